Background: an optimization exercise with open tools, aiming at a short achievable clock period and few clock cycles. Do not read the settings as production practice. Function was checked by simulation only, so behaviour that the tests miss may differ from the original. Order is by start time. A run may have started before the one above it ended, and the first run may already hold edits. Not every run is shown, and edits may drop behaviour that the tests do not exercise. Power and IR drop assume default switching activity.

## flow/config.mk

```make
export PLATFORM = sky130hd
export DESIGN_NAME = pipelineCpu
export DESIGN_NICKNAME = pipelineCpu
export VERILOG_FILES = /design/flow/design.v
export SDC_FILE = /design/flow/constraint.sdc
export NUM_CORES = 4
export LEC_CHECK = 0
export CAP_MARGIN = 20
export CORE_MARGIN = 2
export CORE_UTILIZATION = 35
export SLEW_MARGIN = 20
```

## flow/constraint.sdc

```tcl
create_clock -name core_clock -period 5.5 [get_ports {clk}]
set_input_delay 1.1000 -clock core_clock [delete_from_list [all_inputs] [get_ports {clk}]]
set_output_delay 1.1000 -clock core_clock [all_outputs]
set_load 0.01 [all_outputs]
```

## flow/design.v

```verilog
package cpuPkg;
  localparam int DataWidth    = 16;
  localparam int RegAddrWidth = 3;
  localparam int DmemDepth    = 256;
  localparam int OpcodeWidth  = 5;
  localparam logic [OpcodeWidth-1:0] OpHalt = 5'b00000;
  localparam logic [OpcodeWidth-1:0] OpNop  = 5'b00001;
  localparam logic [OpcodeWidth-1:0] OpAddi = 5'b01000;
  localparam logic [OpcodeWidth-1:0] OpSubi = 5'b01001;
  localparam logic [OpcodeWidth-1:0] OpBeqz = 5'b01100;
  localparam logic [OpcodeWidth-1:0] OpBnez = 5'b01101;
  localparam logic [OpcodeWidth-1:0] OpSt   = 5'b10000;
  localparam logic [OpcodeWidth-1:0] OpLd   = 5'b10001;
  localparam logic [OpcodeWidth-1:0] OpAlu  = 5'b11011;
  localparam logic [1:0] FnAdd = 2'd0;
  localparam logic [1:0] FnSub = 2'd1;
  localparam logic [1:0] FnXor = 2'd2;
  localparam logic [1:0] FnAnd = 2'd3;
  localparam logic [1:0] FwdNone  = 2'd0;
  localparam logic [1:0] FwdExMem = 2'd1;
  localparam logic [1:0] FwdMemWb = 2'd2;
  typedef union packed {
    struct packed {
      logic [OpcodeWidth-1:0]  opcode;
      logic [RegAddrWidth-1:0] rs;
      logic [RegAddrWidth-1:0] rt;
      logic [RegAddrWidth-1:0] rd;
      logic [1:0]              funct;
    } r;
    struct packed {
      logic [OpcodeWidth-1:0]  opcode;
      logic [RegAddrWidth-1:0] rs;
      logic [RegAddrWidth-1:0] rd;
      logic [4:0]              imm5;
    } i;
    struct packed {
      logic [OpcodeWidth-1:0]  opcode;
      logic [RegAddrWidth-1:0] rs;
      logic [7:0]              imm8;
    } b;
  } instrT;
endpackage
`timescale 1ns/1ps
module fetchStage (
  input  logic                         clk,
  input  logic                         rst,
  input  logic                         stallDecode,
  input  logic                         haltSeen,
  input  logic                         branchTaken,
  input  logic [cpuPkg::DataWidth-1:0] branchTarget,
  input  logic [cpuPkg::DataWidth-1:0] imemData,
  output logic [cpuPkg::DataWidth-1:0] imemAddr,
  output logic [cpuPkg::DataWidth-1:0] ifidInstr,
  output logic [cpuPkg::DataWidth-1:0] ifidPcNext,
  output logic                         ifidValid
);
  logic [cpuPkg::DataWidth-1:0] pc;
  logic [cpuPkg::DataWidth-1:0] pcNext;
  assign pcNext   = pc + cpuPkg::DataWidth'(2);
  assign imemAddr = pc;
  always_ff @(posedge clk) begin
    if (rst) begin
      pc        <= '0;
      ifidValid <= 1'b0;
    end else if (branchTaken) begin
      pc        <= branchTarget;
      ifidValid <= 1'b0;
    end else if (haltSeen && !stallDecode) begin
      ifidValid <= 1'b0;
    end else if (!stallDecode) begin
      pc        <= pcNext;
      ifidValid <= 1'b1;
    end
  end
  always_ff @(posedge clk) begin
    if (!stallDecode) begin
      ifidInstr  <= imemData;
      ifidPcNext <= pcNext;
    end
  end
endmodule
`timescale 1ns/1ps
module decodeStage (
  input  logic                            clk,
  input  logic                            rst,
  input  cpuPkg::instrT                   ifidInstr,
  input  logic [cpuPkg::DataWidth-1:0]    ifidPcNext,
  input  logic                            ifidValid,
  input  logic                            stallDecode,
  input  logic                            branchTaken,
  input  logic                            wbValid,
  input  logic [cpuPkg::RegAddrWidth-1:0] wbReg,
  input  logic [cpuPkg::DataWidth-1:0]    wbData,
  output logic                            haltSeen,
  output cpuPkg::instrT                   idexInstr,
  output logic [cpuPkg::DataWidth-1:0]    idexPcNext,
  output logic [cpuPkg::DataWidth-1:0]    idexRsData,
  output logic [cpuPkg::DataWidth-1:0]    idexRtData,
  output logic [cpuPkg::RegAddrWidth-1:0] idexRd,
  output logic [cpuPkg::DataWidth-1:0]    idexImm,
  output logic                            idexRegWrite,
  output logic                            idexMemRead,
  output logic                            idexMemWrite,
  output logic                            idexAluImm,
  output logic                            idexIsBranch,
  output logic                            idexIsHalt,
  output logic                            idexValid
);
  logic [cpuPkg::DataWidth-1:0]    regFile [1 << cpuPkg::RegAddrWidth];
  logic [cpuPkg::DataWidth-1:0]    rsData;
  logic [cpuPkg::DataWidth-1:0]    rtData;
  logic [cpuPkg::DataWidth-1:0]    immExt;
  logic [cpuPkg::RegAddrWidth-1:0] rdSel;
  logic                    regWrite;
  logic                    memRead;
  logic                    memWrite;
  logic                    aluImm;
  logic                    isBranch;
  logic                    isHalt;
  logic                    loadId;
  logic                    haltLatched;
  always_comb begin
    regWrite = 1'b0;
    memRead  = 1'b0;
    memWrite = 1'b0;
    aluImm   = 1'b0;
    isBranch = 1'b0;
    isHalt   = 1'b0;
    rdSel    = ifidInstr.i.rd;
    immExt   = {{(cpuPkg::DataWidth-5){ifidInstr.i.imm5[4]}}, ifidInstr.i.imm5};
    case (ifidInstr.r.opcode)
      cpuPkg::OpAlu: begin
        regWrite = 1'b1;
        rdSel    = ifidInstr.r.rd;
      end
      cpuPkg::OpAddi, cpuPkg::OpSubi: begin
        regWrite = 1'b1;
        aluImm   = 1'b1;
      end
      cpuPkg::OpLd: begin
        regWrite = 1'b1;
        memRead  = 1'b1;
        aluImm   = 1'b1;
      end
      cpuPkg::OpSt: begin
        memWrite = 1'b1;
        aluImm   = 1'b1;
      end
      cpuPkg::OpBeqz, cpuPkg::OpBnez: begin
        isBranch = 1'b1;
        immExt   = {{(cpuPkg::DataWidth-8){ifidInstr.b.imm8[7]}}, ifidInstr.b.imm8};
      end
      cpuPkg::OpHalt: isHalt = 1'b1;
      default: regWrite = 1'b0;
    endcase
  end
  always_ff @(posedge clk) begin
    if (wbValid) begin
      regFile[wbReg] <= wbData;
    end
  end
  assign rsData = (wbValid && wbReg == ifidInstr.r.rs) ? wbData : regFile[ifidInstr.r.rs];
  assign rtData = (wbValid && wbReg == ifidInstr.r.rt) ? wbData : regFile[ifidInstr.r.rt];
  assign loadId   = ifidValid && !stallDecode && !branchTaken;
  assign haltSeen = haltLatched || (ifidValid && isHalt);
  always_ff @(posedge clk) begin
    if (rst) begin
      idexValid    <= 1'b0;
      idexRegWrite <= 1'b0;
      idexMemRead  <= 1'b0;
      idexMemWrite <= 1'b0;
      idexAluImm   <= 1'b0;
      idexIsBranch <= 1'b0;
      idexIsHalt   <= 1'b0;
      haltLatched  <= 1'b0;
    end else begin
      idexValid    <= loadId;
      idexRegWrite <= loadId && regWrite;
      idexMemRead  <= loadId && memRead;
      idexMemWrite <= loadId && memWrite;
      idexAluImm   <= aluImm;
      idexIsBranch <= loadId && isBranch;
      idexIsHalt   <= loadId && isHalt;
      haltLatched  <= haltLatched || (loadId && isHalt);
    end
  end
  always_ff @(posedge clk) begin
    idexInstr  <= ifidInstr;
    idexPcNext <= ifidPcNext;
    idexRsData <= rsData;
    idexRtData <= rtData;
    idexRd     <= rdSel;
    idexImm    <= immExt;
  end
endmodule
`timescale 1ns/1ps
module hazardUnit (
  input  cpuPkg::instrT                   ifidInstr,
  input  logic                            ifidValid,
  input  cpuPkg::instrT                   idexInstr,
  input  logic                            idexValid,
  input  logic                            idexMemRead,
  input  logic [cpuPkg::RegAddrWidth-1:0] idexRd,
  input  logic [cpuPkg::RegAddrWidth-1:0] exmemRd,
  input  logic                            exmemRegWrite,
  input  logic                            exmemValid,
  input  logic [cpuPkg::RegAddrWidth-1:0] memwbRd,
  input  logic                            memwbRegWrite,
  input  logic                            memwbValid,
  output logic                            stallDecode,
  output logic [1:0]                      fwdSelA,
  output logic [1:0]                      fwdSelB
);
  logic usesRs;
  logic usesRt;
  function automatic logic [1:0] pickSource(input logic [cpuPkg::RegAddrWidth-1:0] src);
    logic [1:0] sel;
    sel = cpuPkg::FwdNone;
    if (exmemValid && exmemRegWrite && exmemRd == src) begin
      sel = cpuPkg::FwdExMem;
    end else if (memwbValid && memwbRegWrite && memwbRd == src) begin
      sel = cpuPkg::FwdMemWb;
    end
    pickSource = sel;
  endfunction
  always_comb begin
    usesRs = 1'b1;
    usesRt = 1'b0;
    case (ifidInstr.r.opcode)
      cpuPkg::OpAlu, cpuPkg::OpSt: usesRt = 1'b1;
      cpuPkg::OpHalt, cpuPkg::OpNop: usesRs = 1'b0;
      default: usesRt = 1'b0;
    endcase
  end
  assign stallDecode = ifidValid && idexValid && idexMemRead &&
                       ((usesRs && ifidInstr.r.rs == idexRd) ||
                        (usesRt && ifidInstr.r.rt == idexRd));
  always_comb begin
    fwdSelA = cpuPkg::FwdNone;
    fwdSelB = cpuPkg::FwdNone;
    if (idexValid) begin
      fwdSelA = pickSource(idexInstr.r.rs);
      fwdSelB = pickSource(idexInstr.r.rt);
    end
  end
endmodule
`timescale 1ns/1ps
module executeStage (
  input  logic                            clk,
  input  logic                            rst,
  input  cpuPkg::instrT                   idexInstr,
  input  logic [cpuPkg::DataWidth-1:0]    idexPcNext,
  input  logic [cpuPkg::DataWidth-1:0]    idexRsData,
  input  logic [cpuPkg::DataWidth-1:0]    idexRtData,
  input  logic [cpuPkg::RegAddrWidth-1:0] idexRd,
  input  logic [cpuPkg::DataWidth-1:0]    idexImm,
  input  logic                            idexRegWrite,
  input  logic                            idexMemRead,
  input  logic                            idexMemWrite,
  input  logic                            idexAluImm,
  input  logic                            idexIsBranch,
  input  logic                            idexIsHalt,
  input  logic                            idexValid,
  input  logic [1:0]                      fwdSelA,
  input  logic [1:0]                      fwdSelB,
  input  logic [cpuPkg::DataWidth-1:0]    memwbData,
  output logic                            branchTaken,
  output logic [cpuPkg::DataWidth-1:0]    branchTarget,
  output logic                            exmemValid,
  output logic [cpuPkg::RegAddrWidth-1:0] exmemRd,
  output logic                            exmemRegWrite,
  output logic                            exmemMemRead,
  output logic                            exmemMemWrite,
  output logic                            exmemIsHalt,
  output logic [cpuPkg::DataWidth-1:0]    exmemAluResult,
  output logic [cpuPkg::DataWidth-1:0]    exmemStoreData
);
  logic [cpuPkg::DataWidth-1:0] opA;
  logic [cpuPkg::DataWidth-1:0] regB;
  logic [cpuPkg::DataWidth-1:0] opB;
  logic [cpuPkg::DataWidth-1:0] aluOut;
  assign opA  = (fwdSelA == cpuPkg::FwdExMem) ? exmemAluResult :
                (fwdSelA == cpuPkg::FwdMemWb) ? memwbData : idexRsData;
  assign regB = (fwdSelB == cpuPkg::FwdExMem) ? exmemAluResult :
                (fwdSelB == cpuPkg::FwdMemWb) ? memwbData : idexRtData;
  assign opB  = idexAluImm ? idexImm : regB;
  always_comb begin
    aluOut = opA + opB;
    if (idexInstr.r.opcode == cpuPkg::OpSubi) begin
      aluOut = opA - opB;
    end else if (idexInstr.r.opcode == cpuPkg::OpAlu) begin
      case (idexInstr.r.funct)
        cpuPkg::FnAdd: aluOut = opA + opB;
        cpuPkg::FnSub: aluOut = opA - opB;
        cpuPkg::FnXor: aluOut = opA ^ opB;
        cpuPkg::FnAnd: aluOut = opA & opB;
      endcase
    end
  end
  assign branchTaken  = idexValid && idexIsBranch &&
                        ((opA == '0) == (idexInstr.b.opcode == cpuPkg::OpBeqz));
  assign branchTarget = idexPcNext + {idexImm[cpuPkg::DataWidth-2:0], 1'b0};
  always_ff @(posedge clk) begin
    if (rst) begin
      exmemValid    <= 1'b0;
      exmemRegWrite <= 1'b0;
      exmemMemRead  <= 1'b0;
      exmemMemWrite <= 1'b0;
      exmemIsHalt   <= 1'b0;
    end else begin
      exmemValid    <= idexValid;
      exmemRegWrite <= idexRegWrite;
      exmemMemRead  <= idexMemRead;
      exmemMemWrite <= idexMemWrite;
      exmemIsHalt   <= idexIsHalt;
    end
  end
  always_ff @(posedge clk) begin
    exmemRd        <= idexRd;
    exmemAluResult <= aluOut;
    exmemStoreData <= regB;
  end
endmodule
`timescale 1ns/1ps
module memoryStage (
  input  logic                            clk,
  input  logic                            rst,
  input  logic                            exmemValid,
  input  logic [cpuPkg::RegAddrWidth-1:0] exmemRd,
  input  logic                            exmemRegWrite,
  input  logic                            exmemMemRead,
  input  logic                            exmemMemWrite,
  input  logic                            exmemIsHalt,
  input  logic [cpuPkg::DataWidth-1:0]    exmemAluResult,
  input  logic [cpuPkg::DataWidth-1:0]    exmemStoreData,
  output logic                            wbValid,
  output logic [cpuPkg::RegAddrWidth-1:0] wbReg,
  output logic [cpuPkg::DataWidth-1:0]    wbData,
  output logic                            halted
);
  localparam int IndexWidth = $clog2(cpuPkg::DmemDepth);
  logic [cpuPkg::DataWidth-1:0]  dmem [cpuPkg::DmemDepth];
  logic [IndexWidth-1:0] wordIndex;
  logic [cpuPkg::DataWidth-1:0]  loadData;
  assign wordIndex = exmemAluResult[IndexWidth:1];
  assign loadData  = dmem[wordIndex];
  always_ff @(posedge clk) begin
    if (exmemValid && exmemMemWrite) begin
      dmem[wordIndex] <= exmemStoreData;
    end
  end
  always_ff @(posedge clk) begin
    if (rst) begin
      wbValid <= 1'b0;
      halted  <= 1'b0;
    end else begin
      wbValid <= exmemValid && exmemRegWrite;
      halted  <= halted || (exmemValid && exmemIsHalt);
    end
  end
  always_ff @(posedge clk) begin
    wbReg  <= exmemRd;
    wbData <= exmemMemRead ? loadData : exmemAluResult;
  end
endmodule
`timescale 1ns/1ps
module pipelineCpu (
  input  logic                            clk,
  input  logic                            rst,
  output logic [cpuPkg::DataWidth-1:0]    imemAddr,
  input  logic [cpuPkg::DataWidth-1:0]    imemData,
  output logic                            wbValid,
  output logic [cpuPkg::RegAddrWidth-1:0] wbReg,
  output logic [cpuPkg::DataWidth-1:0]    wbData,
  output logic                            halted
);
  cpuPkg::instrT                   ifidInstr;
  logic [cpuPkg::DataWidth-1:0]    ifidPcNext;
  logic                    ifidValid;
  logic                    stallDecode;
  logic                    haltSeen;
  logic [1:0]              fwdSelA;
  logic [1:0]              fwdSelB;
  logic                    branchTaken;
  logic [cpuPkg::DataWidth-1:0]    branchTarget;
  cpuPkg::instrT                   idexInstr;
  logic [cpuPkg::DataWidth-1:0]    idexPcNext;
  logic [cpuPkg::DataWidth-1:0]    idexRsData;
  logic [cpuPkg::DataWidth-1:0]    idexRtData;
  logic [cpuPkg::RegAddrWidth-1:0] idexRd;
  logic [cpuPkg::DataWidth-1:0]    idexImm;
  logic                    idexRegWrite;
  logic                    idexMemRead;
  logic                    idexMemWrite;
  logic                    idexAluImm;
  logic                    idexIsBranch;
  logic                    idexIsHalt;
  logic                    idexValid;
  logic                    exmemValid;
  logic [cpuPkg::RegAddrWidth-1:0] exmemRd;
  logic                    exmemRegWrite;
  logic                    exmemMemRead;
  logic                    exmemMemWrite;
  logic                    exmemIsHalt;
  logic [cpuPkg::DataWidth-1:0]    exmemAluResult;
  logic [cpuPkg::DataWidth-1:0]    exmemStoreData;
  fetchStage fetchStage_inst (
    .clk(clk), .rst(rst), .stallDecode(stallDecode), .haltSeen(haltSeen),
    .branchTaken(branchTaken), .branchTarget(branchTarget), .imemData(imemData),
    .imemAddr(imemAddr), .ifidInstr(ifidInstr), .ifidPcNext(ifidPcNext),
    .ifidValid(ifidValid)
  );
  decodeStage decodeStage_inst (
    .clk(clk), .rst(rst), .ifidInstr(ifidInstr), .ifidPcNext(ifidPcNext),
    .ifidValid(ifidValid), .stallDecode(stallDecode), .branchTaken(branchTaken),
    .wbValid(wbValid), .wbReg(wbReg), .wbData(wbData), .haltSeen(haltSeen),
    .idexInstr(idexInstr), .idexPcNext(idexPcNext), .idexRsData(idexRsData),
    .idexRtData(idexRtData), .idexRd(idexRd), .idexImm(idexImm),
    .idexRegWrite(idexRegWrite), .idexMemRead(idexMemRead), .idexMemWrite(idexMemWrite),
    .idexAluImm(idexAluImm), .idexIsBranch(idexIsBranch), .idexIsHalt(idexIsHalt),
    .idexValid(idexValid)
  );
  hazardUnit hazardUnit_inst (
    .ifidInstr(ifidInstr), .ifidValid(ifidValid), .idexInstr(idexInstr),
    .idexValid(idexValid), .idexMemRead(idexMemRead), .idexRd(idexRd),
    .exmemRd(exmemRd), .exmemRegWrite(exmemRegWrite), .exmemValid(exmemValid),
    .memwbRd(wbReg), .memwbRegWrite(wbValid), .memwbValid(wbValid),
    .stallDecode(stallDecode), .fwdSelA(fwdSelA), .fwdSelB(fwdSelB)
  );
  executeStage executeStage_inst (
    .clk(clk), .rst(rst), .idexInstr(idexInstr), .idexPcNext(idexPcNext),
    .idexRsData(idexRsData), .idexRtData(idexRtData), .idexRd(idexRd),
    .idexImm(idexImm), .idexRegWrite(idexRegWrite), .idexMemRead(idexMemRead),
    .idexMemWrite(idexMemWrite), .idexAluImm(idexAluImm), .idexIsBranch(idexIsBranch),
    .idexIsHalt(idexIsHalt), .idexValid(idexValid), .fwdSelA(fwdSelA),
    .fwdSelB(fwdSelB), .exmemAluResult(exmemAluResult), .memwbData(wbData),
    .branchTaken(branchTaken), .branchTarget(branchTarget), .exmemValid(exmemValid),
    .exmemRd(exmemRd), .exmemRegWrite(exmemRegWrite), .exmemMemRead(exmemMemRead),
    .exmemMemWrite(exmemMemWrite), .exmemIsHalt(exmemIsHalt),
    .exmemStoreData(exmemStoreData)
  );
  memoryStage memoryStage_inst (
    .clk(clk), .rst(rst), .exmemValid(exmemValid), .exmemRd(exmemRd),
    .exmemRegWrite(exmemRegWrite), .exmemMemRead(exmemMemRead),
    .exmemMemWrite(exmemMemWrite), .exmemIsHalt(exmemIsHalt),
    .exmemAluResult(exmemAluResult), .exmemStoreData(exmemStoreData),
    .wbValid(wbValid), .wbReg(wbReg), .wbData(wbData), .halted(halted)
  );
endmodule
```

## flow/run.sh

```bash
#!/bin/bash
# synth_recipe.tcl (not shown) runs the flow's synth.tcl, then flattens the netlist and writes it again
# the make line also repeats each setting of config.mk as NAME=value (left out here)
make -C /OpenROAD-flow-scripts/flow DESIGN_CONFIG=/design/flow/config.mk WORK_HOME=/design/flow/orfs CLKGATE_MAP_FILE= SYNTH_SCRIPT=/design/flow/synth_recipe.tcl finish
```

==> flow_metrics.tcl, run 1 <==
set metrics [dict create \
    status "no timing/DRC/antenna violations" \
    place_inst 14050 \
    synth_most_common_cell "edfxtp_1" \
    yosys.cell_types.count 73 \
    vias_per_cell 5.601 \
    final_area_mm2 0.1960 \
    rsz0062_at_grt "false" \
    synth_top_area_share_pct 74.94 \
    async_flop_share_pct 0 \
    wl_per_cell_um 30.36 \
    power.density_mw_per_mm2 411.8 \
    cts_sinks 4380 \
    routabilityCongestion 0.8857 \
    reg2reg_slack_ps 460 \
    cts.clk_slew.worst_paths_ps 60 \
    hold_viol 0 \
    dr.pass1.iters 8 \
    die_w_um 702.0 \
    fill_cells 42170 \
    path_class "flip-flop to flip-flop" \
    fin_nets 8098 \
    initial_utilization_pct 35.12 \
    leakage_nw 60.57 \
    finalCritPeriodShare_pct 91.65 \
    slew_headroom_pct 19.79 \
    fmax_mhz 198.4 \
    post-cts-setup-buffer-count 0 \
    synth_fp_nets 7570 \
    core-area_mm2 0.4856 \
    critPathLaunchType "flip-flop" \
    fin_ws_ps 459.2 \
    hold_path_depth 0 \
    final_core_util_pct 40.36 \
    yosys-top-cells-count "edfxtp_1, mux4_2, nor2_1" \
    cts_max_level 5 \
    synth_area_per_cell_um2 22.74 \
    syn_inst 7499 \
    pre_cts_ws_ps 440.1 \
    insertion_delay_ps 1000 \
    grt_max_degree 203 \
    overflow 0 \
    cp-end-kind "flip-flop" \
    tritoncts "done" \
    synth_edf_count 4256 \
    yosysWarnings 5 \
    yosysTopAreaCell "edfxtp_1" \
    die_area_mm2 0.4928 \
    ant_nets 0 \
    worstMarginPinSlew_ps 1199 \
    mappedNetlistArea_mm2 0.1705 \
    ff2ff_path_depth 15 \
    dieHeight_um 702.0 \
    drtIter0Drc 10930 \
    synth_area_leaders "edfxtp_1, mux4_2, dfxtp_1, nor2_1, clkbuf_1" \
    total_power_mw 80.70 \
    grt_first_pass_wirelength_mm 635.6 \
    drc 0 \
    worstPathRequired_ps 6430 \
    cts_buffers 426 \
    yosys_most_used_dff "edfxtp_1" \
    grt_pass1_vias 82760 \
    vdd_drop_max_mv 0.3216 \
    drv_cap 0 \
    drive_above_1_share_pct 32.59 \
    report.final.setup_viol 0 \
    grt_use_total_pct 17.97 \
    critPathMaxFanout 28 \
    holdWs_ps 333.0 \
    cts_root_buffer "clkbuf_16" \
    arrival_ps 5970 \
    hp-class "flip-flop to flip-flop" \
    rows 256 \
    seq_area_frac_synth_pct 76.40 \
    multi_input_area_mm2 0.03910 \
    hpwl_mm 263.8 \
    ys_ff_latch 4380 \
    io_buffers 54 \
    ctsLongestPathBuffers 4 \
    layout_min_cycle_time_ps 5041 \
    antenna_found_initial 20 \
    io_pins 55 \
    setup_tns_ps 0 \
    num_vias 83090 \
    drt_wl_total_mm 450.4 \
    drv_slew 0 \
    dpl_cell_area_mm2 0.1824 \
    regArea_mm2 0.1304 \
    syn_to_final_growth_pct 14.91 \
    stdcell_count 14840 \
    finClkSkew_ps 95.24 \
]
==> logic make-up (layout without fill, tap and decap cells) <==
family | Yosys count | in the layout | share of synthesized area [%]
AOI/OAI and AO/OA | 296 | 296 | 1.167
buffers and inverters | 481 | 1356 | 1.136
muxes | 1452 | 1452 | 18.54
DFF | 4380 | 4380 | 76.40
and+or+nand+nor | 771 | 771 | 2.016
other | 0 | 11 | 0
xor gates and xnor gates | 66 | 66 | 0.3390
adders and majority gates | 53 | 53 | 0.4021
==> final timing paths <==
path / endpoint / from
hold / removal: decodeStage_inst.idexInstr[2]$_DFF_P_ / fetchStage_inst.ifidInstr[2]$_DFFE_PN_
setup reg to reg: executeStage_inst.exmemAluResult[14]$_DFF_P_ / executeStage_inst.exmemRd[0]$_DFF_P_
hold reg to reg: decodeStage_inst.idexInstr[2]$_DFF_P_ / fetchStage_inst.ifidInstr[2]$_DFFE_PN_
setup / recovery: executeStage_inst.exmemAluResult[14]$_DFF_P_ / executeStage_inst.exmemRd[0]$_DFF_P_
==> critical path: stages (launching register included) <==
cell	delay, ps
dfxtp_1	390
xor2_1	230
nor4_1	110
or4_1	630
buf_4	270
o211ai_1	210
o21ai_0	180
mux2_2	340
ha_1	470
a221oi_1	170
or4_1	450
a31oi_1	440
o211ai_1	250
a2111oi_1	550
nor3_1	120
o211ai_1	190
==> report_power, final <==
part	internal (mW)	switching, mW
sequential	37.0	0.632
clock	15.9	12.5
combinational	6.37	8.32
total	59.3	21.4
==> repair_timing <==
action,in CTS,in global routing
hold buffers,0,0
resized for setup,0,2
endpoints found under the setup margin,0,1
==> cell type report <==
| cell class | instances | area share [%] |
|---|---|---|
| timing repair buffer | 520 | 2.420 |
| clock inverter | 251 | 1.181 |
| sequential | 4380 | 66.52 |
| multi-input combinational | 2638 | 19.95 |
| clock buffer | 524 | 5.670 |
| tap | 6450 | 4.118 |
| antenna | 11 | 0.01405 |
| inverter | 61 | 0.1213 |
==> sequential cells by signal, summed over array words and instances (netlist names), 3 cells and up <==
name	cells
memoryStage_inst.dmem	4096
decodeStage_inst.regFile	128
decodeStage_inst.idexInstr	16
decodeStage_inst.idexPcNext	16
executeStage_inst.exmemAluResult	16
executeStage_inst.exmemStoreData	16
fetchStage_inst.ifidInstr	16
fetchStage_inst.ifidPcNext	16
fetchStage_inst.pc	16
memoryStage_inst.wbData	16
decodeStage_inst.idexImm	3
decodeStage_inst.idexRd	3
executeStage_inst.exmemRd	3
memoryStage_inst.wbReg	3
==> layer usage <==
metal	global-route usage [%]	vias to the layer above	wire length, um
met5	0	-	42
met4	5.052	6	14010
met3	3.509	728	39930
met2	28.93	4002	215200
met1	24.98	45400	181200
li1	-	32950	-
==> placed cells by master, fill, tap and decap left out, drive strengths merged, types with 20 or more instances in the layout <==
master         instances
nand2                144
mux2i                 71
nor2b                 20
o211ai                26
dfxtp                124
xnor2                 27
clkdlybuf4s50         54
inv                   74
nor2                 362
nor3                  56
edfxtp              4256
o21ai                 51
xor2                  39
ha                    50
nand3                 92
clkbuf               524
clkinv               201
a31oi                 27
a21oi                 59
nand4                 20
a22oi                 23
a221oi                20
mux4                1363
buf                  466
bufinv                32
Testbench counts, summed over its fixed seeds: cycles 102,923.
==> inputs of run 2 (changes only) <==
==> flow/design.v (replaced) <==
package cpuPkg;
  localparam int DataWidth    = 16;
  localparam int RegAddrWidth = 3;
  localparam int DmemDepth    = 256;
  localparam int OpcodeWidth  = 5;
  localparam logic [OpcodeWidth-1:0] OpHalt = 5'b00000;
  localparam logic [OpcodeWidth-1:0] OpNop  = 5'b00001;
  localparam logic [OpcodeWidth-1:0] OpAddi = 5'b01000;
  localparam logic [OpcodeWidth-1:0] OpSubi = 5'b01001;
  localparam logic [OpcodeWidth-1:0] OpBeqz = 5'b01100;
  localparam logic [OpcodeWidth-1:0] OpBnez = 5'b01101;
  localparam logic [OpcodeWidth-1:0] OpSt   = 5'b10000;
  localparam logic [OpcodeWidth-1:0] OpLd   = 5'b10001;
  localparam logic [OpcodeWidth-1:0] OpAlu  = 5'b11011;
  localparam logic [1:0] FnAdd = 2'd0;
  localparam logic [1:0] FnSub = 2'd1;
  localparam logic [1:0] FnXor = 2'd2;
  localparam logic [1:0] FnAnd = 2'd3;
  localparam logic [1:0] FwdNone  = 2'd0;
  localparam logic [1:0] FwdExMem = 2'd1;
  localparam logic [1:0] FwdMemWb = 2'd2;
  typedef union packed {
    struct packed {
      logic [OpcodeWidth-1:0]  opcode;
      logic [RegAddrWidth-1:0] rs;
      logic [RegAddrWidth-1:0] rt;
      logic [RegAddrWidth-1:0] rd;
      logic [1:0]              funct;
    } r;
    struct packed {
      logic [OpcodeWidth-1:0]  opcode;
      logic [RegAddrWidth-1:0] rs;
      logic [RegAddrWidth-1:0] rd;
      logic [4:0]              imm5;
    } i;
    struct packed {
      logic [OpcodeWidth-1:0]  opcode;
      logic [RegAddrWidth-1:0] rs;
      logic [7:0]              imm8;
    } b;
  } instrT;
endpackage
`timescale 1ns/1ps
module pipelineCpu (
  input  logic        clk,
  input  logic        rst,
  output logic [15:0] imemAddr,
  input  logic [15:0] imemData,
  output logic        wbValid,
  output logic [2:0]  wbReg,
  output logic [15:0] wbData,
  output logic        halted
);
  function automatic logic [15:0] ksAdd(input logic [15:0] a, input logic [15:0] b,
                                        input logic cin);
    logic [15:0] g;
    logic [15:0] p;
    logic [15:0] gg;
    logic [15:0] pp;
    logic [15:0] g2;
    logic [15:0] p2;
    g = a & b;
    p = a ^ b;
    gg = g;
    pp = p;
    gg[0] = g[0] | (p[0] & cin);
    for (int d = 1; d < 16; d = d * 2) begin
      g2 = gg;
      p2 = pp;
      for (int i = d; i < 16; i++) begin
        g2[i] = gg[i] | (pp[i] & gg[i - d]);
        p2[i] = pp[i] & pp[i - d];
      end
      gg = g2;
      pp = p2;
    end
    ksAdd = p ^ {gg[14:0], cin};
  endfunction
  function automatic logic sumZero(input logic [15:0] a, input logic [15:0] b,
                                   input logic cin);
    sumZero = (a ^ b) == {a[14:0] | b[14:0], cin};
  endfunction
  logic [15:1]        pc;          
  logic               haltLatched;
  logic [7:0][15:0]   regFile;
  logic [255:0][15:0] dmem;
  logic        eValid;
  logic        eRegWrite;
  logic        eStore;
  logic        eHalt;
  logic        eIsSum;      
  logic        eIsXor;
  logic        eIsAnd;
  logic        eIsLoad;
  logic        eCin;        
  logic [2:0]  eRd;
  logic [15:0] eA;
  logic [15:0] eB;          
  logic        eFwdA;       
  logic        eSelBW;      
  logic        eSelBWn;     
  logic        eSelBR;      
  logic [15:0] eLo;         
  logic [15:0] eHi;         
  logic [4:0]  fOp;
  logic [2:0]  fRs;
  logic [2:0]  fRt;
  logic [2:0]  fRd;
  logic        fRegWrite;
  logic        fLoad;
  logic        fStore;
  logic        fBr;
  logic        fHalt;
  logic        fAluImm;
  logic        fSub;
  logic        fXor;
  logic        fAnd;
  logic [15:0] fImm;
  logic [15:0] fRsData;
  logic [15:0] fRtData;
  logic [15:0] fBVal;
  logic [15:0] fAddr;
  logic [15:1] pcInc;
  logic [15:1] fTarget;
  logic        fRsFromE;
  logic        fRtFromE;
  logic        fRsZero;
  logic        fTaken;
  logic        stall;
  logic        fGo;
  logic        eResZero;
  assign fOp = imemData[15:11];
  assign fRs = imemData[10:8];
  assign fRt = imemData[7:5];
  always_comb begin
    fRegWrite = 1'b0;
    fLoad     = 1'b0;
    fStore    = 1'b0;
    fBr       = 1'b0;
    fHalt     = 1'b0;
    fAluImm   = 1'b1;
    fSub      = 1'b0;
    fXor      = 1'b0;
    fAnd      = 1'b0;
    fRd       = imemData[7:5];
    case (fOp)
      cpuPkg::OpAlu: begin
        fRegWrite = 1'b1;
        fAluImm   = 1'b0;
        fSub      = imemData[1:0] == 2'd1;
        fXor      = imemData[1:0] == 2'd2;
        fAnd      = imemData[1:0] == 2'd3;
        fRd       = imemData[4:2];
      end
      cpuPkg::OpAddi: fRegWrite = 1'b1;
      cpuPkg::OpSubi: begin
        fRegWrite = 1'b1;
        fSub      = 1'b1;
      end
      cpuPkg::OpLd: begin
        fRegWrite = 1'b1;
        fLoad     = 1'b1;
      end
      cpuPkg::OpSt: begin
        fStore    = 1'b1;
        fAluImm   = 1'b0;
      end
      cpuPkg::OpBeqz, cpuPkg::OpBnez: fBr = 1'b1;
      cpuPkg::OpHalt: fHalt  = 1'b1;
      default: ;
    endcase
  end
  assign fImm = {{11{imemData[4]}}, imemData[4:0]};
  assign fRsFromE = eValid && eRegWrite && eRd == fRs;
  assign fRtFromE = eValid && eRegWrite && eRd == fRt;
  assign fRsData = (wbValid && wbReg == fRs) ? wbData : regFile[fRs];
  assign fRtData = (wbValid && wbReg == fRt) ? wbData : regFile[fRt];
  assign fBVal   = (fAluImm ? fImm : fRtData) ^ {16{fSub}};
  assign fAddr = ksAdd(fRsData, fImm, 1'b0);
  assign fRsZero = fRsFromE ? eResZero : fRsData == 16'd0;
  assign fTaken  = fBr && (fRsZero != fOp[0]);
  assign stall = fRsFromE && ((fLoad || fStore) || (fBr && eIsLoad));
  assign fGo   = !haltLatched && !stall;
  assign imemAddr = {pc, 1'b0};
  assign pcInc    = 15'(ksAdd({1'b0, pc}, 16'd0, 1'b1));
  assign fTarget  = 15'(ksAdd({1'b0, pc}, {{8{imemData[7]}}, imemData[7:0]}, 1'b1));
  logic [15:0] opA;
  logic [15:0] opB;
  logic [15:0] sum;
  logic [15:0] loadData;
  logic [15:0] eResult;
  assign opA = eFwdA ? wbData : eA;
  assign opB = ({16{eSelBW}} & wbData) | ({16{eSelBWn}} & ~wbData) | ({16{eSelBR}} & eB);
  assign sum = ksAdd(opA, opB, eCin);
  always_comb begin
    if (eIsXor)      eResZero = opA == opB;
    else if (eIsAnd) eResZero = (opA & opB) == 16'd0;
    else             eResZero = sumZero(opA, opB, eCin);
  end
  always_comb begin
    logic [15:0] row;
    loadData = 16'd0;
    for (int h = 0; h < 16; h++) begin
      row = 16'd0;
      for (int l = 0; l < 16; l++) begin
        row = row | (dmem[h * 16 + l] & {16{eLo[l]}});
      end
      loadData = loadData | (row & {16{eHi[h]}});
    end
  end
  assign eResult = ({16{eIsSum}}  & sum) |
                   ({16{eIsXor}}  & (opA ^ opB)) |
                   ({16{eIsAnd}}  & (opA & opB)) |
                   ({16{eIsLoad}} & loadData);
  always_ff @(posedge clk) begin
    if (rst) begin
      pc          <= 15'd0;
      haltLatched <= 1'b0;
    end else if (fGo) begin
      haltLatched <= fHalt;
      if (!fHalt) pc <= fTaken ? fTarget : pcInc;
    end
  end
  always_ff @(posedge clk) begin
    if (rst) begin
      eValid    <= 1'b0;
      eRegWrite <= 1'b0;
      eStore    <= 1'b0;
      eHalt     <= 1'b0;
    end else begin
      eValid    <= fGo;
      eRegWrite <= fGo && fRegWrite;
      eStore    <= fGo && fStore;
      eHalt     <= fGo && fHalt;
    end
  end
  always_ff @(posedge clk) begin
    eIsLoad <= fLoad;
    eIsXor  <= fXor;
    eIsAnd  <= fAnd;
    eIsSum  <= !(fLoad || fXor || fAnd);
    eCin    <= fSub;
    eRd     <= fRd;
    eA      <= fRsData;
    eB      <= fBVal;
    eFwdA   <= fRsFromE;
    eSelBW  <= fRtFromE && !fAluImm && !fSub;
    eSelBWn <= fRtFromE && !fAluImm && fSub;
    eSelBR  <= !fRtFromE || fAluImm;
    for (int i = 0; i < 16; i++) begin
      eLo[i] <= fAddr[4:1] == 4'(i);
      eHi[i] <= fAddr[8:5] == 4'(i);
    end
  end
  always_ff @(posedge clk) begin
    for (int h = 0; h < 16; h++) begin
      for (int l = 0; l < 16; l++) begin
        if (eStore && eHi[h] && eLo[l]) dmem[h * 16 + l] <= opB;
      end
    end
  end
  always_ff @(posedge clk) begin
    if (rst) begin
      wbValid <= 1'b0;
      halted  <= 1'b0;
    end else begin
      wbValid <= eValid && eRegWrite;
      halted  <= halted || (eValid && eHalt) ||
                 (fGo && fHalt && !(eValid && eRegWrite));
    end
  end
  always_ff @(posedge clk) begin
    wbReg  <= eRd;
    wbData <= eResult;
  end
  always_ff @(posedge clk) begin
    if (wbValid) begin
      regFile[wbReg] <= wbData;
    end
  end
endmodule
--- a/flow/config.mk
+++ b/flow/config.mk
@@ -7,5 +7,7 @@
 export LEC_CHECK = 0
 export CAP_MARGIN = 20
 export CORE_MARGIN = 2
-export CORE_UTILIZATION = 35
+export CORE_UTILIZATION = 40
+export SETUP_SLACK_MARGIN = 2.0
 export SLEW_MARGIN = 20
+export TNS_END_PERCENT = 100
==> run 2 against run 1 <==
Against the previous run:
- synthesized area shrank 5.1%
- global-route usage grew 8.5 points
- largest cell class unchanged
- critical path depth shrank 4
==> flow_metrics.tcl, run 2 <==
set metrics [dict create \
    drive_above_1_share_pct 18.43 \
    vdd_drop_max_mv 0.3088 \
    path_cells "buf_12, buf_16, buf_8, buf_4, a22o_1, a221oi_1, nand4_1, a22oi_1, nand4_1, o21ai_1, nand2_1" \
    cts.clk_slew.worst_paths_ps 60 \
    setup_tns_ps 0 \
    initial_utilization_pct 40.17 \
    largest_reg_flops 4096 \
    layout_commonest_cell "edfxtp_1" \
    busiest_layer "met2" \
    crit_end "wbData[4]$_DFF_P_" \
    async_flop_share_pct 0 \
    syn_to_final_growth_pct 17.97 \
    clock_power_share_pct 36.8 \
    drv_slew 0 \
    grt_use_total_pct 26.42 \
    crit_top_cell "nand4_1" \
    overflow 0 \
    use_met1_pct 35.66 \
    switching_share_pct 27.64 \
    slew_headroom_pct 15.51 \
    rows 233 \
    synth_area_per_cell_um2 18.37 \
    hp-class "flip-flop to flip-flop" \
    largestRegisters "dmem x4096, regFile x128" \
    synth_edf_count 4224 \
    hpwl_mm 299.4 \
    use_met3_pct 6.792 \
    p_seq_share_pct 47.5 \
    synth_fp_nets 8887 \
    mappedNetlistArea_mm2 0.1618 \
    num_vias 99350 \
    die_area_mm2 0.4097 \
    finalCritPeriodShare_pct 69.65 \
    critPathSlowestCell "a22oi_1" \
    fmax_mhz 261.0 \
    drtIter0Drc 15930 \
    core-area_mm2 0.4029 \
    layout_min_cycle_time_ps 3831 \
    cp-end-kind "flip-flop" \
    synth_most_common_cell "edfxtp_1" \
    cts_root_buffer "clkbuf_16" \
    ys_ff_latch 4341 \
    hold_viol 0 \
    yosysTopAreaCell "edfxtp_1" \
    grt_pass1_vias 93850 \
    regMostFlops "dmem" \
    power.density_mw_per_mm2 410.6 \
    p_comb_share_pct 15.7 \
    cp-startpoint "eLo[7]$_DFF_P_" \
    grt.met2_usage_pct 40.15 \
    dieHeight_um 640.1 \
    reg2reg_slack_ps 1670 \
    vias_per_cell 6.548 \
    leakage_nw 61.79 \
    fin_nets 9465 \
    syn_inst 8808 \
    worstPathRequired_ps 6350 \
    ff2ff_path_depth 11 \
    p_sw_mw 21.67 \
    critPathLaunchType "flip-flop" \
    cts_buffers 431 \
    drv_cap 0 \
    cts_sinks 4341 \
    cts_max_level 5 \
    critPathMaxFanout 7 \
    io_pins 55 \
    r2r_start "eLo[7]$_DFF_P_" \
    antenna_found_initial 28 \
    synth_top_area_share_pct 78.38 \
    layout_common_cells "edfxtp_1, a22o_1, a221oi_1" \
    status "no timing/DRC/antenna violations" \
    insertion_delay_ps 1010 \
    worstMarginPinSlew_ps 1254 \
    arrival_ps 4680 \
    report.final.setup_viol 0 \
    r2r-end "wbData[4]$_DFF_P_" \
    pre_cts_ws_ps 587.2 \
    wl_per_cell_um 37.00 \
    yosys.cell_types.count 70 \
    yosys-top-cells-count "edfxtp_1, a22o_1, a221oi_1" \
    dr.pass1.iters 6 \
    ant_nets 0 \
    io_buffers 53 \
    grt_first_pass_wirelength_mm 765.3 \
    p_int_mw 56.72 \
    seq_area_frac_synth_pct 79.82 \
    path_class "flip-flop to flip-flop" \
    ctsLongestPathBuffers 4 \
    die_w_um 640.1 \
    tritoncts "done" \
    drt_wl_total_mm 561.3 \
    fill_cells 33240 \
    drc 0 \
    yosys_most_used_dff "edfxtp_1" \
    synth_area_leaders "edfxtp_1, a22o_1, a221oi_1, a22oi_1, dfxtp_1" \
    grt_max_degree 193 \
    finClkSkew_ps 73.19 \
    routabilityCongestion 0.8652 \
    yosysWarnings 1 \
    critPathMaxStageDelay_ps 640 \
    fin_ws_ps 1669 \
    rsz0062_at_grt "true" \
]
## run 2: cell count changes in the layout (fill, tap and decap cells not counted), moves of 47 or more
cell	previous run	this run
mux4_2	1363	64
buf_12	54	110
and3_1	18	185
nor2_2	227	1
a22o_1	3	954
a221oi_2	0	63
buf_6	2	49
a22oi_1	23	451
o21ai_0	50	97
nand4_1	20	297
a221oi_1	20	775
nor2_1	118	61
and3_2	0	86
buf_4	409	495
## run 2: critical path, delay by kind of cell, from the launching register on
kind | cells | cell delay (ps)
compound gates | 4 | 1680
buf+inv | 4 | 680
flops | 1 | 430
simple gates | 3 | 850
## run 2: worst min path at each step
stage / endpoint / slack, ps / from / cells after the start
floorplan: wbReg[1]$_DFF_P_ / 370 / eRd[1]$_DFF_P_ / 0
global placement: wbReg[0]$_DFF_P_ / 400 / eRd[0]$_DFF_P_ / 0
detailed placement: wbReg[0]$_DFF_P_ / 400 / eRd[0]$_DFF_P_ / 0
CTS: wbReg[0]$_DFF_P_ / 400 / eRd[0]$_DFF_P_ / 0
global route: wbReg[0]$_DFF_P_ / 410 / eRd[0]$_DFF_P_ / 0
finish: wbReg[0]$_DFF_P_ / 400 / eRd[0]$_DFF_P_ / 0
## run 2: layer usage
metal	share of wire, %	vias to the layer above
li1	-	38970
met3	13	1143
met4	5.3	12
met2	45	7404
met1	37	51820
met5	0.017	-
## run 2: metrics by stage
step           std cells  hold WS, ps  total power [mW]  instance area, um2  util [%]
2_1_floorplan       8808        373.0             42.55              162400         -
3_3_place_gp       14040        399.5             48.03              171100     42.48
3_5_place_dp       14050        395.1             48.12              171300     42.53
4_1_cts            15080        397.8             77.64              189200     46.96
5_1_grt            15160        407.8             79.84              190900     47.38
6_report           15170        399.0             78.39              190900     47.39
## run 2: cell families after synthesis
family,Yosys count,synth area share (%)
muxes,127,1.307
DFF,4341,79.82
adders and majority gates,61,0.4902
and+or+nand+nor,925,3.279
buffers and inverters,728,1.716
other,1,0.002317
AOI/OAI and AO/OA,2555,13.00
xor gates and xnor gates,70,0.3788
## run 2: power by group through the flow
stage / Sequential [mW] / Clock, mW / Combinational (mW)
2_1_floorplan: 37.6 / 0 / 4.92
3_3_place_gp: 38.2 / 0 / 9.82
3_5_place_dp: 38.2 / 0 / 9.91
4_1_cts: 37.2 / 29.0 / 11.4
5_1_grt: 37.2 / 30.2 / 12.4
6_report: 37.2 / 28.9 / 12.3
## run 2: timing repair
action,in CTS,in global routing
hold buffers,0,0
resized for setup,246,133
setup buffers,202,56
pin swaps,88,103
endpoints found under the setup margin,464,47
cloned,33,10
## run 2: layout make-up
type	instances	area (um2)	area share [%]
antenna	16	40.04	0.02097
clock buffer	546	11390	5.968
clock inverter	253	2291	1.200
inverter	70	262.8	0.1376
multi-input combinational	3748	31680	16.60
sequential	4341	129300	67.75
tap	5405	6763	3.542
timing repair buffer	794	9144	4.789
Testbench counts for the RTL of run 2, summed over its fixed seeds: cycles 75,414.
==> inputs of run 3 (changes only) <==
==> flow/design.v (replaced) <==
package cpuPkg;
  localparam int DataWidth    = 16;
  localparam int RegAddrWidth = 3;
  localparam int DmemDepth    = 256;
  localparam int OpcodeWidth  = 5;
  localparam logic [OpcodeWidth-1:0] OpHalt = 5'b00000;
  localparam logic [OpcodeWidth-1:0] OpNop  = 5'b00001;
  localparam logic [OpcodeWidth-1:0] OpAddi = 5'b01000;
  localparam logic [OpcodeWidth-1:0] OpSubi = 5'b01001;
  localparam logic [OpcodeWidth-1:0] OpBeqz = 5'b01100;
  localparam logic [OpcodeWidth-1:0] OpBnez = 5'b01101;
  localparam logic [OpcodeWidth-1:0] OpSt   = 5'b10000;
  localparam logic [OpcodeWidth-1:0] OpLd   = 5'b10001;
  localparam logic [OpcodeWidth-1:0] OpAlu  = 5'b11011;
  localparam logic [1:0] FnAdd = 2'd0;
  localparam logic [1:0] FnSub = 2'd1;
  localparam logic [1:0] FnXor = 2'd2;
  localparam logic [1:0] FnAnd = 2'd3;
  localparam logic [1:0] FwdNone  = 2'd0;
  localparam logic [1:0] FwdExMem = 2'd1;
  localparam logic [1:0] FwdMemWb = 2'd2;
  typedef union packed {
    struct packed {
      logic [OpcodeWidth-1:0]  opcode;
      logic [RegAddrWidth-1:0] rs;
      logic [RegAddrWidth-1:0] rt;
      logic [RegAddrWidth-1:0] rd;
      logic [1:0]              funct;
    } r;
    struct packed {
      logic [OpcodeWidth-1:0]  opcode;
      logic [RegAddrWidth-1:0] rs;
      logic [RegAddrWidth-1:0] rd;
      logic [4:0]              imm5;
    } i;
    struct packed {
      logic [OpcodeWidth-1:0]  opcode;
      logic [RegAddrWidth-1:0] rs;
      logic [7:0]              imm8;
    } b;
  } instrT;
endpackage
`timescale 1ns/1ps
module pipelineCpu (
  input  logic        clk,
  input  logic        rst,
  output logic [15:0] imemAddr,
  input  logic [15:0] imemData,
  output logic        wbValid,
  output logic [2:0]  wbReg,
  output logic [15:0] wbData,
  output logic        halted
);
  function automatic logic [15:0] ksAdd(input logic [15:0] a, input logic [15:0] b);
    logic [15:0] gg;
    logic [15:0] tt;
    logic [15:0] g2;
    logic [15:0] t2;
    gg = a & b;
    tt = a | b;
    for (int d = 1; d < 16; d = d * 2) begin
      g2 = gg;
      t2 = tt;
      for (int i = d; i < 16; i++) begin
        g2[i] = gg[i] | (tt[i] & gg[i - d]);
        t2[i] = tt[i] & tt[i - d];
      end
      gg = g2;
      tt = t2;
    end
    ksAdd = a ^ b ^ {gg[14:0], 1'b0};
  endfunction
  function automatic logic sumZero(input logic [15:0] a, input logic [15:0] b);
    sumZero = (a ^ b) == {a[14:0] | b[14:0], 1'b0};
  endfunction
  function automatic logic resZero(input logic [15:0] a, input logic [15:0] b,
                                   input logic tAdd, input logic tEq, input logic tAnd);
    resZero = (tAdd && sumZero(a, b)) || (tEq && a == b) || (tAnd && (a & b) == 16'd0);
  endfunction
  function automatic logic [15:0] sumDecode(input logic [3:0] x, input logic [3:0] y,
                                            input logic cin);
    logic [3:0] k;
    logic       c;
    logic       ok;
    for (int v = 0; v < 16; v++) begin
      k  = 4'(v);
      c  = cin;
      ok = 1'b1;
      for (int i = 0; i < 4; i++) begin
        ok = ok && ((x[i] ^ y[i] ^ k[i]) == c);
        c  = (x[i] && y[i]) || ((x[i] || y[i]) && !k[i]);
      end
      sumDecode[v] = ok;
    end
  endfunction
  function automatic logic carry5(input logic [4:0] x, input logic [4:0] y);
    logic c;
    c = 1'b0;
    for (int i = 0; i < 5; i++) begin
      c = (x[i] && y[i]) || ((x[i] || y[i]) && c);
    end
    carry5 = c;
  endfunction
  function automatic logic [31:0] wordSelect(input logic [8:0] base, input logic [4:0] imm);
    wordSelect = {sumDecode(base[8:5], {4{imm[4]}}, carry5(base[4:0], imm)),
                  sumDecode(base[4:1], imm[4:1], base[0] && imm[0])};
  endfunction
  logic [15:1]        pc;          
  logic               haltLatched;
  logic [7:0][15:0]   regFile;
  logic [255:0][15:0] dmem;
  logic         eValid;
  logic         eRegWrite;
  logic         eHalt;
  logic         eLoad;
  logic         eIsSum;     
  logic         eIsXor;
  logic         eIsAnd;
  logic         eSub;       
  logic         eTAdd;      
  logic         eTEq;
  logic         eTAnd;
  logic [2:0]   eRd;
  logic [15:0]  eA;         
  logic [15:0]  eAx;        
  logic [15:0]  eB;         
  logic         eSelAM;     
  logic         eSelAMn;    
  logic         eSelAW;     
  logic         eSelAWn;    
  logic         eSelAR;     
  logic         eSelBM;     
  logic         eSelBW;     
  logic         eSelBR;     
  logic         eZRR;       
  logic [15:0]  eLo;        
  logic [15:0]  eHi;        
  logic [15:0]  eStLo;      
  logic [15:0]  eStHi;      
  logic              mValid;
  logic              mRegWrite;
  logic              mHalt;
  logic              mLoad;
  logic [2:0]        mRd;
  logic [15:0]       mAlu;
  logic [15:0][15:0] mRow;    
  logic [15:0]       mGroup;  
  logic [4:0]   fOp;
  logic [2:0]   fRs;
  logic [2:0]   fRt;
  logic [2:0]   fRd;
  logic         fRegWrite;
  logic         fLoad;
  logic         fStore;
  logic         fBr;
  logic         fHalt;
  logic         fAluImm;
  logic         fSub;
  logic         fXor;
  logic         fAnd;
  logic [15:0]  fImm;
  logic [15:0]  rfRs;
  logic [15:0]  rfRt;
  logic [7:0]   rfZero;
  logic [15:0]  fRsData;
  logic [15:0]  fRtData;
  logic [31:0]  fWord;
  logic         fRsFromE;
  logic         fRsFromM;
  logic         fRsFromW;
  logic         fRtFromE;
  logic         fRtFromM;
  logic         fRtFromW;
  logic         fRsZero;
  logic         stall;
  logic         fGo;
  logic         eResZero;
  logic [15:1]  pcInc;
  logic [15:1]  fTarget;
  logic [15:1]  pcIfZero;
  logic [15:1]  pcIfNonZero;
  assign fOp = imemData[15:11];
  assign fRs = imemData[10:8];
  assign fRt = imemData[7:5];
  always_comb begin
    fRegWrite = 1'b0;
    fLoad     = 1'b0;
    fStore    = 1'b0;
    fBr       = 1'b0;
    fHalt     = 1'b0;
    fAluImm   = 1'b1;
    fSub      = 1'b0;
    fXor      = 1'b0;
    fAnd      = 1'b0;
    fRd       = imemData[7:5];
    case (fOp)
      cpuPkg::OpAlu: begin
        fRegWrite = 1'b1;
        fAluImm   = 1'b0;
        fSub      = imemData[1:0] == 2'd1;
        fXor      = imemData[1:0] == 2'd2;
        fAnd      = imemData[1:0] == 2'd3;
        fRd       = imemData[4:2];
      end
      cpuPkg::OpAddi: fRegWrite = 1'b1;
      cpuPkg::OpSubi: begin
        fRegWrite = 1'b1;
        fSub      = 1'b1;
      end
      cpuPkg::OpLd: begin
        fRegWrite = 1'b1;
        fLoad     = 1'b1;
      end
      cpuPkg::OpSt: begin
        fStore    = 1'b1;
        fAluImm   = 1'b0;
      end
      cpuPkg::OpBeqz, cpuPkg::OpBnez: fBr = 1'b1;
      cpuPkg::OpHalt: fHalt  = 1'b1;
      default: ;
    endcase
  end
  assign fImm = {{11{imemData[4]}}, imemData[4:0]};
  assign fRsFromE = eValid && eRegWrite && eRd == fRs;
  assign fRtFromE = eValid && eRegWrite && eRd == fRt;
  assign fRsFromM = mValid && mRegWrite && mRd == fRs;
  assign fRtFromM = mValid && mRegWrite && mRd == fRt;
  assign fRsFromW = wbValid && wbReg == fRs;
  assign fRtFromW = wbValid && wbReg == fRt;
  always_comb begin
    rfRs = 16'd0;
    rfRt = 16'd0;
    for (int r = 0; r < 8; r++) begin
      rfRs      = rfRs | (regFile[r] & {16{fRs == 3'(r)}});
      rfRt      = rfRt | (regFile[r] & {16{fRt == 3'(r)}});
      rfZero[r] = regFile[r] == 16'd0;
    end
  end
  assign fRsData = fRsFromW ? wbData : rfRs;
  assign fRtData = fRtFromW ? wbData : rfRt;
  assign fWord = fRsFromM ? wordSelect(mAlu[8:0], imemData[4:0]) :
                 fRsFromW ? wordSelect(wbData[8:0], imemData[4:0]) :
                            wordSelect(rfRs[8:0], imemData[4:0]);
  assign fRsZero = fRsFromM ? mAlu == 16'd0 :
                   fRsFromW ? wbData == 16'd0 : rfZero[fRs];
  assign stall = (eLoad && ((fRsFromE && (fRegWrite || fStore || fBr)) ||
                            (fRtFromE && !fAluImm))) ||
                 (fRsFromE && (fLoad || fStore || (fBr && !eZRR))) ||
                 (fRsFromM && !fRsFromE && mLoad && (fLoad || fStore || fBr));
  assign fGo   = !haltLatched && !stall;
  assign imemAddr = {pc, 1'b0};
  assign pcInc    = pc + 15'd1;
  assign fTarget  = pc + {{7{imemData[7]}}, imemData[7:0]} + 15'd1;
  always_comb begin
    if (rst) begin
      pcIfZero    = 15'd0;
      pcIfNonZero = 15'd0;
    end else if (!fGo || fHalt) begin
      pcIfZero    = pc;
      pcIfNonZero = pc;
    end else if (!fBr) begin
      pcIfZero    = pcInc;
      pcIfNonZero = pcInc;
    end else if (fRsFromE) begin
      pcIfZero    = fOp[0] ? pcInc : fTarget;
      pcIfNonZero = fOp[0] ? fTarget : pcInc;
    end else begin
      pcIfZero    = (fRsZero != fOp[0]) ? fTarget : pcInc;
      pcIfNonZero = pcIfZero;
    end
  end
  logic [15:0] opA;
  logic [15:0] opB;
  logic [15:0] aluOut;
  assign opA = ({16{eSelAM}}  & mAlu)   | ({16{eSelAMn}} & ~mAlu) |
               ({16{eSelAW}}  & wbData) | ({16{eSelAWn}} & ~wbData) |
               ({16{eSelAR}}  & eAx);
  assign opB = ({16{eSelBM}}  & mAlu)   | ({16{eSelBW}}  & wbData) |
               ({16{eSelBR}}  & eB);
  assign eResZero = resZero(eA, eB, eTAdd, eTEq, eTAnd);
  assign aluOut = ({16{eIsSum}} & (ksAdd(opA, opB) ^ {16{eSub}})) |
                  ({16{eIsXor}} & (opA ^ opB)) |
                  ({16{eIsAnd}} & (opA & opB));
  always_ff @(posedge clk) begin
    pc <= eResZero ? pcIfZero : pcIfNonZero;
  end
  always_ff @(posedge clk) begin
    if (rst) begin
      haltLatched <= 1'b0;
    end else if (fGo) begin
      haltLatched <= fHalt;
    end
  end
  always_ff @(posedge clk) begin
    if (rst) begin
      eValid    <= 1'b0;
      eRegWrite <= 1'b0;
      eHalt     <= 1'b0;
      eLoad     <= 1'b0;
      eStLo     <= 16'd0;
      eStHi     <= 16'd0;
    end else begin
      eValid    <= fGo;
      eRegWrite <= fGo && fRegWrite;
      eHalt     <= fGo && fHalt;
      eLoad     <= fGo && fLoad;
      eStLo     <= (fGo && fStore) ? fWord[15:0] : 16'd0;
      eStHi     <= (fGo && fStore) ? fWord[31:16] : 16'd0;
    end
  end
  always_ff @(posedge clk) begin
    eIsXor  <= fXor;
    eIsAnd  <= fAnd;
    eIsSum  <= !(fXor || fAnd);
    eSub    <= fSub;
    eTAdd   <= !(fXor || fAnd || fSub);
    eTEq    <= fXor || fSub;
    eTAnd   <= fAnd;
    eRd     <= fRd;
    eA      <= fRsData;
    eAx     <= fRsData ^ {16{fSub}};
    eB      <= fAluImm ? fImm : fRtData;
    eSelAM  <= fRsFromE && !fSub;
    eSelAMn <= fRsFromE && fSub;
    eSelAW  <= !fRsFromE && fRsFromM && !fSub;
    eSelAWn <= !fRsFromE && fRsFromM && fSub;
    eSelAR  <= !fRsFromE && !fRsFromM;
    eSelBM  <= !fAluImm && fRtFromE;
    eSelBW  <= !fAluImm && !fRtFromE && fRtFromM;
    eSelBR  <= fAluImm || (!fRtFromE && !fRtFromM);
    eZRR    <= !fRsFromE && !fRsFromM && (fAluImm || (!fRtFromE && !fRtFromM));
    eLo     <= fWord[15:0];
    eHi     <= fWord[31:16];
  end
  always_ff @(posedge clk) begin
    for (int h = 0; h < 16; h++) begin
      for (int l = 0; l < 16; l++) begin
        if (eStHi[h] && eStLo[l]) dmem[h * 16 + l] <= opB;
      end
    end
  end
  always_ff @(posedge clk) begin
    if (rst) begin
      mValid    <= 1'b0;
      mRegWrite <= 1'b0;
      mHalt     <= 1'b0;
      mLoad     <= 1'b0;
    end else begin
      mValid    <= eValid;
      mRegWrite <= eRegWrite;
      mHalt     <= eHalt;
      mLoad     <= eLoad;
    end
  end
  always_ff @(posedge clk) begin
    mRd      <= eRd;
    mAlu     <= aluOut;
    for (int h = 0; h < 16; h++) begin
      logic [15:0] row;
      row = 16'd0;
      for (int l = 0; l < 16; l++) begin
        row = row | (dmem[h * 16 + l] & {16{eLo[l]}});
      end
      mRow[h] <= row;
    end
    mGroup <= eHi;
  end
  logic [15:0] loadData;
  always_comb begin
    loadData = 16'd0;
    for (int h = 0; h < 16; h++) begin
      loadData = loadData | (mRow[h] & {16{mGroup[h]}});
    end
  end
  always_ff @(posedge clk) begin
    if (rst) begin
      wbValid <= 1'b0;
      halted  <= 1'b0;
    end else begin
      wbValid <= mValid && mRegWrite;
      halted  <= halted || (mValid && mHalt) ||
                 (eValid && eHalt && !(mValid && mRegWrite)) ||
                 (fGo && fHalt && !(eValid && eRegWrite) && !(mValid && mRegWrite));
    end
  end
  always_ff @(posedge clk) begin
    wbReg  <= mRd;
    wbData <= mLoad ? loadData : mAlu;
  end
  always_ff @(posedge clk) begin
    if (wbValid) begin
      regFile[wbReg] <= wbData;
    end
  end
endmodule
--- a/flow/config.mk
+++ b/flow/config.mk
@@ -7,7 +7,7 @@
 export LEC_CHECK = 0
 export CAP_MARGIN = 20
 export CORE_MARGIN = 2
-export CORE_UTILIZATION = 40
-export SETUP_SLACK_MARGIN = 2.0
+export CORE_UTILIZATION = 60
+export SETUP_SLACK_MARGIN = 2.5
 export SLEW_MARGIN = 20
 export TNS_END_PERCENT = 100
==> run 3 against run 2 <==
Against the previous run:
- clock skew is 39 ps higher
- combinational power is 26% lower
- first-iteration DRC count is 4.2% higher
- clock-buffer cell count is 73 higher
- global-route usage is 12 points higher
- non-clock buffer count is 303 lower
- via count is 5.0% higher
- maximum frequency is 15% higher
- clock power is 11% higher
- final area is 3.2% higher
- flip-flop and latch count is 349 higher
- critical path type unchanged
==> flow_metrics.tcl, run 3 <==
set metrics [dict create \
    die_w_um 540.3 \
    mappedNetlistArea_mm2 0.1726 \
    critPathLaunchType "flip-flop" \
    yosys.cell_types.count 80 \
    drtIter0Drc 16600 \
    leakage_nw 64.29 \
    drc 0 \
    cts_root_buffer "clkbuf_16" \
    synth_most_common_cell "edfxtp_1" \
    regArea_mm2 0.1365 \
    synth_top_area_share_pct 73.76 \
    yosys_most_used_dff "edfxtp_1" \
    fmax_mhz 299.4 \
    path_class "flip-flop to flip-flop" \
    grt_max_degree 257 \
    fin_nets 10100 \
    vias_per_cell 7.344 \
    num_vias 104300 \
    io_pins 55 \
    yosysWarnings 1 \
    stdcell_count 14200 \
    async_flop_share_pct 0 \
    setup_tns_ps 0 \
    fin_ws_ps 2160 \
    layout_min_cycle_time_ps 3340 \
    synth_edf_count 4239 \
    path_cells "mux4_2, mux2i_4, inv_1, ha_4, o21bai_1, a21oi_2, o21bai_4, xnor2_2, or3_4, o22a_1, o22ai_2, nor4bb_4" \
    final_area_mm2 0.1970 \
    cts.clk_slew.worst_paths_ps 60 \
    crit_family "compound AO/OA/AOI/OAI gates" \
    syn_inst 9631 \
    ff2ff_path_depth 12 \
    ant_nets 0 \
    core-area_mm2 0.2857 \
    ys_ff_latch 4690 \
    drv_cap 0 \
    cts_max_level 5 \
    dr.pass1.iters 7 \
    layout_common_cells "edfxtp_1, a22o_1, a221oi_1" \
    dpl_cell_area_mm2 0.1792 \
    ctsLongestPathBuffers 4 \
    synth_fp_nets 9782 \
    fill_cells 18490 \
    critPathMaxStageDelay_ps 530 \
    overflow 0 \
    io_buffers 53 \
    worstMarginPinSlew_ps 1236 \
    layout_commonest_cell "edfxtp_1" \
    largestRegisters "dmem x4096, mRow x256, regFile x128" \
    grt_pass1_vias 98370 \
    cts_buffers 453 \
    vdd_drop_max_mv 0.3742 \
    drive_above_1_share_pct 15.03 \
    rsz0062_at_grt "true" \
    report.final.setup_viol 0 \
    synth_area_per_cell_um2 17.92 \
    power.density_mw_per_mm2 421.2 \
    pre_cts_ws_ps 657.3 \
    cp.depth 12 \
    multi_input_area_mm2 0.03467 \
    dieHeight_um 540.3 \
    cts_sinks 4690 \
    hold_buffers 0 \
    tritoncts "done" \
    initial_utilization_pct 60.40 \
    critPathBufInv 1 \
    die_area_mm2 0.2919 \
    critPathMaxFanout 3 \
    regMostFlops "dmem" \
    holdPathEnd "mGroup[8]$_DFF_P_" \
    hp-class "flip-flop to flip-flop" \
    hold_path_depth 0 \
    status "no timing/DRC/antenna violations" \
    routabilityCongestion 0.8892 \
    wl_per_cell_um 39.89 \
    r2r-end "eStHi[11]$_SDFF_PP0_" \
    holdWs_ps 329.3 \
    drv_slew 0 \
    worstPathRequired_ps 6340 \
    finClkSkew_ps 112.4 \
    grt_first_pass_wirelength_mm 778.7 \
    grt_use_total_pct 38.20 \
    yosys-top-cells-count "edfxtp_1, a22o_1, a221oi_1" \
    finalCritPeriodShare_pct 60.73 \
    place_inst 13140 \
    hold_viol 0 \
    reg2reg_slack_ps 2160 \
    yosysTopAreaCell "edfxtp_1" \
    insertion_delay_ps 1010 \
    hpwl_mm 305.2 \
    rows 196 \
    critPathSlowestCell "mux4_2" \
    cp-end-kind "flip-flop" \
    largest_reg_flops 4096 \
    slew_headroom_pct 17.58 \
    seq_area_frac_synth_pct 78.99 \
    min_from "eHi[8]$_DFF_P_" \
    syn_to_final_growth_pct 14.17 \
    r2r_start "regFile[34]$_DFFE_PP_" \
    antenna_found_initial 45 \
    arrival_ps 4180 \
    synth_area_leaders "edfxtp_1, a22o_1, a221oi_1, dfxtp_1, clkbuf_1" \
    drt_wl_total_mm 566.5 \
]
[run 3: timing repair]
item	4_1_cts	5_1_grt
setup endpoints to repair	1957	455
pin swaps	42	42
cloned	5	3
resized for setup	170	127
endpoints found under the hold margin	0	0
setup buffers	78	22
[run 3: layout make-up]
cell class,instances,area share [%]
clock inverters,237,1.419
repair buffers,491,2.463
multi-input cells,4172,17.60
well taps,3762,2.389
repair inverters,7,0.02731
clock buffers,619,6.414
inverters,134,0.3061
diodes,88,0.1118
flip-flops and latches,4690,69.27
[run 3: metrics by stage]
step                      utilization [%]  power [mW]
after global placement              62.64       50.88
after CTS                           68.56       82.61
after floorplan                         -       46.11
final                               68.96       82.99
after global routing                68.90       84.69
after detailed placement            62.73       50.94
[run 3: kinds of logic (layout without fill, tap and decap cells)]
group	count (synthesis)	after routing	synth area share (%)
flops	4690	4690	78.99
compound gates	2685	2685	13.18
simple gates	1104	1105	3.585
buf+inv	770	1488	1.690
xor+xnor	150	150	0.7932
fa+ha+maj	133	133	0.9860
mux	98	98	0.7693
other cells	1	89	0.002173
[run 3: worst reg2reg max path: stages, from the launching register on]
cell and delay [ps]:
edfxtp_1 480, mux4_2 530, mux2i_4 230, inv_1 110
ha_4 190, o21bai_1 170, a21oi_2 210, o21bai_4 120
xnor2_2 160, or3_4 360, o22a_1 240, o22ai_2 200
nor4bb_4 230
[run 3: worst max path at each step]
stage	from	to	slack, ps
after floorplan	eSelBR$_DFF_P_	mAlu[12]$_DFF_P_	270
after global placement	imemData[10]	eStHi[12]$_SDFF_PP0_	740
after detailed placement	imemData[10]	eStHi[11]$_SDFF_PP0_	660
after CTS	regFile[112]$_DFFE_PP_	eStHi[11]$_SDFF_PP0_	2190
after global routing	regFile[32]$_DFFE_PP_	eStHi[12]$_SDFF_PP0_	2130
final	regFile[34]$_DFFE_PP_	eStHi[11]$_SDFF_PP0_	2160
[run 3: where the power goes]
part / internal [mW] / total [mW] / switching [mW]
registers: 40.2 / 41.9 / 1.68
logic: 2.92 / 9.13 / 6.21
clock network: 18.6 / 32.0 / 13.4
[run 3: per-layer routing]
metal / vias up / share of wire (%) / global-route usage, %
li1: 41290 / - / -
met1: 54160 / 38 / 55.28
met2: 7728 / 46 / 57.80
met3: 1090 / 13 / 8.230
met4: 4 / 3.9 / 13.89
met5: - / 0.0037 / 0
Testbench counts for the RTL of run 3, summed over its fixed seeds: cycles 79,752.
==> inputs of run 4 (changes only) <==
--- a/flow/design.v
+++ b/flow/design.v
@@ -70,13 +70,6 @@
     end
     ksAdd = a ^ b ^ {gg[14:0], 1'b0};
   endfunction
-  function automatic logic sumZero(input logic [15:0] a, input logic [15:0] b);
-    sumZero = (a ^ b) == {a[14:0] | b[14:0], 1'b0};
-  endfunction
-  function automatic logic resZero(input logic [15:0] a, input logic [15:0] b,
-                                   input logic tAdd, input logic tEq, input logic tAnd);
-    resZero = (tAdd && sumZero(a, b)) || (tEq && a == b) || (tAnd && (a & b) == 16'd0);
-  endfunction
   function automatic logic [15:0] sumDecode(input logic [3:0] x, input logic [3:0] y,
                                             input logic cin);
     logic [3:0] k;
@@ -94,15 +87,14 @@
     end
   endfunction
   function automatic logic carry5(input logic [4:0] x, input logic [4:0] y);
-    logic c;
-    c = 1'b0;
-    for (int i = 0; i < 5; i++) begin
-      c = (x[i] && y[i]) || ((x[i] || y[i]) && c);
-    end
-    carry5 = c;
+    logic [4:0] g;
+    logic [4:0] t;
+    g = x & y;
+    t = x | y;
+    carry5 = g[4] | (t[4] & g[3]) | (&t[4:3] & g[2]) | (&t[4:2] & g[1]) | (&t[4:1] & g[0]);
   endfunction
-  function automatic logic [31:0] wordSelect(input logic [8:0] base, input logic [4:0] imm);
-    wordSelect = {sumDecode(base[8:5], {4{imm[4]}}, carry5(base[4:0], imm)),
+  function automatic logic [21:0] wordSelect(input logic [8:0] base, input logic [4:0] imm);
+    wordSelect = {base[8:5], imm[4], carry5(base[4:0], imm),
                   sumDecode(base[4:1], imm[4:1], base[0] && imm[0])};
   endfunction
   logic [15:1]        pc;          
@@ -117,26 +109,18 @@
   logic         eIsXor;
   logic         eIsAnd;
   logic         eSub;       
-  logic         eTAdd;      
-  logic         eTEq;
-  logic         eTAnd;
   logic [2:0]   eRd;
   logic [15:0]  eA;         
-  logic [15:0]  eAx;        
   logic [15:0]  eB;         
   logic         eSelAM;     
-  logic         eSelAMn;    
-  logic         eSelAW;     
-  logic         eSelAWn;    
-  logic         eSelAR;     
   logic         eSelBM;     
-  logic         eSelBW;     
-  logic         eSelBR;     
-  logic         eZRR;       
+  logic         eFastZero;  
   logic [15:0]  eLo;        
+  logic [3:0]   eHiBase;    
+  logic         eHiSign;    
+  logic         eHiCarry;   
+  logic         eStore;
   logic [15:0]  eHi;        
-  logic [15:0]  eStLo;      
-  logic [15:0]  eStHi;      
   logic              mValid;
   logic              mRegWrite;
   logic              mHalt;
@@ -145,6 +129,8 @@
   logic [15:0]       mAlu;
   logic [15:0][15:0] mRow;    
   logic [15:0]       mGroup;  
+  logic [15:0]       mResult;
+  logic [15:0]       loadData;
   logic [4:0]   fOp;
   logic [2:0]   fRs;
   logic [2:0]   fRt;
@@ -164,7 +150,7 @@
   logic [7:0]   rfZero;
   logic [15:0]  fRsData;
   logic [15:0]  fRtData;
-  logic [31:0]  fWord;
+  logic [21:0]  fWord;
   logic         fRsFromE;
   logic         fRsFromM;
   logic         fRsFromW;
@@ -175,8 +161,15 @@
   logic         stall;
   logic         fGo;
   logic         eResZero;
-  logic [15:1]  pcInc;
-  logic [15:1]  fTarget;
+  logic [15:1]  pcN;        
+  logic [15:1]  pcN1;
+  logic [15:1]  fT;
+  logic [15:1]  fT1;
+  logic [15:1]  pcNIfZero;
+  logic [15:1]  pcNIfNonZero;
+  logic         fTakenIfZero;
+  logic         fTakenIfNonZero;
+  logic         fBrZero;
   logic [15:1]  pcIfZero;
   logic [15:1]  pcIfNonZero;
   assign fOp = imemData[15:11];
@@ -236,8 +229,8 @@
       rfZero[r] = regFile[r] == 16'd0;
     end
   end
-  assign fRsData = fRsFromW ? wbData : rfRs;
-  assign fRtData = fRtFromW ? wbData : rfRt;
+  assign fRsData = fRsFromM ? mResult : fRsFromW ? wbData : rfRs;
+  assign fRtData = fRtFromM ? mResult : fRtFromW ? wbData : rfRt;
   assign fWord = fRsFromM ? wordSelect(mAlu[8:0], imemData[4:0]) :
                  fRsFromW ? wordSelect(wbData[8:0], imemData[4:0]) :
                             wordSelect(rfRs[8:0], imemData[4:0]);
@@ -245,44 +238,49 @@
                    fRsFromW ? wbData == 16'd0 : rfZero[fRs];
   assign stall = (eLoad && ((fRsFromE && (fRegWrite || fStore || fBr)) ||
                             (fRtFromE && !fAluImm))) ||
-                 (fRsFromE && (fLoad || fStore || (fBr && !eZRR))) ||
+                 (fRsFromE && (fLoad || fStore || (fBr && !eFastZero))) ||
                  (fRsFromM && !fRsFromE && mLoad && (fLoad || fStore || fBr));
   assign fGo   = !haltLatched && !stall;
   assign imemAddr = {pc, 1'b0};
-  assign pcInc    = pc + 15'd1;
-  assign fTarget  = pc + {{7{imemData[7]}}, imemData[7:0]} + 15'd1;
+  assign pcN1 = pcN + 15'd1;
+  assign fT   = pcN + {{7{imemData[7]}}, imemData[7:0]};
+  assign fT1  = pcN + {{7{imemData[7]}}, imemData[7:0]} + 15'd1;
+  assign fTakenIfZero    = fBr && !fOp[0];
+  assign fTakenIfNonZero = fBr && fOp[0];
+  assign fBrZero         = fRsFromE ? eResZero : fRsZero;
   always_comb begin
     if (rst) begin
-      pcIfZero    = 15'd0;
-      pcIfNonZero = 15'd0;
+      pcIfZero     = 15'd0;
+      pcIfNonZero  = 15'd0;
+      pcNIfZero    = 15'd1;
+      pcNIfNonZero = 15'd1;
     end else if (!fGo || fHalt) begin
-      pcIfZero    = pc;
-      pcIfNonZero = pc;
-    end else if (!fBr) begin
-      pcIfZero    = pcInc;
-      pcIfNonZero = pcInc;
-    end else if (fRsFromE) begin
-      pcIfZero    = fOp[0] ? pcInc : fTarget;
-      pcIfNonZero = fOp[0] ? fTarget : pcInc;
+      pcIfZero     = pc;
+      pcIfNonZero  = pc;
+      pcNIfZero    = pcN;
+      pcNIfNonZero = pcN;
     end else begin
-      pcIfZero    = (fRsZero != fOp[0]) ? fTarget : pcInc;
-      pcIfNonZero = pcIfZero;
+      pcIfZero     = fTakenIfZero ? fT : pcN;
+      pcIfNonZero  = fTakenIfNonZero ? fT : pcN;
+      pcNIfZero    = fTakenIfZero ? fT1 : pcN1;
+      pcNIfNonZero = fTakenIfNonZero ? fT1 : pcN1;
     end
   end
   logic [15:0] opA;
   logic [15:0] opB;
   logic [15:0] aluOut;
-  assign opA = ({16{eSelAM}}  & mAlu)   | ({16{eSelAMn}} & ~mAlu) |
-               ({16{eSelAW}}  & wbData) | ({16{eSelAWn}} & ~wbData) |
-               ({16{eSelAR}}  & eAx);
-  assign opB = ({16{eSelBM}}  & mAlu)   | ({16{eSelBW}}  & wbData) |
-               ({16{eSelBR}}  & eB);
-  assign eResZero = resZero(eA, eB, eTAdd, eTEq, eTAnd);
+  logic [15:0] opAt;
+  assign opAt = eSelAM ? mAlu : eA;
+  assign opA  = opAt ^ {16{eSub}};
+  assign opB = eSelBM ? mAlu : eB;
+  assign eResZero = eA == eB;
+  assign eHi      = sumDecode(eHiBase, {4{eHiSign}}, eHiCarry);
   assign aluOut = ({16{eIsSum}} & (ksAdd(opA, opB) ^ {16{eSub}})) |
-                  ({16{eIsXor}} & (opA ^ opB)) |
-                  ({16{eIsAnd}} & (opA & opB));
+                  ({16{eIsXor}} & (opAt ^ opB)) |
+                  ({16{eIsAnd}} & (opAt & opB));
   always_ff @(posedge clk) begin
-    pc <= eResZero ? pcIfZero : pcIfNonZero;
+    pc  <= fBrZero ? pcIfZero : pcIfNonZero;
+    pcN <= fBrZero ? pcNIfZero : pcNIfNonZero;
   end
   always_ff @(posedge clk) begin
     if (rst) begin
@@ -297,15 +295,13 @@
       eRegWrite <= 1'b0;
       eHalt     <= 1'b0;
       eLoad     <= 1'b0;
-      eStLo     <= 16'd0;
-      eStHi     <= 16'd0;
+      eStore    <= 1'b0;
     end else begin
       eValid    <= fGo;
       eRegWrite <= fGo && fRegWrite;
       eHalt     <= fGo && fHalt;
       eLoad     <= fGo && fLoad;
-      eStLo     <= (fGo && fStore) ? fWord[15:0] : 16'd0;
-      eStHi     <= (fGo && fStore) ? fWord[31:16] : 16'd0;
+      eStore    <= fGo && fStore;
     end
   end
   always_ff @(posedge clk) begin
@@ -313,29 +309,21 @@
     eIsAnd  <= fAnd;
     eIsSum  <= !(fXor || fAnd);
     eSub    <= fSub;
-    eTAdd   <= !(fXor || fAnd || fSub);
-    eTEq    <= fXor || fSub;
-    eTAnd   <= fAnd;
     eRd     <= fRd;
     eA      <= fRsData;
-    eAx     <= fRsData ^ {16{fSub}};
     eB      <= fAluImm ? fImm : fRtData;
-    eSelAM  <= fRsFromE && !fSub;
-    eSelAMn <= fRsFromE && fSub;
-    eSelAW  <= !fRsFromE && fRsFromM && !fSub;
-    eSelAWn <= !fRsFromE && fRsFromM && fSub;
-    eSelAR  <= !fRsFromE && !fRsFromM;
+    eSelAM  <= fRsFromE;
     eSelBM  <= !fAluImm && fRtFromE;
-    eSelBW  <= !fAluImm && !fRtFromE && fRtFromM;
-    eSelBR  <= fAluImm || (!fRtFromE && !fRtFromM);
-    eZRR    <= !fRsFromE && !fRsFromM && (fAluImm || (!fRtFromE && !fRtFromM));
-    eLo     <= fWord[15:0];
-    eHi     <= fWord[31:16];
+    eFastZero <= (fXor || fSub) && !fRsFromE && (fAluImm || !fRtFromE);
+    eLo      <= fWord[15:0];
+    eHiCarry <= fWord[16];
+    eHiSign  <= fWord[17];
+    eHiBase  <= fWord[21:18];
   end
   always_ff @(posedge clk) begin
     for (int h = 0; h < 16; h++) begin
       for (int l = 0; l < 16; l++) begin
-        if (eStHi[h] && eStLo[l]) dmem[h * 16 + l] <= opB;
+        if (eStore && eHi[h] && eLo[l]) dmem[h * 16 + l] <= opB;
       end
     end
   end
@@ -365,13 +353,13 @@
     end
     mGroup <= eHi;
   end
-  logic [15:0] loadData;
   always_comb begin
     loadData = 16'd0;
     for (int h = 0; h < 16; h++) begin
       loadData = loadData | (mRow[h] & {16{mGroup[h]}});
     end
   end
+  assign mResult = mLoad ? loadData : mAlu;
   always_ff @(posedge clk) begin
     if (rst) begin
       wbValid <= 1'b0;
@@ -385,7 +373,7 @@
   end
   always_ff @(posedge clk) begin
     wbReg  <= mRd;
-    wbData <= mLoad ? loadData : mAlu;
+    wbData <= mResult;
   end
   always_ff @(posedge clk) begin
     if (wbValid) begin
--- a/flow/config.mk
+++ b/flow/config.mk
@@ -8,6 +8,6 @@
 export CAP_MARGIN = 20
 export CORE_MARGIN = 2
 export CORE_UTILIZATION = 60
-export SETUP_SLACK_MARGIN = 2.5
+export SETUP_SLACK_MARGIN = 2.9
 export SLEW_MARGIN = 20
 export TNS_END_PERCENT = 100
==> run 4 against run 3 <==
Against the previous run:
- largest power group unchanged
- via count down 0.95%
- now fails the layout checks on slew limit
- maximum frequency up 3.4%
- largest cell class unchanged
- wire length fell by 2.2%
- highest routed layer unchanged
- critical path type unchanged
==> flow_metrics.tcl, run 4 <==
set metrics [dict create \
    layout_commonest_cell "edfxtp_1" \
    cts_root_buffer "clkbuf_16" \
    ant_nets 0 \
    status "finished with violations" \
    holdPathEnd "wbReg[2]$_DFF_P_" \
    r2r_start "eSelAM$_DFF_P_" \
    report.final.setup_viol 0 \
    path_cells "buf_12, mux2_4, xor2_1, ha_2, inv_2, fa_2, o21bai_1, a21oi_2, o21ai_2, o221ai_2, o41ai_4, o41ai_4, o311ai_2, xnor2_1, o21ai_1" \
    arrival_ps 4060 \
    wl_met2_mm 253.3 \
    wl_per_cell_um 38.67 \
    wl_met1_mm 208.8 \
    grt_first_pass_wirelength_mm 755.5 \
    leakage_nw 66.52 \
    setup_tns_ps 0 \
    dr.pass1.iters 8 \
    top_layer_used "met5" \
    cts_sinks 4640 \
    critPathSlowestCell "dfxtp_4" \
    grt_use_total_pct 37.26 \
    yosys-top-cells-count "edfxtp_1, a22o_1, a221oi_1" \
    critPathLaunchType "flip-flop" \
    yosysTopAreaCell "edfxtp_1" \
    yosys_most_used_dff "edfxtp_1" \
    largestRegisters "dmem x4096, mRow x256, regFile x128" \
    rsz0062_at_grt "true" \
    insertion_delay_ps 1000 \
    synth_area_leaders "edfxtp_1, a22o_1, a221oi_1, dfxtp_1, clkbuf_1" \
    die_w_um 537.6 \
    cts.clk_slew.worst_paths_ps 60 \
    slew_headroom_pct -2.011 \
    so_faults "slew limit" \
    cp-end-kind "flip-flop" \
    antenna_found_initial 32 \
    drive_above_1_share_pct 21.60 \
    cts_max_level 5 \
    cts_buffers 446 \
    drv_cap 0 \
    io_pins 55 \
    async_flop_share_pct 0 \
    syn_to_final_growth_pct 18.82 \
    ff2ff_path_depth 15 \
    vdd_drop_max_mv 0.3083 \
    die_area_mm2 0.2890 \
    initial_utilization_pct 60.40 \
    hpwl_mm 307.6 \
    r2r-end "mAlu[14]$_DFF_P_" \
    tritoncts "done" \
    hold_path_depth 0 \
    critPathMaxFanout 3 \
    reg2reg_slack_ps 2270 \
    stdcell_count 14330 \
    synth_top_area_share_pct 74.79 \
    seq_area_frac_synth_pct 79.31 \
    finClkSkew_ps 79.86 \
    yosysWarnings 1 \
    syn_inst 9455 \
    drv_slew 48 \
    layout_common_cells "edfxtp_1, a22o_1, a221oi_1" \
    regMostFlops "dmem" \
    drtIter0Drc 15740 \
    fmax_mhz 309.4 \
    drt_wl_total_mm 554.3 \
    rows 195 \
    synth_edf_count 4254 \
    largest_reg_flops 4096 \
    min_from "mRd[2]$_DFF_P_" \
    routabilityCongestion 0.9275 \
    hold_viol 0 \
    power.density_mw_per_mm2 404.2 \
    dieHeight_um 537.6 \
    overflow 0 \
    yosys.cell_types.count 80 \
    worstPathRequired_ps 6320 \
    layout_min_cycle_time_ps 3232 \
    grt_pass1_vias 96360 \
    io_buffers 53 \
    place_inst 12890 \
    ys_ff_latch 4640 \
    finalCritPeriodShare_pct 58.76 \
    met3_length_mm 64.98 \
    cp-startpoint "eSelAM$_DFF_P_" \
    mappedNetlistArea_mm2 0.1708 \
    path_class "flip-flop to flip-flop" \
    hold_buffers 0 \
    fin_nets 10300 \
    crit_top_cell "o41ai_4" \
    grt_max_degree 189 \
    synth_area_per_cell_um2 18.07 \
    synth_most_common_cell "edfxtp_1" \
    worstMarginPinSlew_ps 1530 \
    num_vias 103300 \
    critPathMaxStageDelay_ps 370 \
    synth_fp_nets 9570 \
    drc 0 \
    ctsLongestPathBuffers 4 \
    vias_per_cell 7.207 \
    hp-class "flip-flop to flip-flop" \
    core-area_mm2 0.2828 \
]
==> run 4: layout make-up <==
class / count / area, um2
flip-flops and latches: 4640 / 135600
clock buffers: 643 / 12740
repair buffers: 905 / 11900
inverters: 111 / 476.7
diodes: 7 / 17.52
clock inverters: 200 / 1823
fillers: 17160 / 79830
multi-input cells: 4078 / 35660
repair inverters: 5 / 25.02
well taps: 3743 / 4683
==> run 4: timing repair <==
action,CTS,global route
hold endpoints to repair,0,0
resized for setup,1123,328
setup buffers,365,164
setup endpoints to repair,6688,3467
gates cloned,22,46
pin swaps,97,82
==> run 4: kinds of logic (layout without fill, tap and decap cells) <==
logic type / Yosys count / after routing / synth area share [%]
simple gates: 1019 / 1038 / 3.343
compound gates: 2662 / 2662 / 13.19
buf+inv: 758 / 1864 / 1.704
xor+xnor: 156 / 156 / 0.7999
mux: 122 / 124 / 0.9127
fa+ha+maj: 97 / 97 / 0.7325
flops: 4640 / 4640 / 79.31
other cells: 1 / 8 / 0.002195
==> run 4: through the flow <==
| step | hold WS [ps] | power, mW | cell area (um2) | utilization (%) | setup WS (ps) |
|---|---|---|---|---|---|
| finish | 376.5 | 82.02 | 203000 | 71.77 | 2268 |
| global route | 391.9 | 83.62 | 202900 | 71.77 | 2156 |
| CTS | 359.7 | 81.51 | 199000 | 70.37 | 2269 |
| detailed placement | 393.3 | 51.17 | 176800 | 62.54 | 914.2 |
| global placement | 395.5 | 51.13 | 176800 | 62.52 | 935.1 |
| floorplan | 373.2 | 45.67 | 171200 | - | 669.2 |
==> run 4: worst max-delay path by stage <==
stage | endpoint | slack (ps) | depth (start not counted)
2_1_floorplan | mAlu[12]$_DFF_P_ | 670 | 14
3_3_place_gp | pcN[14]$_DFFE_PP_ | 940 | 13
3_5_place_dp | pcN[14]$_DFFE_PP_ | 910 | 13
4_1_cts | mAlu[14]$_DFF_P_ | 2270 | 15
5_1_grt | mAlu[14]$_DFF_P_ | 2160 | 15
6_report | mAlu[14]$_DFF_P_ | 2270 | 15
==> run 4: routing by layer <==
layer / vias to the layer above / GRT usage (%)
met3: 1124 / 7.094
met4: 26 / 15.22
met2: 7350 / 56.82
li1: 41340 / -
met5: - / 0
met1: 53450 / 53.54
==> run 4: critical path, delay by kind of cell (launching register included) <==
family	cells	cell delay, ps
AO/OA/AOI/OAI	8	1460
XOR/XNOR	2	310
adder cells (fa/ha/maj)	2	540
buffers and inverters	2	170
flip-flops	1	370
multiplexers	1	300
==> run 4: power breakdown <==
part           internal (mW)  switching [mW]  total [mW]  leakage (nW)
clock network           17.0            13.3        30.3          7.11
registers               39.9            2.06        42.0          41.5
logic                   3.08            6.68        9.76          17.9
Testbench counts for the RTL of run 4, summed over its fixed seeds: cycles 79,610.
==> inputs of run 5 (changes only) <==
--- a/flow/design.v
+++ b/flow/design.v
@@ -127,9 +127,11 @@
   logic              mLoad;
   logic [2:0]        mRd;
   logic [15:0]       mAlu;
+  logic [15:0]       mAluN;
   logic [15:0][15:0] mRow;    
   logic [15:0]       mGroup;  
   logic [15:0]       mResult;
+  logic [15:0]       wbDataN;   
   logic [15:0]       loadData;
   logic [4:0]   fOp;
   logic [2:0]   fRs;
@@ -163,6 +165,7 @@
   logic         eResZero;
   logic [15:1]  pcN;        
   logic [15:1]  pcN1;
+  logic [15:1]  pcHold;
   logic [15:1]  fT;
   logic [15:1]  fT1;
   logic [15:1]  pcNIfZero;
@@ -229,20 +232,21 @@
       rfZero[r] = regFile[r] == 16'd0;
     end
   end
-  assign fRsData = fRsFromM ? mResult : fRsFromW ? wbData : rfRs;
-  assign fRtData = fRtFromM ? mResult : fRtFromW ? wbData : rfRt;
+  assign fRsData = fRsFromM ? mResult : fRsFromW ? ~wbDataN : rfRs;
+  assign fRtData = fRtFromM ? mResult : fRtFromW ? ~wbDataN : rfRt;
   assign fWord = fRsFromM ? wordSelect(mAlu[8:0], imemData[4:0]) :
-                 fRsFromW ? wordSelect(wbData[8:0], imemData[4:0]) :
+                 fRsFromW ? wordSelect(~wbDataN[8:0], imemData[4:0]) :
                             wordSelect(rfRs[8:0], imemData[4:0]);
   assign fRsZero = fRsFromM ? mAlu == 16'd0 :
-                   fRsFromW ? wbData == 16'd0 : rfZero[fRs];
+                   fRsFromW ? wbDataN == 16'hffff : rfZero[fRs];
   assign stall = (eLoad && ((fRsFromE && (fRegWrite || fStore || fBr)) ||
                             (fRtFromE && !fAluImm))) ||
                  (fRsFromE && (fLoad || fStore || (fBr && !eFastZero))) ||
                  (fRsFromM && !fRsFromE && mLoad && (fLoad || fStore || fBr));
   assign fGo   = !haltLatched && !stall;
   assign imemAddr = {pc, 1'b0};
-  assign pcN1 = pcN + 15'd1;
+  assign pcN1   = pcN + 15'd1;
+  assign pcHold = pcN - 15'd1;
   assign fT   = pcN + {{7{imemData[7]}}, imemData[7:0]};
   assign fT1  = pcN + {{7{imemData[7]}}, imemData[7:0]} + 15'd1;
   assign fTakenIfZero    = fBr && !fOp[0];
@@ -255,8 +259,8 @@
       pcNIfZero    = 15'd1;
       pcNIfNonZero = 15'd1;
     end else if (!fGo || fHalt) begin
-      pcIfZero     = pc;
-      pcIfNonZero  = pc;
+      pcIfZero     = pcHold;
+      pcIfNonZero  = pcHold;
       pcNIfZero    = pcN;
       pcNIfNonZero = pcN;
     end else begin
@@ -270,9 +274,9 @@
   logic [15:0] opB;
   logic [15:0] aluOut;
   logic [15:0] opAt;
-  assign opAt = eSelAM ? mAlu : eA;
+  assign opAt = eSelAM ? ~mAluN : eA;
   assign opA  = opAt ^ {16{eSub}};
-  assign opB = eSelBM ? mAlu : eB;
+  assign opB = eSelBM ? ~mAluN : eB;
   assign eResZero = eA == eB;
   assign eHi      = sumDecode(eHiBase, {4{eHiSign}}, eHiCarry);
   assign aluOut = ({16{eIsSum}} & (ksAdd(opA, opB) ^ {16{eSub}})) |
@@ -343,6 +347,7 @@
   always_ff @(posedge clk) begin
     mRd      <= eRd;
     mAlu     <= aluOut;
+    mAluN    <= ~aluOut;
     for (int h = 0; h < 16; h++) begin
       logic [15:0] row;
       row = 16'd0;
@@ -373,11 +378,12 @@
   end
   always_ff @(posedge clk) begin
     wbReg  <= mRd;
-    wbData <= mResult;
+    wbData  <= mResult;
+    wbDataN <= ~mResult;
   end
   always_ff @(posedge clk) begin
     if (wbValid) begin
-      regFile[wbReg] <= wbData;
+      regFile[wbReg] <= ~wbDataN;
     end
   end
 endmodule
==> run 5 against run 4 <==
Against the previous run:
- first-iteration DRC count shrank 5.2%
- clock-buffer cell count decreased by 14
- setup slack gained 120 ps
- sequential power barely moved
- synthesized cell count up 2.8%
- the run now finishes clean
- via count barely moved
- register-to-register slack gained 120 ps
- clock skew is 14 ps lower
- synthesized area grew 0.53%
- largest power group unchanged
- critical endpoint is now pcN[15]$_DFFE_PP_
- die area rose by 0.53%
==> flow_metrics.tcl, run 5 <==
set metrics [dict create \
    yosys-top-cells-count "edfxtp_1, a221oi_1, a22o_1" \
    worstMarginPinSlew_ps 1433 \
    cts_buffers 457 \
    dr.pass1.iters 6 \
    die_area_mm2 0.2905 \
    rows 196 \
    hp-class "flip-flop to flip-flop" \
    syn_inst 9716 \
    finalCritPeriodShare_pct 56.66 \
    fill_cells 17960 \
    synth_fp_nets 9832 \
    io_pins 55 \
    leakage_nw 66.10 \
    drv_slew 0 \
    rsz0062_at_grt "true" \
    yosysWarnings 1 \
    dieHeight_um 539.0 \
    synth_area_leaders "edfxtp_1, a221oi_1, a22o_1, dfxtp_1, clkbuf_1" \
    grt_max_degree 192 \
    yosysTopAreaCell "edfxtp_1" \
    cts_max_level 5 \
    vdd_drop_max_mv 0.3667 \
    drt_wl_total_mm 544.0 \
    path_class "flip-flop to flip-flop" \
    cp-startpoint "pcN[8]$_DFFE_PP_" \
    status "no timing/DRC/antenna violations" \
    pre_cts_ws_ps 873.8 \
    arrival_ps 3810 \
    syn_to_final_growth_pct 17.45 \
    slew_headroom_pct 4.466 \
    seq_area_frac_synth_pct 79.18 \
    grt_pass1_vias 98230 \
    r2r_start "pcN[8]$_DFFE_PP_" \
    tritoncts "done" \
    power.density_mw_per_mm2 413.9 \
    initial_utilization_pct 60.26 \
    ys_ff_latch 4672 \
    layout_min_cycle_time_ps 3117 \
    hold_buffers 0 \
    finClkSkew_ps 65.87 \
    final_core_util_pct 70.77 \
    grt_first_pass_wirelength_mm 757.6 \
    top_layer_used "met5" \
    drtIter0Drc 14930 \
    die_w_um 539.0 \
    setup_tns_ps 0 \
    cts_sinks 4672 \
    wl_per_cell_um 37.72 \
    wl_met2_mm 252.1 \
    drv_cap 0 \
    largest_reg_flops 4096 \
    core-area_mm2 0.2850 \
    fmax_mhz 320.9 \
    critPathMaxFanout 6 \
    total_power_mw 83.46 \
    vias_per_cell 7.159 \
    synth_top_area_share_pct 74.13 \
    cts.clk_slew.worst_paths_ps 70 \
    synth_area_per_cell_um2 17.67 \
    largestRegisters "dmem x4096, mRow x256, regFile x128" \
    wl_met1_mm 207.9 \
    hold_viol 0 \
    insertion_delay_ps 990 \
    overflow 0 \
    io_buffers 53 \
    min_from "mRd[2]$_DFF_P_" \
    regMostFlops "dmem" \
    async_flop_share_pct 0 \
    layout_commonest_cell "edfxtp_1" \
    drc 0 \
    synth_most_common_cell "edfxtp_1" \
    yosys.cell_types.count 81 \
    cts_root_buffer "clkbuf_16" \
    ant_nets 0 \
    critPathLaunchType "flip-flop" \
    mappedNetlistArea_mm2 0.1717 \
    report.final.setup_viol 0 \
    met3_length_mm 60.70 \
    grt_use_total_pct 36.77 \
    synth_edf_count 4239 \
    ctsLongestPathBuffers 4 \
    hpwl_mm 307.6 \
    drive_above_1_share_pct 20.39 \
    antenna_found_initial 26 \
    routabilityCongestion 0.9412 \
    layout_common_cells "edfxtp_1, a22o_1, a221oi_1" \
    yosys_most_used_dff "edfxtp_1" \
    worstPathRequired_ps 6190 \
    num_vias 103300 \
    fin_ws_ps 2384 \
    cp-end-kind "flip-flop" \
    fin_nets 10360 \
]
## run 5: what timing repair did
action                     4_1_cts  5_1_grt
setup buffers                  252      100
cloned                          17        5
pin swaps                       91      117
gates resized for setup       1146      301
setup endpoints to repair     6912     2351
## run 5: worst max-delay path: stages, from the launching register on
cell and delay (ps):
edfxtp_1 530, ha_1 500, and3_1 310, nand3b_1 110
o22ai_1 290, xor2_2 350, nand2_1 220, nor4_4 310
xnor2_2 150, a211oi_2 80
## run 5: path summary, 6_finish.rpt
path	endpoint	depth (start not counted)	slack (ps)
setup / recovery	pcN[15]$_DFFE_PP_	9	2380
hold / removal	wbReg[2]$_DFF_P_	0	390
setup reg to reg	pcN[15]$_DFFE_PP_	9	2380
hold reg to reg	wbReg[2]$_DFF_P_	0	390
## run 5: kinds of logic (layout without fill, tap and decap cells)
kind of cell               Yosys count  after routing  synth area share [%]
DFF                               4672           4672                 79.18
AOI/OAI and AO/OA                 2710           2710                 13.06
and+or+nand+nor                   1216           1220                 3.838
buffers and inverters              778           1706                 1.725
xor gates and xnor gates           157            157                0.8008
adders and majority gates           98             98                0.7359
muxes                               84             88                0.6580
other                                1             10              0.002184
## run 5: metal layers
metal | vias up | global-route usage, %
li1 | 41700 | -
met1 | 53750 | 53.00
met2 | 6847 | 56.90
met3 | 954 | 6.430
met4 | 10 | 13.60
met5 | - | 0
## run 5: cell type report
cell class | count | area (um2) | share of cell area, %
flip-flops and latches | 4672 | 136100 | 67.49
multi-input cells | 4274 | 36380 | 18.04
clock buffers | 629 | 12920 | 6.404
repair buffers | 715 | 8640 | 4.284
well taps | 3762 | 4707 | 2.334
clock inverters | 236 | 2412 | 1.196
inverters | 125 | 475.5 | 0.2358
diodes | 9 | 22.52 | 0.01117
repair inverters | 1 | 5.005 | 0.002482
## run 5: power breakdown
part           internal (mW)  switching, mW  leakage [nW]
clock network           18.3           13.4          7.54
logic                   3.11           6.48          16.8
registers               40.2           1.99          41.8
total                   61.6           21.9          66.1
## run 5: metrics by stage
step / hold slack, ps / std cells / cell area [um2]
2_1_floorplan: 373.0 / 9716 / 172000
3_3_place_gp: 389.4 / 13170 / 177700
3_5_place_dp: 388.8 / 13170 / 177800
4_1_cts: 389.2 / 14310 / 199500
5_1_grt: 401.2 / 14420 / 201700
6_report: 388.2 / 14420 / 201700
Testbench counts for the RTL of run 5, summed over its fixed seeds: cycles 79,610.
==> inputs of run 6 (changes only) <==
==> flow/config.mk (replaced) <==
export PLATFORM = sky130hd
export DESIGN_NAME = pipelineCpu
export DESIGN_NICKNAME = pipelineCpu
export VERILOG_FILES = /design/flow/design.v
export SDC_FILE = /design/flow/constraint.sdc
export NUM_CORES = 4
export LEC_CHECK = 0
export CAP_MARGIN = 30
export CORE_MARGIN = 2
export CORE_UTILIZATION = 55
export SETUP_SLACK_MARGIN = 2.9
export SLEW_MARGIN = 40
export TNS_END_PERCENT = 100
==> run 6 against run 5 <==
Against the previous run:
- flip-flop and latch count is the same
- clock skew shrank 16 ps
- sequential power is essentially flat
- register-to-register slack lost 50 ps
- critical path depth grew 3
- non-clock buffer count grew 117
- sequential share of layout area shrank 0.87 points
- first-iteration DRC count grew 0.90%
- synthesized area is the same
- setup slack lost 78 ps
- global-route usage shrank 2.8 points
==> flow_metrics.tcl, run 6 <==
set metrics [dict create \
    yosys_most_used_dff "edfxtp_1" \
    grt_pass1_vias 96800 \
    report.final.setup_viol 0 \
    dr.pass1.iters 6 \
    layout_min_cycle_time_ps 3195 \
    pre_cts_ws_ps 828.9 \
    final_area_mm2 0.2043 \
    syn_to_final_growth_pct 18.97 \
    rsz0062_at_grt "true" \
    grt_first_pass_wirelength_mm 761.3 \
    tritoncts "done" \
    syn_inst 9716 \
    drv_cap 0 \
    synth_most_common_cell "edfxtp_1" \
    initial_utilization_pct 55.15 \
    die_area_mm2 0.3167 \
    fmax_mhz 313.0 \
    finClkSkew_ps 49.67 \
    yosys.cell_types.count 81 \
    synth_edf_count 4239 \
    layout_common_cells "edfxtp_1, a22o_1, a221oi_1" \
    regMostFlops "dmem" \
    cts_root_buffer "clkbuf_16" \
    critPathMaxFanout 6 \
    setup_tns_ps 0 \
    cts_sinks 4672 \
    async_flop_share_pct 0 \
    path_class "input pin to flip-flop" \
    finalCritPeriodShare_pct 58.08 \
    cts.clk_slew.worst_paths_ps 60 \
    antenna_found_initial 25 \
    synth_area_per_cell_um2 17.67 \
    routabilityCongestion 0.9530 \
    arrival_ps 3870 \
    hpwl_mm 317.7 \
    ant_nets 0 \
    grt_max_degree 177 \
    hp-class "flip-flop to flip-flop" \
    io_pins 55 \
    leakage_nw 67.09 \
    drive_above_1_share_pct 21.02 \
    yosysTopAreaCell "edfxtp_1" \
    largestRegisters "dmem x4096, mRow x256, regFile x128" \
    grt_use_total_pct 33.98 \
    dpl_cell_area_mm2 0.1786 \
    dieHeight_um 562.8 \
    synth_fp_nets 9832 \
    die_w_um 562.8 \
    hold_viol 0 \
    layout_commonest_cell "edfxtp_1" \
    critPathLaunchType "input pin" \
    worstPathRequired_ps 6170 \
    yosysWarnings 1 \
    core-area_mm2 0.3114 \
    io_buffers 53 \
    place_inst 13570 \
    power.density_mw_per_mm2 408.8 \
    seq_area_frac_synth_pct 79.18 \
    cts_max_level 5 \
    drv_slew 0 \
    drt_wl_total_mm 560.1 \
    worstMarginPinSlew_ps 982.1 \
    fin_ws_ps 2305 \
    wl_per_cell_um 37.43 \
    largest_reg_flops 4096 \
    yosys-top-cells-count "edfxtp_1, a221oi_1, a22o_1" \
    synth_area_leaders "edfxtp_1, a221oi_1, a22o_1, dfxtp_1, clkbuf_1" \
    vias_per_cell 6.940 \
    status "no timing/DRC/antenna violations" \
    synth_top_area_share_pct 74.13 \
    insertion_delay_ps 1000 \
    vdd_drop_max_mv 0.2997 \
    ctsLongestPathBuffers 4 \
    fin_nets 10520 \
    drc 0 \
    cts_buffers 461 \
    ys_ff_latch 4672 \
    overflow 0 \
    mappedNetlistArea_mm2 0.1717 \
    rows 205 \
    stdcell_count 14960 \
    drtIter0Drc 15060 \
    num_vias 103900 \
    cp-end-kind "flip-flop" \
    slew_headroom_pct 34.44 \
]
[run 6: cell count changes in the layout (fill, tap and decap cells not counted), sizes merged, moves of 3 or more]
cell / delta
and2: +44
buf: +100
clkbuf: +9
clkinv: +20
clkinvlp: -4
dlygate4sd2: -3
inv: -3
mux2i: -3
[run 6: cells by family (layout without fill, tap and decap cells)]
| kind of cell | count (synthesis) | in the layout | synth area share, % |
|---|---|---|---|
| muxes | 84 | 84 | 0.6580 |
| AOI/OAI and AO/OA | 2710 | 2710 | 13.06 |
| other | 1 | 12 | 0.002184 |
| buffers and inverters | 778 | 1826 | 1.725 |
| DFF | 4672 | 4672 | 79.18 |
| adders and majority gates | 98 | 98 | 0.7359 |
| and+or+nand+nor | 1216 | 1265 | 3.838 |
| xor gates and xnor gates | 157 | 157 | 0.8008 |
[run 6: where the power goes]
part           switching (mW)  internal (mW)  leakage (nW)
Sequential               2.10           40.2          41.8
Combinational            6.58           3.07          17.9
Clock                    13.4           18.1          7.48
[run 6: through the flow]
stage / total power, mW / util, % / hold slack [ps]
2_1_floorplan: 46.03 / - / 373.0
3_3_place_gp: 51.48 / 57.19 / 387.6
3_5_place_dp: 51.56 / 57.36 / 384.3
4_1_cts: 83.05 / 63.98 / 392.4
5_1_grt: 85.27 / 65.60 / 396.9
6_report: 83.51 / 65.60 / 391.1
[run 6: critical path: stages]
cell,delay [ps]
clkdlybuf4s15_2,330
ha_1,470
a21o_1,190
nand2_1,200
a31oi_4,130
buf_4,160
or4_4,430
o211ai_4,160
nand2_4,130
nor4_4,290
xnor2_1,170
a211oi_2,90
[run 6: what timing repair did]
action | 4_1_cts | 5_1_grt
endpoints found under the setup margin | 7131 | 3846
gates cloned | 11 | 67
resized for setup | 889 | 358
hold buffers | 0 | 0
pin swaps | 110 | 109
setup buffers | 233 | 206
[run 6: final timing paths]
check / from / end / slack [ps] / cells past startpoint
max reg2reg: pcN[2]$_DFFE_PP_ / pcN[15]$_DFFE_PP_ / 2330 / 10
max: imemData[4] / pcN[15]$_DFFE_PP_ / 2310 / 12
min reg2reg: eRd[0]$_DFF_P_ / mRd[0]$_DFF_P_ / 390 / 0
min: eRd[0]$_DFF_P_ / mRd[0]$_DFF_P_ / 390 / 0
[run 6: metal layers]
layer	up-vias	share of wire, %	GRT usage (%)
met4	10	4.1	11.55
li1	42060	-	-
met5	-	0.012	0
met3	969	10	5.441
met2	6231	46	53.03
met1	54590	39	49.15
[run 6: area by class of cell]
cell class	instances	area, um2
Antenna cell	11	27.53
Multi-Input combinational cell	4315	36510
Inverter	125	480.5
Timing Repair inverter	1	5.005
Fill cell	21070	107100
Tap cell	4140	5180
Sequential cell	4672	136100
Timing Repair Buffer	832	10790
Clock buffer	621	12830
Clock inverter	247	2361
==> inputs of run 7 (changes only) <==
--- a/flow/design.v
+++ b/flow/design.v
@@ -165,6 +165,7 @@
   logic         eResZero;
   logic [15:1]  pcN;        
   logic [15:1]  pcN1;
+  logic [8:0]   fOffP1;
   logic [15:1]  pcHold;
   logic [15:1]  fT;
   logic [15:1]  fT1;
@@ -245,10 +246,14 @@
                  (fRsFromM && !fRsFromE && mLoad && (fLoad || fStore || fBr));
   assign fGo   = !haltLatched && !stall;
   assign imemAddr = {pc, 1'b0};
-  assign pcN1   = pcN + 15'd1;
+  assign pcN1[1] = ~pcN[1];
+  for (genvar i = 2; i < 16; i++) begin : gPcInc
+    assign pcN1[i] = pcN[i] ^ (&pcN[i - 1:1]);
+  end
   assign pcHold = pcN - 15'd1;
   assign fT   = pcN + {{7{imemData[7]}}, imemData[7:0]};
-  assign fT1  = pcN + {{7{imemData[7]}}, imemData[7:0]} + 15'd1;
+  assign fOffP1 = {imemData[7], imemData[7:0]} + 9'd1;
+  assign fT1    = pcN + {{6{fOffP1[8]}}, fOffP1};
   assign fTakenIfZero    = fBr && !fOp[0];
   assign fTakenIfNonZero = fBr && fOp[0];
   assign fBrZero         = fRsFromE ? eResZero : fRsZero;
==> flow/config.mk (replaced) <==
export PLATFORM = sky130hd
export DESIGN_NAME = pipelineCpu
export DESIGN_NICKNAME = pipelineCpu
export VERILOG_FILES = /design/flow/design.v
export SDC_FILE = /design/flow/constraint.sdc
export NUM_CORES = 4
export LEC_CHECK = 0
export CAP_MARGIN = 25
export CORE_MARGIN = 2
export CORE_UTILIZATION = 60
export SETUP_SLACK_MARGIN = 2.9
export SLEW_MARGIN = 30
export TNS_END_PERCENT = 100
==> run 7 against run 6 <==
Against the previous run:
- largest cell class unchanged
- worst hold slack got worse by 16 ps
- power grew 0.31%
- die area shrank 8.2%
- still clean on timing, DRC and antenna
- largest power group unchanged
- clock skew increased by 21 ps
- non-clock buffer count grew 275
- final area rose by 2.1%
==> flow_metrics.tcl, run 7 <==
set metrics [dict create \
    seq_area_frac_synth_pct 79.07 \
    slew_headroom_pct 32.10 \
    cts_max_level 5 \
    hpwl_mm 312.1 \
    mappedNetlistArea_mm2 0.1719 \
    worstPathRequired_ps 6360 \
    num_vias 106800 \
    synth_most_common_cell "edfxtp_1" \
    vias_per_cell 7.177 \
    setup_tns_ps 0 \
    status "no timing/DRC/antenna violations" \
    grt.met2_usage_pct 57.47 \
    synth_top_area_share_pct 74.03 \
    largestRegisters "dmem x4096, mRow x256, regFile x128" \
    grt_first_pass_wirelength_mm 767.5 \
    use_met3_pct 8.306 \
    critPathMaxFanout 23 \
    cts_sinks 4672 \
    syn_inst 9766 \
    cts_buffers 452 \
    critPathLaunchType "flip-flop" \
    ys_ff_latch 4672 \
    yosys_most_used_dff "edfxtp_1" \
    final_core_util_pct 73.13 \
    busiest_layer "met2" \
    dpl_cell_area_mm2 0.1783 \
    io_buffers 53 \
    drv_cap 0 \
    layout_common_cells "edfxtp_1, a22o_1, a221oi_1" \
    path_class "flip-flop to flip-flop" \
    routabilityCongestion 0.9541 \
    synth_xor_area_share_pct 0.8099 \
    finClkSkew_ps 70.28 \
    fin_ws_ps 2412 \
    fill_cells 17010 \
    hp-class "flip-flop to flip-flop" \
    synth_compound_area_share_pct 13.02 \
    cts_root_buffer "clkbuf_16" \
    drive_above_1_share_pct 23.04 \
    synth_area_per_cell_um2 17.61 \
    synth_area_leaders "edfxtp_1, a221oi_1, a22o_1, dfxtp_1, clkbuf_1" \
    rows 196 \
    worstMarginPinSlew_ps 1018 \
    finalCritPeriodShare_pct 56.15 \
    yosysWarnings 1 \
    layout_min_cycle_time_ps 3088 \
    hold_buffers 0 \
    ctsLongestPathBuffers 4 \
    synth_fp_nets 9902 \
    insertion_delay_ps 1020 \
    report.final.setup_viol 0 \
    drtIter0Drc 16240 \
    yosysTopAreaCell "edfxtp_1" \
    die_area_mm2 0.2909 \
    fmax_mhz 323.8 \
    synth-simple-area-share_pct 3.823 \
    muxShareOfSynthArea_pct 0.6622 \
    fin_nets 10850 \
    pre_cts_ws_ps 718.6 \
    grt_pass1_vias 99150 \
    initial_utilization_pct 60.29 \
    drc 0 \
    dieHeight_um 539.3 \
    cts.clk_slew.worst_paths_ps 60 \
    async_flop_share_pct 0 \
    antenna_found_initial 42 \
    ant_nets 0 \
    synth_comb_area_leader "compound AO/OA/AOI/OAI gates" \
    tritoncts "done" \
    vdd_drop_max_mv 0.3886 \
    die_w_um 539.3 \
    final_area_mm2 0.2086 \
    dr.pass1.iters 7 \
    regMostFlops "dmem" \
    synth_fa_ha_area_share_pct 0.8849 \
    holdWs_ps 374.6 \
    leakage_nw 69.36 \
    core-area_mm2 0.2852 \
    layout_commonest_cell "edfxtp_1" \
    yosys.cell_types.count 78 \
    largest_reg_flops 4096 \
    drv_slew 0 \
    grt_use_total_pct 37.32 \
    io_pins 55 \
    arrival_ps 3950 \
    cp-end-kind "flip-flop" \
    overflow 0 \
    synth_edf_count 4239 \
    wl_per_cell_um 38.36 \
    grt_max_degree 204 \
    syn_to_final_growth_pct 21.30 \
    drt_wl_total_mm 571.1 \
    rsz0062_at_grt "true" \
    use_met1_pct 52.35 \
    hold_viol 0 \
    power.density_mw_per_mm2 401.7 \
    yosys-top-cells-count "edfxtp_1, a221oi_1, a22o_1" \
]
## run 7: cell count changes in the layout (fill, tap and decap cells not counted), sizes merged, moves of 19 or more
cell | before | now
buf | 799 | 1049
clkbuf | 644 | 670
clkinv | 189 | 166
ha | 93 | 112
o21ai | 171 | 197
## run 7: worst max-delay path, cell delays in order (launching register included)
cell and delay, ps:
dfxtp_4 390, buf_12 180, a21oi_4 160, buf_12 200, inv_1 70, ha_2 180, nand2b_4 150, a221oi_4 270
o41a_1 230, a211oi_2 110, o41a_1 420, o21bai_1 180, a21oi_2 90, xor2_1 150, a21o_1 180
## run 7: final timing paths
| check | from | slack [ps] | cells past startpoint | end |
|---|---|---|---|---|
| worst max-delay path | eSelBM$_DFF_P_ | 2410 | 14 | mAlu[15]$_DFF_P_ |
| worst min register to register | mRd[1]$_DFF_P_ | 370 | 0 | wbReg[1]$_DFF_P_ |
| worst max register to register | eSelBM$_DFF_P_ | 2410 | 14 | mAlu[15]$_DFF_P_ |
| worst min-delay path | mRd[1]$_DFF_P_ | 370 | 0 | wbReg[1]$_DFF_P_ |
## run 7: final cells by class
class | instances | area [um2] | area share, %
inverter | 122 | 475.5 | 0.2280
multi-input combinational | 4362 | 36710 | 17.60
tap | 3762 | 4707 | 2.257
sequential | 4672 | 136100 | 65.28
timing repair buffer | 1107 | 15250 | 7.314
antenna | 10 | 25.02 | 0.01200
clock buffer | 620 | 12640 | 6.060
clock inverter | 231 | 2608 | 1.250
## run 7: repair_timing
| action | in CTS | in global routing |
|---|---|---|
| setup buffers | 311 | 335 |
| cloned | 24 | 87 |
| pin swaps | 102 | 106 |
| resized for setup | 1161 | 568 |
| setup endpoints to repair | 6057 | 3727 |
## run 7: metal layers
metal / routed length, um / vias up
met5: 247 / -
met4: 27930 / 34
met3: 70410 / 1318
met2: 264000 / 7722
met1: 208500 / 55060
li1: - / 42710
## run 7: stage by stage
stage	total power [mW]	cells
2_1_floorplan	46.02	9766
5_1_grt	85.40	14880
3_5_place_dp	51.55	13270
3_3_place_gp	51.49	13260
4_1_cts	83.09	14450
6_report	83.77	14890
## run 7: cells by family (layout without fill, tap and decap cells)
logic type	after synthesis	after routing
AOI/OAI and AO/OA	2711	2711
xor gates and xnor gates	159	159
adders and majority gates	118	118
buffers and inverters	775	2080
DFF	4672	4672
muxes	86	89
other	1	11
and+or+nand+nor	1244	1284
## run 7: where the power goes
| part | internal [mW] | total [mW] | switching, mW |
|---|---|---|---|
| Clock | 18.2 | 31.7 | 13.5 |
| Sequential | 40.2 | 42.5 | 2.27 |
| Combinational | 3.02 | 9.58 | 6.56 |
| Total | 61.4 | 83.8 | 22.3 |
Testbench counts for the RTL of run 7, summed over its fixed seeds: cycles 79,610.

## separate check: timing with driven ports
No port has a modelled driver above. Below, the same layouts with a new extraction and two added sets of constraints. Step 1 (the two cells are an assumption about what drives the block):
set clk [get_ports {clk}]
set_driving_cell -lib_cell sky130_fd_sc_hd__clkbuf_16 $clk
set_driving_cell -lib_cell sky130_fd_sc_hd__buf_2 [delete_from_list [all_inputs] $clk]
Step 2 moves the port delays by t, midway between the first and last clock arrival at a register: inputs arrive t later, outputs are due t later. That takes back most of the time a late clock gives input paths. a / b / c = no drivers / after step 1 / after step 2; a / b = the first two.
| run | shift t [ns] | slack for setup (ns) | hold slack, ns | latest minus earliest clock arrival (ns) | pins driven straight from the clock port |
|---|---|---|---|---|---|
| run 1 | 1.077 | 0.459 / 0.459 / 0.459 | 0.333 / 0.333 / 0.333 | 0.099 / 0.098 | 1 |
| run 2 | 1.079 | 1.669 / 1.669 / 0.939 | 0.399 / 0.399 / 0.399 | 0.074 / 0.075 | 1 |
| run 3 | 1.073 | 2.160 / 2.160 / 1.220 | 0.329 / 0.329 / 0.329 | 0.113 / 0.113 | 1 |
| run 4 | 1.065 | 2.268 / 2.268 / 1.610 | 0.376 / 0.376 / 0.376 | 0.081 / 0.081 | 1 |
| run 5 | 1.062 | 2.383 / 2.383 / 1.423 | 0.388 / 0.370 / 0.388 | 0.071 / 0.071 | 1 |
| run 6 | 1.071 | 2.305 / 2.327 / 1.309 | 0.391 / 0.369 / 0.391 | 0.065 / 0.065 | 1 |
| run 7 | 1.093 | 2.412 / 2.412 / 1.507 | 0.375 / 0.375 / 0.375 | 0.088 / 0.089 | 1 |
For run 6, which loses most, drivers alone change the setup slack by +0.022 ns; drivers and shift together by -0.996 ns.
